This is an optimization exercise on Yosys and OpenROAD, whose aim is small area and a short achievable clock period, not a production implementation.
RTL that was checked went through simulation tests only; none was proved equivalent to the original.
The runs stand in the order in which they began. Some may have run side by side, so a run need not build on the results above it, and the first need not be the original design.
The series may have gaps, and a smaller design here may also do less where the tests do not look.
The RTL of run 2 was laid out without a check of its function.
No activity file was given, so power comes from the tool's default toggle rates.

==> design.v <==
package rv_core_pkg;
    localparam int xlen = 32;
    localparam logic [6:0] op_lui    = 7'b0110111;
    localparam logic [6:0] op_auipc  = 7'b0010111;
    localparam logic [6:0] op_jal    = 7'b1101111;
    localparam logic [6:0] op_jalr   = 7'b1100111;
    localparam logic [6:0] op_branch = 7'b1100011;
    localparam logic [6:0] op_load   = 7'b0000011;
    localparam logic [6:0] op_store  = 7'b0100011;
    localparam logic [6:0] op_imm    = 7'b0010011;
    localparam logic [6:0] op_reg    = 7'b0110011;
    typedef enum logic [3:0] {
        alu_add,
        alu_sub,
        alu_sll,
        alu_slt,
        alu_sltu,
        alu_xor,
        alu_srl,
        alu_sra,
        alu_or,
        alu_and,
        alu_pass_b
    } alu_function_t;
    typedef enum logic [1:0] {
        wb_alu,
        wb_load,
        wb_pc_plus_4
    } wb_select_t;
    typedef enum logic [1:0] {
        branch_sequential,
        branch_conditional,
        branch_jal,
        branch_jalr
    } branch_kind_t;
    typedef struct packed {
        logic [6:0] funct7;
        logic [4:0] rs2;
        logic [4:0] rs1;
        logic [2:0] funct3;
        logic [4:0] rd;
        logic [6:0] opcode;
    } r_type_t;
    typedef struct packed {
        logic [11:0] imm_11_0;
        logic [4:0]  rs1;
        logic [2:0]  funct3;
        logic [4:0]  rd;
        logic [6:0]  opcode;
    } i_type_t;
    typedef struct packed {
        logic [6:0] imm_11_5;
        logic [4:0] rs2;
        logic [4:0] rs1;
        logic [2:0] funct3;
        logic [4:0] imm_4_0;
        logic [6:0] opcode;
    } s_type_t;
    typedef struct packed {
        logic       imm_12;
        logic [5:0] imm_10_5;
        logic [4:0] rs2;
        logic [4:0] rs1;
        logic [2:0] funct3;
        logic [3:0] imm_4_1;
        logic       imm_11;
        logic [6:0] opcode;
    } b_type_t;
    typedef struct packed {
        logic [19:0] imm_31_12;
        logic [4:0]  rd;
        logic [6:0]  opcode;
    } u_type_t;
    typedef struct packed {
        logic       imm_20;
        logic [9:0] imm_10_1;
        logic       imm_11;
        logic [7:0] imm_19_12;
        logic [4:0] rd;
        logic [6:0] opcode;
    } j_type_t;
    typedef union packed {
        r_type_t r_type;
        i_type_t i_type;
        s_type_t s_type;
        b_type_t b_type;
        u_type_t u_type;
        j_type_t j_type;
    } inst_word_t;
endpackage
`timescale 1ns/1ps
import rv_core_pkg::*;
module regfile (
    input  logic                        clock,
    input  logic                        arst_n,
    input  logic                        write_enable,
    input  logic [4:0]                  rd_address,
    input  logic [4:0]                  rs1_address,
    input  logic [4:0]                  rs2_address,
    input  logic [rv_core_pkg::xlen-1:0] rd_data,
    output logic [rv_core_pkg::xlen-1:0] rs1_data,
    output logic [rv_core_pkg::xlen-1:0] rs2_data
);
    logic [xlen-1:0] registers [31:1];
    always_ff @(posedge clock or negedge arst_n) begin
        if (!arst_n) begin
            for (int i = 1; i < 32; i++) begin
                registers[i] <= '0;
            end
        end else if (write_enable && rd_address != 5'd0) begin
            registers[rd_address] <= rd_data;
        end
    end
    assign rs1_data = (rs1_address == 5'd0) ? '0 : registers[rs1_address];
    assign rs2_data = (rs2_address == 5'd0) ? '0 : registers[rs2_address];
endmodule
`timescale 1ns/1ps
import rv_core_pkg::*;
module alu (
    input  rv_core_pkg::alu_function_t   alu_function,
    input  logic [rv_core_pkg::xlen-1:0] operand_a,
    input  logic [rv_core_pkg::xlen-1:0] operand_b,
    output logic [rv_core_pkg::xlen-1:0] result,
    output logic                         result_equal_zero
);
    logic [4:0] shift_amount;
    assign shift_amount = operand_b[4:0];
    always_comb begin
        case (alu_function)
            alu_add:
                result = operand_a + operand_b;
            alu_sub:
                result = operand_a - operand_b;
            alu_sll:
                result = operand_a << shift_amount;
            alu_slt:
                result = {{(xlen-1){1'b0}}, $signed(operand_a) < $signed(operand_b)};
            alu_sltu:
                result = {{(xlen-1){1'b0}}, operand_a < operand_b};
            alu_xor:
                result = operand_a ^ operand_b;
            alu_srl:
                result = operand_a >> shift_amount;
            alu_sra:
                result = $unsigned($signed(operand_a) >>> shift_amount);
            alu_or:
                result = operand_a | operand_b;
            alu_and:
                result = operand_a & operand_b;
            alu_pass_b:
                result = operand_b;
            default:
                result = '0;
        endcase
    end
    assign result_equal_zero = (result == '0);
endmodule
`timescale 1ns/1ps
import rv_core_pkg::*;
module instruction_decoder (
    input  rv_core_pkg::inst_word_t      instruction,
    output logic [rv_core_pkg::xlen-1:0] immediate,
    output logic [4:0]                   rs1_address,
    output logic [4:0]                   rs2_address,
    output logic [4:0]                   rd_address,
    output logic                         regfile_write_enable,
    output logic                         data_write_enable,
    output logic                         operand_a_select,
    output logic                         operand_b_select,
    output rv_core_pkg::alu_function_t   alu_function,
    output rv_core_pkg::wb_select_t      wb_select,
    output rv_core_pkg::branch_kind_t    branch_kind,
    output logic [2:0]                   branch_funct3
);
    logic [6:0]      opcode;
    logic [2:0]      funct3;
    logic            alternate;
    logic [xlen-1:0] imm_i;
    logic [xlen-1:0] imm_s;
    logic [xlen-1:0] imm_b;
    logic [xlen-1:0] imm_u;
    logic [xlen-1:0] imm_j;
    assign opcode        = instruction.r_type.opcode;
    assign funct3        = instruction.r_type.funct3;
    assign alternate     = instruction.r_type.funct7[5];
    assign rs1_address   = instruction.r_type.rs1;
    assign rs2_address   = instruction.r_type.rs2;
    assign rd_address    = instruction.r_type.rd;
    assign branch_funct3 = funct3;
    assign imm_i = {{20{instruction.i_type.imm_11_0[11]}}, instruction.i_type.imm_11_0};
    assign imm_s = {{20{instruction.s_type.imm_11_5[6]}}, instruction.s_type.imm_11_5,
                    instruction.s_type.imm_4_0};
    assign imm_b = {{20{instruction.b_type.imm_12}}, instruction.b_type.imm_11,
                    instruction.b_type.imm_10_5, instruction.b_type.imm_4_1, 1'b0};
    assign imm_u = {instruction.u_type.imm_31_12, 12'b0};
    assign imm_j = {{12{instruction.j_type.imm_20}}, instruction.j_type.imm_19_12,
                    instruction.j_type.imm_11, instruction.j_type.imm_10_1, 1'b0};
    always_comb begin
        immediate            = '0;
        regfile_write_enable = 1'b0;
        data_write_enable    = 1'b0;
        operand_a_select     = 1'b0;
        operand_b_select     = 1'b1;
        alu_function         = alu_add;
        wb_select            = wb_alu;
        branch_kind          = branch_sequential;
        case (opcode)
            op_lui: begin
                immediate            = imm_u;
                regfile_write_enable = 1'b1;
                alu_function         = alu_pass_b;
            end
            op_auipc: begin
                immediate            = imm_u;
                regfile_write_enable = 1'b1;
                operand_a_select     = 1'b1;
            end
            op_jal: begin
                immediate            = imm_j;
                regfile_write_enable = 1'b1;
                wb_select            = wb_pc_plus_4;
                branch_kind          = branch_jal;
            end
            op_jalr: begin
                immediate            = imm_i;
                regfile_write_enable = 1'b1;
                wb_select            = wb_pc_plus_4;
                branch_kind          = branch_jalr;
            end
            op_branch: begin
                immediate        = imm_b;
                operand_b_select = 1'b0;
                branch_kind      = branch_conditional;
                case (funct3[2:1])
                    2'b10:   alu_function = alu_slt;
                    2'b11:   alu_function = alu_sltu;
                    default: alu_function = alu_sub;
                endcase
            end
            op_load: begin
                immediate            = imm_i;
                regfile_write_enable = 1'b1;
                wb_select            = wb_load;
            end
            op_store: begin
                immediate         = imm_s;
                data_write_enable = 1'b1;
            end
            op_imm: begin
                immediate            = imm_i;
                regfile_write_enable = 1'b1;
                case (funct3)
                    3'b000:  alu_function = (alternate && funct3 == 3'b101) ? alu_sub : alu_add;
                    3'b001:  alu_function = alu_sll;
                    3'b010:  alu_function = alu_slt;
                    3'b011:  alu_function = alu_sltu;
                    3'b100:  alu_function = alu_xor;
                    3'b101:  alu_function = (alternate && funct3 == 3'b101) ? alu_sra : alu_srl;
                    3'b110:  alu_function = alu_or;
                    default: alu_function = alu_and;
                endcase
            end
            op_reg: begin
                regfile_write_enable = 1'b1;
                operand_b_select     = 1'b0;
                case (funct3)
                    3'b000:  alu_function = (alternate) ? alu_sub : alu_add;
                    3'b001:  alu_function = alu_sll;
                    3'b010:  alu_function = alu_slt;
                    3'b011:  alu_function = alu_sltu;
                    3'b100:  alu_function = alu_xor;
                    3'b101:  alu_function = (alternate) ? alu_sra : alu_srl;
                    3'b110:  alu_function = alu_or;
                    default: alu_function = alu_and;
                endcase
            end
            default: begin
                branch_kind = branch_sequential;
            end
        endcase
    end
endmodule
`timescale 1ns/1ps
import rv_core_pkg::*;
module singlecycle_datapath (
    input  logic                         clock,
    input  logic                         arst_n,
    output logic [rv_core_pkg::xlen-1:0] instruction_address,
    input  logic [rv_core_pkg::xlen-1:0] data_read_data,
    output logic [rv_core_pkg::xlen-1:0] data_address,
    output logic [rv_core_pkg::xlen-1:0] data_write_data,
    input  logic [rv_core_pkg::xlen-1:0] immediate,
    input  logic [4:0]                   rs1_address,
    input  logic [4:0]                   rs2_address,
    input  logic [4:0]                   rd_address,
    input  logic                         regfile_write_enable,
    input  logic                         operand_a_select,
    input  logic                         operand_b_select,
    input  rv_core_pkg::alu_function_t   alu_function,
    input  rv_core_pkg::wb_select_t      wb_select,
    input  rv_core_pkg::branch_kind_t    branch_kind,
    input  logic [2:0]                   branch_funct3
);
    logic [xlen-1:0] pc;
    logic [xlen-1:0] next_pc;
    logic [xlen-1:0] pc_plus_4;
    logic [xlen-1:0] pc_plus_immediate;
    logic [xlen-1:0] rs1_data;
    logic [xlen-1:0] rs2_data;
    logic [xlen-1:0] rd_data;
    logic [xlen-1:0] alu_operand_a;
    logic [xlen-1:0] alu_operand_b;
    logic [xlen-1:0] alu_result;
    logic            alu_result_equal_zero;
    logic            condition;
    logic            branch_taken;
    always_ff @(posedge clock or negedge arst_n) begin
        if (!arst_n) begin
            pc <= '0;
        end else begin
            pc <= next_pc;
        end
    end
    assign instruction_address = pc;
    assign pc_plus_4           = pc + xlen'(4);
    assign pc_plus_immediate   = pc + immediate;
    assign alu_operand_a = operand_a_select ? pc : rs1_data;
    assign alu_operand_b = operand_b_select ? immediate : rs2_data;
    assign data_address    = alu_result;
    assign data_write_data = rs2_data;
    assign condition    = branch_funct3[2] ? !alu_result_equal_zero : alu_result_equal_zero;
    assign branch_taken = (branch_funct3[2:1] != 2'b01) && (condition ^ branch_funct3[0]);
    always_comb begin
        case (branch_kind)
            branch_conditional: next_pc = branch_taken ? pc_plus_immediate : pc_plus_4;
            branch_jal:         next_pc = pc_plus_immediate;
            branch_jalr:        next_pc = {alu_result[xlen-1:1], 1'b0};
            default:            next_pc = pc_plus_4;
        endcase
    end
    always_comb begin
        case (wb_select)
            wb_load:      rd_data = data_read_data;
            wb_pc_plus_4: rd_data = pc_plus_4;
            default:      rd_data = alu_result;
        endcase
    end
    regfile regfile (
        .clock        (clock),
        .arst_n       (arst_n),
        .write_enable (regfile_write_enable),
        .rd_address   (rd_address),
        .rs1_address  (rs1_address),
        .rs2_address  (rs2_address),
        .rd_data      (rd_data),
        .rs1_data     (rs1_data),
        .rs2_data     (rs2_data)
    );
    alu alu (
        .alu_function      (alu_function),
        .operand_a         (alu_operand_a),
        .operand_b         (alu_operand_b),
        .result            (alu_result),
        .result_equal_zero (alu_result_equal_zero)
    );
endmodule
`timescale 1ns/1ps
import rv_core_pkg::*;
module simple_core (
    input  logic                         clock,
    input  logic                         arst_n,
    output logic [rv_core_pkg::xlen-1:0] pc,
    input  logic [rv_core_pkg::xlen-1:0] instruction,
    output logic [rv_core_pkg::xlen-1:0] data_address,
    output logic [rv_core_pkg::xlen-1:0] data_write_data,
    output logic                         data_write_enable,
    input  logic [rv_core_pkg::xlen-1:0] data_read_data
);
    logic [xlen-1:0] immediate;
    logic [4:0]      rs1_address;
    logic [4:0]      rs2_address;
    logic [4:0]      rd_address;
    logic            regfile_write_enable;
    logic            store_enable;
    logic            operand_a_select;
    logic            operand_b_select;
    rv_core_pkg::alu_function_t alu_function;
    rv_core_pkg::wb_select_t wb_select;
    rv_core_pkg::branch_kind_t branch_kind;
    logic [2:0]      branch_funct3;
    assign data_write_enable = store_enable && arst_n;
    instruction_decoder instruction_decoder (
        .instruction          (instruction),
        .immediate            (immediate),
        .rs1_address          (rs1_address),
        .rs2_address          (rs2_address),
        .rd_address           (rd_address),
        .regfile_write_enable (regfile_write_enable),
        .data_write_enable    (store_enable),
        .operand_a_select     (operand_a_select),
        .operand_b_select     (operand_b_select),
        .alu_function         (alu_function),
        .wb_select            (wb_select),
        .branch_kind          (branch_kind),
        .branch_funct3        (branch_funct3)
    );
    singlecycle_datapath singlecycle_datapath (
        .clock                (clock),
        .arst_n               (arst_n),
        .instruction_address  (pc),
        .data_read_data       (data_read_data),
        .data_address         (data_address),
        .data_write_data      (data_write_data),
        .immediate            (immediate),
        .rs1_address          (rs1_address),
        .rs2_address          (rs2_address),
        .rd_address           (rd_address),
        .regfile_write_enable (regfile_write_enable),
        .operand_a_select     (operand_a_select),
        .operand_b_select     (operand_b_select),
        .alu_function         (alu_function),
        .wb_select            (wb_select),
        .branch_kind          (branch_kind),
        .branch_funct3        (branch_funct3)
    );
endmodule
==> run.sh <==
#!/bin/bash
# synth_recipe.tcl (not shown) runs the flow's synth.tcl, then flattens the netlist and writes it again
# the make line also repeats each setting of config.mk as NAME=value (left out here)
make -C /OpenROAD-flow-scripts/flow DESIGN_CONFIG=/design/flow/config.mk WORK_HOME=/design/flow/orfs CLKGATE_MAP_FILE= SYNTH_SCRIPT=/design/flow/synth_recipe.tcl finish
==> config.mk <==
export PLATFORM = sky130hd
export DESIGN_NAME = simple_core
export DESIGN_NICKNAME = simple_core
export VERILOG_FILES = /design/flow/design.v
export SDC_FILE = /design/flow/constraint.sdc
export NUM_CORES = 4
export LEC_CHECK = 0
export CAP_MARGIN = 20
export CORE_MARGIN = 2
export CORE_UTILIZATION = 40
export SLEW_MARGIN = 20
==> constraint.sdc <==
create_clock -name core_clock -period 12.0 [get_ports {clock}]
set_input_delay 2.4000 -clock core_clock [delete_from_list [all_inputs] [get_ports {clock}]]
set_output_delay 2.4000 -clock core_clock [all_outputs]
set_load 0.01 [all_outputs]
==> impl_metrics.sql, run 1 <==
INSERT INTO impl_metrics (metric_group, metric, value, unit) VALUES
('global_routing', 'grt_max_degree', '155', ''),
('setup_path', 'crit-reg2reg-launch', 'singlecycle_datapath.regfile.registers[28][0]$_DFFE_PN0P_', ''),
('timing', 'setup_repair_after_global_routing_missed_its_margin', 'false', ''),
('setup_path', 'critPathBufInv', '7', ''),
('setup_path', 'crit_type', 'input port to primary output', ''),
('setup_path', 'worst_ep_required_time', '9.60', 'ns'),
('setup_path', 'path_max_fanout', '12', ''),
('synthesis', 'postSynthAreaPerCell', '8.193', 'sq um'),
('global_routing', 'number_of_antenna_violations_at_the_first_check_in_global_routing', '45', ''),
('synthesis', 'largest_cells_by_area_after_synthesis', 'dfrtp_1 40%, o21ai_0 9.2%, nand2_1 8.1%', ''),
('route', 'route.detailed.wl_per_inst', '41.46', 'microns'),
('timing', 'timing_worst_slew_pin_value', '1.333', 'ns'),
('final_layout', 'num-fill-cells', '15480', ''),
('timing', 'final_setup_violation_count', '0', ''),
('clocking', 'cts.reportedPaths.clkPinSlew', '0.06', 'ns'),
('synthesis', 'post_synth_instance_area', '64120', 'sq um'),
('final_layout', 'final_nets', '8386', ''),
('outcome', 'status', 'complete, no violations', ''),
('final_layout', 'final_cell_area', '77170', 'sq um'),
('synthesis', 'mapped_cells', '7826', ''),
('synthesis', 'yosys_warnings', '5', ''),
('power', 'cellLeakagePower', '0.03497', 'uW'),
('floorplan', 'rows', '146', ''),
('floorplan', 'initial_utilization', '40.39', '%'),
('floorplan', 'floorplan.io_pins', '163', ''),
('floorplan', 'dieArea', '163500', 'sq um'),
('synthesis', 'synth_top_flop_cell', 'dfrtp_1', ''),
('min_path', 'min_delay_worst_endpoint', 'singlecycle_datapath.regfile.registers[21][24]$_DFFE_PN0P_', ''),
('floorplan', 'die_w', '404.4', 'microns'),
('floorplan', 'coreArea', '158700', 'sq um'),
('setup_path', 'startpoint_type', 'input port', ''),
('placed_design', 'io_buffers', '162', ''),
('route', 'initialDrtViolationCount', '13290', ''),
('route', 'highest_layer', 'met5', ''),
('placed_design', 'placedInstanceArea', '72480', 'sq um'),
('setup_path', 'path_delay_family', 'compound AO/OA/AOI/OAI gates', ''),
('route', 'met2_length', '173900', 'microns'),
('setup_path', 'critical_path.max_stage_delay', '1.04', 'ns'),
('route', 'route.detailed.vias_per_inst', '7.105', ''),
('route', 'drt_pre_antenna_iters', '12', ''),
('synthesis', 'synth_cell_type_count', '118', ''),
('synthesis', 'yosysTopAreaCell', 'dfrtp_1', ''),
('synthesis', 'ys_seq_area_share', '39.97', '%'),
('global_routing', 'groute.usage.overall', '51.48', '%'),
('timing', 'final-max-slew-violation-count', '0', ''),
('clocking', 'clockBufferDepth', '3', ''),
('synthesis', 'yosys_top_cell_area_share', '39.97', '%'),
('setup_path', 'r2r_end', 'singlecycle_datapath.pc[31]$_DFF_PN0_', ''),
('global_routing', 'overflow', '0', ''),
('setup_path', 'setup.worst_path.end_class', 'primary output', ''),
('timing', 'timing.final.hold_violations', '0', ''),
('placed_design', 'dpl.hpwl', '307900', 'microns'),
('timing', 'period_share', '99.48', '%'),
('route', 'num_vias', '73730', ''),
('power', 'power_per_cell_area', '115.3', 'nW/um^2'),
('clocking', 'htreeDepth', '3', ''),
('route', 'detail_route.wirelength', '430300', 'microns'),
('min_path', 'timing.hold.worst.class', 'register to register', ''),
('min_path', 'worst_hold_path_startpoint', 'singlecycle_datapath.regfile.registers[21][24]$_DFFE_PN0P_', ''),
('timing', 'fmax', '83.77', 'MHz'),
('clocking', 'tritoncts', 'built', ''),
('setup_path', 'critical_path_cell_count', '27', ''),
('route', 'detail_route.wirelength.met1', '153900', 'microns'),
('route', 'drcViolationCount', '0', ''),
('final_layout', 'multiInputGateArea', '36190', 'sq um'),
('timing', 'clock_skew', '0.09298', 'ns'),
('global_routing', 'first_global_vias', '68950', ''),
('setup_path', 'worstRegToRegCells', '34', ''),
('clocking', 'clock-root-buffer', 'clkbuf_16', ''),
('min_path', 'min_path_cells', '2', ''),
('final_layout', 'final-seq-area', '25620', 'sq um');
-- synth_stat cells (46+ instances only) --
| cell type | n |
|---|---|
| nor4_1 | 47 |
| nand4_1 | 114 |
| a21o_1 | 46 |
| o211ai_1 | 72 |
| o21ai_0 | 1176 |
| mux2i_1 | 104 |
| a221oi_1 | 71 |
| a22oi_1 | 469 |
| nand2_1 | 1378 |
| a2111oi_0 | 100 |
| inv_1 | 131 |
| clkbuf_1 | 569 |
| a21oi_1 | 269 |
| and3_1 | 427 |
| nor3_1 | 96 |
| nand3_1 | 248 |
| dfrtp_1 | 1024 |
| xnor2_1 | 50 |
| ha_1 | 132 |
| buf_2 | 75 |
| nor2_1 | 313 |
-- cells in the final DEF (no fill, tap or decap), types with 28 or more instances in the layout --
cell,count
o22ai_1,36
nand2_1,1354
nor2b_1,32
and3_1,426
nor4_1,36
clkdlybuf4s50_1,151
a21oi_1,242
o221ai_1,37
xnor2_1,50
nand3_1,240
nand2b_1,34
a221oi_1,71
a211oi_1,36
diode_2,29
inv_1,131
o211ai_1,72
a2111oi_0,93
a22o_1,36
xor2_1,33
clkbuf_16,113
a21o_1,46
a22oi_1,469
mux2i_1,89
or3_1,30
nor2_4,33
buf_4,743
a21oi_2,28
buf_12,45
nor3_1,88
nand4_1,114
ha_1,131
nor2_1,260
o21ai_0,1169
dfrtp_1,1024
-- worst reg2reg max path, delay by kind of cell, from the launching register on --
kind	cells	cell delay, ns
DFF	1	0.50
AOI/OAI and AO/OA	13	3.05
and+or+nand+nor	10	2.94
adders and majority gates	2	0.65
buffers and inverters	8	1.66
xor gates and xnor gates	1	0.14
-- what timing repair did --
item / in CTS / in global routing
hold buffers: 0 / 0
resized for setup: 28 / 57
pin swaps: 12 / 21
setup buffers: 9 / 22
setup endpoints to repair: 4 / 6
-- cells by family (layout without fill, tap and decap cells) --
kind of cell / Yosys count / count (layout) / share of synthesized area (%)
multiplexers: 137 / 137 / 2.258
AO/OA/AOI/OAI: 2695 / 2695 / 27.08
XOR/XNOR: 83 / 83 / 1.134
AND/OR/NAND/NOR: 2896 / 2896 / 21.46
flip-flops: 1024 / 1024 / 39.97
adder cells (fa/ha/maj): 135 / 135 / 2.670
other: 0 / 29 / 0
buffers and inverters: 856 / 1307 / 5.437
-- worst max-delay path by stage --
stage	from	to	slack, ns
after detailed placement	instruction[17]	data_address[31]	-0.78
after global routing	instruction[24]	data_address[30]	0.007
final	instruction[17]	data_address[31]	0.06
after CTS	instruction[24]	data_address[31]	0.02
after global placement	instruction[17]	data_address[31]	-0.76
after floorplan	instruction[20]	data_address[31]	1.41
-- layout make-up --
| class | instances | area share, % |
|---|---|---|
| Sequential cell | 1024 | 33.21 |
| Timing Repair Buffer | 963 | 10.69 |
| Clock inverter | 49 | 0.8837 |
| Inverter | 137 | 0.6697 |
| Clock buffer | 158 | 4.195 |
| Tap cell | 2072 | 3.360 |
| Multi-Input combinational cell | 5946 | 46.90 |
| Antenna cell | 29 | 0.09404 |
-- power breakdown --
group / internal (uW) / switching [uW] / leakage [uW]
Clock: 2090 / 1620 / 0.00191
Sequential: 3540 / 192 / 0.0142
Combinational: 481 / 977 / 0.0188
-- registers in the layout, summed over array words and instances (netlist names) --
register / count
singlecycle_datapath.pc: 32
singlecycle_datapath.regfile.registers: 992
-- stage by stage --
stage	TNS [ns]	total power, uW	cells	utilization, %
final	0	8899	10380	48.61
after global routing	0	9074	10360	48.58
after CTS	0	8810	10330	48.25
after detailed placement	-1.255	5153	10110	45.66
after global placement	-1.181	5144	10110	45.62
after floorplan	0	4307	7826	-
-- routing by layer --
metal / up-vias / GRT usage (%)
li1: 29460 / -
met5: - / 0.1487
met4: 28 / 42.19
met3: 2065 / 19.20
met2: 6406 / 72.63
met1: 35770 / 62.31
==> run 2: changes to the inputs <==
==> design.v (replaced) <==
package rv_core_pkg;
    localparam int xlen = 32;
    localparam logic [6:0] op_lui    = 7'b0110111;
    localparam logic [6:0] op_auipc  = 7'b0010111;
    localparam logic [6:0] op_jal    = 7'b1101111;
    localparam logic [6:0] op_jalr   = 7'b1100111;
    localparam logic [6:0] op_branch = 7'b1100011;
    localparam logic [6:0] op_load   = 7'b0000011;
    localparam logic [6:0] op_store  = 7'b0100011;
    localparam logic [6:0] op_imm    = 7'b0010011;
    localparam logic [6:0] op_reg    = 7'b0110011;
    typedef enum logic [3:0] {
        alu_add,
        alu_sub,
        alu_sll,
        alu_slt,
        alu_sltu,
        alu_xor,
        alu_srl,
        alu_sra,
        alu_or,
        alu_and,
        alu_pass_b
    } alu_function_t;
    typedef enum logic [1:0] {
        wb_alu,
        wb_load,
        wb_pc_plus_4
    } wb_select_t;
    typedef enum logic [1:0] {
        branch_sequential,
        branch_conditional,
        branch_jal,
        branch_jalr
    } branch_kind_t;
    typedef struct packed {
        logic [6:0] funct7;
        logic [4:0] rs2;
        logic [4:0] rs1;
        logic [2:0] funct3;
        logic [4:0] rd;
        logic [6:0] opcode;
    } r_type_t;
    typedef struct packed {
        logic [11:0] imm_11_0;
        logic [4:0]  rs1;
        logic [2:0]  funct3;
        logic [4:0]  rd;
        logic [6:0]  opcode;
    } i_type_t;
    typedef struct packed {
        logic [6:0] imm_11_5;
        logic [4:0] rs2;
        logic [4:0] rs1;
        logic [2:0] funct3;
        logic [4:0] imm_4_0;
        logic [6:0] opcode;
    } s_type_t;
    typedef struct packed {
        logic       imm_12;
        logic [5:0] imm_10_5;
        logic [4:0] rs2;
        logic [4:0] rs1;
        logic [2:0] funct3;
        logic [3:0] imm_4_1;
        logic       imm_11;
        logic [6:0] opcode;
    } b_type_t;
    typedef struct packed {
        logic [19:0] imm_31_12;
        logic [4:0]  rd;
        logic [6:0]  opcode;
    } u_type_t;
    typedef struct packed {
        logic       imm_20;
        logic [9:0] imm_10_1;
        logic       imm_11;
        logic [7:0] imm_19_12;
        logic [4:0] rd;
        logic [6:0] opcode;
    } j_type_t;
    typedef union packed {
        r_type_t r_type;
        i_type_t i_type;
        s_type_t s_type;
        b_type_t b_type;
        u_type_t u_type;
        j_type_t j_type;
    } inst_word_t;
endpackage
`timescale 1ns/1ps
module regfile_hold_bit (
    input  logic hold,
    input  logic write_data_n,
    input  logic value,
    output logic next_value
);
    assign next_value = ~((write_data_n | hold) & ~(value & hold));
endmodule
module regfile_read3_bit (
    input  logic [2:0] select,
    input  logic [2:0] value,
    output logic       group_n
);
    assign group_n = ~(|(select & value));
endmodule
module regfile_read_merge_bit (
    input  logic [10:0] group_n,
    output logic        data
);
    assign data = ~(&group_n[3:0]) | ~(&group_n[7:4]) | ~(&group_n[10:8]);
endmodule
module regfile_read_bit (
    input  logic [31:1] select,
    input  logic [31:1] value,
    input  logic        extra_select,
    input  logic        extra_value,
    output logic        data
);
    logic [10:0] group_n;
    for (genvar k = 0; k < 10; k++) begin : g_group
        regfile_read3_bit group (
            .select  (select[3*k+3:3*k+1]),
            .value   (value[3*k+3:3*k+1]),
            .group_n (group_n[k])
        );
    end
    assign group_n[10] = ~((select[31] & value[31]) | (extra_select & extra_value));
    regfile_read_merge_bit merge (
        .group_n (group_n),
        .data    (data)
    );
endmodule
`timescale 1ns/1ps
import rv_core_pkg::*;
module simple_core (
    input  logic                         clock,
    input  logic                         arst_n,
    output logic [rv_core_pkg::xlen-1:0] pc,
    input  logic [rv_core_pkg::xlen-1:0] instruction,
    output logic [rv_core_pkg::xlen-1:0] data_address,
    output logic [rv_core_pkg::xlen-1:0] data_write_data,
    output logic                         data_write_enable,
    input  logic [rv_core_pkg::xlen-1:0] data_read_data
);
    logic [6:0]      opcode;
    logic [2:0]      funct3;
    logic [4:0]      rs1_address;
    logic [4:0]      rs2_address;
    logic [4:0]      rd_address;
    logic            is_lui, is_auipc, is_jal, is_jalr, is_branch;
    logic            is_load, is_store, is_op_imm, is_op, is_alu;
    logic            regfile_write_enable;
    logic            alu_subtract;
    logic            alu_arithmetic;
    logic [2:0]      alu_funct3;
    logic            rs1_is_pc;
    logic            rs1_is_zero;
    logic            rs2_is_immediate;
    logic [xlen-1:0] rs2_immediate;
    logic [xlen-1:0] imm_i, imm_s, imm_b, imm_u, imm_j;
    logic [xlen-1:0] address_immediate;
    logic [xlen-1:0] pc_immediate;
    assign opcode      = instruction[6:0];
    assign funct3      = instruction[14:12];
    assign rs1_address = instruction[19:15];
    assign rs2_address = instruction[24:20];
    assign rd_address  = instruction[11:7];
    assign imm_i = {{20{instruction[31]}}, instruction[31:20]};
    assign imm_s = {{20{instruction[31]}}, instruction[31:25], instruction[11:7]};
    assign imm_b = {{20{instruction[31]}}, instruction[7], instruction[30:25], instruction[11:8], 1'b0};
    assign imm_u = {instruction[31:12], 12'b0};
    assign imm_j = {{12{instruction[31]}}, instruction[19:12], instruction[20], instruction[30:21], 1'b0};
    assign is_lui    = (opcode == op_lui);
    assign is_auipc  = (opcode == op_auipc);
    assign is_jal    = (opcode == op_jal);
    assign is_jalr   = (opcode == op_jalr);
    assign is_branch = (opcode == op_branch);
    assign is_load   = (opcode == op_load);
    assign is_store  = (opcode == op_store);
    assign is_op_imm = (opcode == op_imm);
    assign is_op     = (opcode == op_reg);
    assign is_alu    = is_op_imm || is_op;
    assign regfile_write_enable = is_lui || is_auipc || is_jal || is_jalr || is_load || is_alu;
    assign alu_subtract   = (is_op && funct3 == 3'b000 && instruction[30]) || is_branch
                            || (is_alu && funct3[2:1] == 2'b01);
    assign alu_funct3     = is_alu ? funct3 : 3'b000;
    assign alu_arithmetic = instruction[30];
    assign rs1_is_pc        = is_auipc;
    assign rs1_is_zero      = is_lui;
    assign rs2_is_immediate = is_op_imm || is_lui || is_auipc;
    assign rs2_immediate    = is_op_imm ? imm_i : imm_u;
    assign address_immediate = is_store ? imm_s : imm_i;
    assign pc_immediate      = is_jal ? imm_j : imm_b;
    assign data_write_enable = is_store && arst_n;
    logic [xlen-1:0]       pc_register;
    logic [31:1][xlen-1:0] registers;
    logic [31:1][xlen-1:0] next_registers;
    logic [31:1]           valid;
    logic [31:1]           row_write;
    logic [31:1]           rs1_select;
    logic [31:1]           rs2_select;
    logic [xlen-1:0]       rd_data;
    logic [xlen-1:0]       rd_data_n;
    logic [xlen-1:0]       rs1_data;
    logic [xlen-1:0]       rs2_data;
    assign rd_data_n = ~rd_data;
    for (genvar i = 1; i < 32; i++) begin : g_row
        assign row_write[i]  = regfile_write_enable && (rd_address == 5'(i));
        assign rs1_select[i] = valid[i] && (rs1_address == 5'(i)) && !rs1_is_pc && !rs1_is_zero;
        assign rs2_select[i] = valid[i] && (rs2_address == 5'(i)) && !rs2_is_immediate;
        for (genvar j = 0; j < xlen; j++) begin : g_bit
            regfile_hold_bit hold_bit (
                .hold         (!row_write[i]),
                .write_data_n (rd_data_n[j]),
                .value        (registers[i][j]),
                .next_value   (next_registers[i][j])
            );
        end
    end
    always_ff @(posedge clock) begin
        registers <= next_registers;
    end
    always_ff @(posedge clock or negedge arst_n) begin
        if (!arst_n) begin
            valid <= '0;
        end else begin
            valid <= valid | row_write;
        end
    end
    for (genvar j = 0; j < xlen; j++) begin : g_read
        logic [31:1] column;
        for (genvar i = 1; i < 32; i++) begin : g_column
            assign column[i] = registers[i][j];
        end
        regfile_read_bit read_1 (
            .select       (rs1_select),
            .value        (column),
            .extra_select (rs1_is_pc),
            .extra_value  (pc_register[j]),
            .data         (rs1_data[j])
        );
        regfile_read_bit read_2 (
            .select       (rs2_select),
            .value        (column),
            .extra_select (rs2_is_immediate),
            .extra_value  (rs2_immediate[j]),
            .data         (rs2_data[j])
        );
    end
    logic [xlen-1:0] operand_a;
    logic [xlen-1:0] operand_b;
    logic [xlen:0]   sum_ext;
    logic [xlen-1:0] sum;
    logic [xlen-1:0] bitwise_xor;
    logic            equal;
    logic            less_signed;
    logic            less_unsigned;
    logic [xlen-1:0] shift_in;
    logic [xlen-1:0] shift_out;
    logic [xlen-1:0] shifted;
    logic            shift_left;
    logic            fill;
    logic [xlen-1:0] alu_result;
    assign operand_a = rs1_data;
    assign operand_b = rs2_data;
    assign sum_ext = {operand_a, 1'b1} + {operand_b ^ {xlen{alu_subtract}}, alu_subtract};
    assign sum     = sum_ext[xlen:1];
    assign bitwise_xor   = operand_a ^ operand_b;
    assign equal         = (bitwise_xor == '0);
    assign less_unsigned = (operand_a[xlen-1] == operand_b[xlen-1]) ? sum[xlen-1] : operand_b[xlen-1];
    assign less_signed   = (operand_a[xlen-1] == operand_b[xlen-1]) ? sum[xlen-1] : operand_a[xlen-1];
    assign shift_left = !funct3[2];
    assign fill       = alu_arithmetic && !shift_left && operand_a[xlen-1];
    always_comb begin
        for (int i = 0; i < xlen; i++) begin
            shift_in[i] = shift_left ? operand_a[xlen-1-i] : operand_a[i];
        end
        shift_out = $unsigned($signed({fill, shift_in}) >>> operand_b[4:0]);
        for (int i = 0; i < xlen; i++) begin
            shifted[i] = shift_left ? shift_out[xlen-1-i] : shift_out[i];
        end
    end
    always_comb begin
        case (alu_funct3)
            3'b000:  alu_result = sum;
            3'b001:  alu_result = shifted;
            3'b010:  alu_result = {{(xlen-1){1'b0}}, less_signed};
            3'b011:  alu_result = {{(xlen-1){1'b0}}, less_unsigned};
            3'b100:  alu_result = bitwise_xor;
            3'b101:  alu_result = shifted;
            3'b110:  alu_result = operand_a | operand_b;
            default: alu_result = operand_a & operand_b;
        endcase
    end
    logic [xlen-1:0] next_pc;
    logic [xlen-1:0] pc_plus_4;
    logic [xlen-1:0] pc_target;
    logic [xlen-1:0] address;
    logic            condition;
    logic            branch_taken;
    always_ff @(posedge clock or negedge arst_n) begin
        if (!arst_n) begin
            pc_register <= '0;
        end else begin
            pc_register <= next_pc;
        end
    end
    assign pc        = pc_register;
    assign pc_plus_4 = {pc_register[xlen-1:2] + 30'd1, pc_register[1:0]};
    assign pc_target = pc_register + pc_immediate;
    assign address   = rs1_data + address_immediate;
    assign data_address    = address;
    assign data_write_data = rs2_data;
    always_comb begin
        case (funct3[2:1])
            2'b00:   condition = equal;
            2'b10:   condition = less_signed;
            2'b11:   condition = less_unsigned;
            default: condition = 1'b0;
        endcase
    end
    assign branch_taken = (funct3[2:1] != 2'b01) && (condition ^ funct3[0]);
    always_comb begin
        if (is_jalr) begin
            next_pc = {address[xlen-1:1], 1'b0};
        end else if (is_jal || (is_branch && branch_taken)) begin
            next_pc = pc_target;
        end else begin
            next_pc = pc_plus_4;
        end
    end
    assign rd_data = ({xlen{is_alu || is_lui || is_auipc}} & alu_result)
                   | ({xlen{is_load}} & data_read_data)
                   | ({xlen{is_jal || is_jalr}} & pc_plus_4);
endmodule
--- a/config.mk
+++ b/config.mk
@@ -7,5 +7,10 @@
 export LEC_CHECK = 0
 export CAP_MARGIN = 20
 export CORE_MARGIN = 2
-export CORE_UTILIZATION = 40
+export CORE_UTILIZATION = 65
+export CTS_BUF_LIST = sky130_fd_sc_hd__clkbuf_8
+export CTS_CLUSTER_DIAMETER = 200
+export CTS_CLUSTER_SIZE = 30
+export SETUP_SLACK_MARGIN = 4.0
 export SLEW_MARGIN = 20
+export SYNTH_HIERARCHICAL = 1
==> run 2 against run 1 <==
Area after synthesis is 19% lower. The flow now stops in global routing. Synthesized cell count is 25% lower.
==> impl_metrics.sql, run 2 <==
INSERT INTO impl_metrics (metric_group, metric, value, unit) VALUES
('floorplan', 'floorplan.die.height', '286.2', 'microns'),
('global_routing', 'grt_max_degree', '66', ''),
('floorplan', 'floorplan.io_pins', '163', ''),
('outcome', 'status', 'aborted with a tool error', ''),
('floorplan', 'die_w', '286.2', 'microns'),
('placed_design', 'post-place-cells', '7164', ''),
('clocking', 'cts_num_sinks', '1054', ''),
('synthesis', 'postSynthAreaPerCell', '8.796', 'sq um'),
('floorplan', 'initial_utilization', '65.65', '%'),
('synthesis', 'yosysTopAreaCell', 'dfxtp_1', ''),
('synthesis', 'synth_cell_type_count', '85', ''),
('synthesis', 'synth_compound_area_share', '31.23', '%'),
('clocking', 'htreeDepth', '2', ''),
('outcome', 'firstError', '[ERROR GRT-0232] Routing congestion too high. Check the congestion heatmap in the GUI.', ''),
('synthesis', 'ys_top_cells_by_count', '1167 x nand2_1, 995 x o21ai_1, 992 x dfxtp_1', ''),
('synthesis', 'largest_cells_by_area_after_synthesis', 'dfxtp_1 38%, a222oi_1 12%, o21ai_1 9.6%', ''),
('synthesis', 'mapped_cells', '5886', ''),
('floorplan', 'rows', '103', ''),
('synthesis', 'yosys_top_cell_area_share', '38.36', '%'),
('outcome', 'lastStage', 'global routing', ''),
('synthesis', 'main_combinational_cell_family_by_area_after_synthesis', 'compound AO/OA/AOI/OAI gates', ''),
('synthesis', 'synth-async-reset-ratio', '5.882', '%'),
('synthesis', 'synth_top_flop_cell', 'dfxtp_1', ''),
('synthesis', 'synthXorXnorAreaFrac', '2.334', '%'),
('synthesis', 'yosys.cell_count.top_type', 'nand2_1', ''),
('placed_design', 'gp_congestion', '1.107', ''),
('global_routing', 'groute.usage.overall', '80.36', '%'),
('clocking', 'clock-root-buffer', 'clkbuf_8', ''),
('clocking', 'clockBufferDepth', '3', ''),
('global_routing', 'overflow', '103', ''),
('clocking', 'tritoncts.num_buffers', '41', ''),
('synthesis', 'synth_simple_gate_area_share', '16.55', '%'),
('synthesis', 'post_synth_instance_area', '51770', 'sq um'),
('placed_design', 'io_buffers', '161', ''),
('placed_design', 'dpl.hpwl', '161400', 'microns'),
('synthesis', 'yosys_warnings', '7', ''),
('synthesis', 'ys_ff_latch', '1054', ''),
('synthesis', 'synth.area.mux_share', '3.064', '%'),
('synthesis', 'synthAdderAreaFrac', '3.896', '%'),
('synthesis', 'ys_seq_area_share', '41.35', '%'),
('clocking', 'hold_buffers', '0', ''),
('synthesis', 'synth_edf_count', '0', '');
==> run 2: cell types whose count changed after synthesis, moves of 100 or more <==
| cell | previous run | this run |
|---|---|---|
| o21ai_0 | 1176 | 123 |
| dfxtp_1 | 0 | 992 |
| o21ai_1 | 19 | 995 |
| dfrtp_1 | 1024 | 62 |
| a222oi_1 | 25 | 646 |
| clkbuf_1 | 569 | 77 |
| a22oi_1 | 469 | 4 |
| and3_1 | 427 | 88 |
| nand2_1 | 1378 | 1167 |
| nor2_1 | 313 | 144 |
| nand3_1 | 248 | 115 |
| a2111oi_0 | 100 | 0 |
| a21oi_1 | 269 | 169 |
==> run 2: Yosys stat by module (local to each module, per instance) <==
module	times used	cell area [sq um]	flops+latches	cells inside
regfile_read_merge_bit	64	23.77	0	4
regfile_hold_bit	992	8.758	0	2
regfile_read_bit	64	12.51	0	1
simple_core	1	34360	1054	2942
regfile_read3_bit	640	10.01	0	1
==> run 2: logic make-up after synthesis <==
kind of cell	count (synthesis)
AO/OA/AOI/OAI	2308
XOR/XNOR	138
adder cells (fa/ha/maj)	160
buffers and inverters	203
flip-flops	1054
multiplexers	106
other	1
AND/OR/NAND/NOR	1916
==> run 2: worst max path at each step <==
stage / startpoint / slack, ns / to / cells after the start
after global placement: instruction[4] / 0.48 / data_address[30] / 22
after floorplan: instruction[6] / 2.14 / registers[119]$_DFF_P_ / 26
after detailed placement: instruction[4] / 0.43 / data_address[31] / 22
after CTS: instruction[6] / 2.33 / data_address[31] / 22
==> run 2: repair_timing <==
action | in CTS
pin swaps | 566
endpoints found under the setup margin | 1087
cloned | 99
gates resized for setup | 1124
setup buffers | 391
==> run 2: metrics by stage <==
step	utilization [%]	setup slack [ns]	hold slack (ns)	cell area (sq um)	power, uW
floorplan	-	2.143	0.4399	52220	4291
global placement	71.41	0.4789	0.4476	56320	4750
detailed placement	71.41	0.4269	0.4549	56320	4761
CTS	83.06	2.334	0.4731	65510	6172
==> run 2: power groups by stage <==
stage               Clock, uW  Combinational (uW)  Sequential, uW
floorplan                   0                 552            3740
global placement            0                 940            3810
detailed placement          0                 951            3810
CTS                      1370                1050            3750
==> run 2: metal layers <==
metal | GRT overflow | track usage [%]
met2 | 57 | 93.14
met4 | 35 | 76.95
met5 | 1 | 48.26
met1 | 4 | 81.39
met3 | 6 | 68.45
==> run 3: changes to the inputs <==
--- a/design.v
+++ b/design.v
@@ -87,6 +87,28 @@
         u_type_t u_type;
         j_type_t j_type;
     } inst_word_t;
+    function automatic logic [31:0] sklansky_add(input logic [31:0] a, input logic [31:0] b,
+                                                 input logic carry_in);
+        logic [31:0] g0, p0, g, p, g_next, p_next;
+        g0   = a & b;
+        p0   = a ^ b;
+        g    = g0;
+        p    = p0;
+        g[0] = g0[0] | (p0[0] & carry_in);
+        for (int l = 0; l < 5; l++) begin
+            g_next = g;
+            p_next = p;
+            for (int i = 0; i < 32; i++) begin
+                if ((i >> l) & 1) begin
+                    g_next[i] = g[i] | (p[i] & g[((i >> l) << l) - 1]);
+                    p_next[i] = p[i] & p[((i >> l) << l) - 1];
+                end
+            end
+            g = g_next;
+            p = p_next;
+        end
+        sklansky_add = p0 ^ {g[30:0], carry_in};
+    endfunction
 endpackage
 `timescale 1ns/1ps
 module regfile_hold_bit (
@@ -106,16 +128,14 @@
 endmodule
 module regfile_read_merge_bit (
     input  logic [10:0] group_n,
-    output logic        data
+    output logic        data_n
 );
-    assign data = ~(&group_n[3:0]) | ~(&group_n[7:4]) | ~(&group_n[10:8]);
+    assign data_n = ~(~(&group_n[3:0]) | ~(&group_n[7:4]) | ~(&group_n[10:8]));
 endmodule
 module regfile_read_bit (
     input  logic [31:1] select,
     input  logic [31:1] value,
-    input  logic        extra_select,
-    input  logic        extra_value,
-    output logic        data
+    output logic        data_n
 );
     logic [10:0] group_n;
     for (genvar k = 0; k < 10; k++) begin : g_group
@@ -125,13 +145,61 @@
             .group_n (group_n[k])
         );
     end
-    assign group_n[10] = ~((select[31] & value[31]) | (extra_select & extra_value));
+    assign group_n[10] = ~(select[31] & value[31]);
     regfile_read_merge_bit merge (
         .group_n (group_n),
-        .data    (data)
+        .data_n  (data_n)
     );
 endmodule
 `timescale 1ns/1ps
+module address_adder_pg (
+    input  logic [31:0] a_n,
+    input  logic [31:0] b,
+    output logic [31:0] g,
+    output logic [31:0] p
+);
+    assign g = ~a_n & b;
+    assign p = ~a_n ^ b;
+endmodule
+module address_adder_level #(
+    parameter int span = 1
+) (
+    input  logic [31:0]    g_in,
+    input  logic [31:0]    p_in,
+    output logic [31:span] g_out,
+    output logic [31:span] p_out
+);
+    for (genvar i = span; i < 32; i++) begin : g_bit
+        assign g_out[i] = g_in[i] | (p_in[i] & g_in[i-span]);
+        assign p_out[i] = p_in[i] & p_in[i-span];
+    end
+endmodule
+module address_adder (
+    input  logic [31:0] a_n,
+    input  logic [31:0] b,
+    output logic [31:0] sum
+);
+    logic [5:0][31:0] g;
+    logic [5:0][31:0] p;
+    address_adder_pg pg (
+        .a_n (a_n),
+        .b   (b),
+        .g   (g[0]),
+        .p   (p[0])
+    );
+    for (genvar l = 0; l < 5; l++) begin : g_level
+        address_adder_level #(.span(1 << l)) level (
+            .g_in  (g[l]),
+            .p_in  (p[l]),
+            .g_out (g[l+1][31:(1 << l)]),
+            .p_out (p[l+1][31:(1 << l)])
+        );
+        assign g[l+1][(1 << l)-1:0] = g[l][(1 << l)-1:0];
+        assign p[l+1][(1 << l)-1:0] = p[l][(1 << l)-1:0];
+    end
+    assign sum = p[0] ^ {g[5][30:0], 1'b0};
+endmodule
+`timescale 1ns/1ps
 import rv_core_pkg::*;
 module simple_core (
     input  logic                         clock,
@@ -153,11 +221,6 @@
     logic            regfile_write_enable;
     logic            alu_subtract;
     logic            alu_arithmetic;
-    logic [2:0]      alu_funct3;
-    logic            rs1_is_pc;
-    logic            rs1_is_zero;
-    logic            rs2_is_immediate;
-    logic [xlen-1:0] rs2_immediate;
     logic [xlen-1:0] imm_i, imm_s, imm_b, imm_u, imm_j;
     logic [xlen-1:0] address_immediate;
     logic [xlen-1:0] pc_immediate;
@@ -184,14 +247,9 @@
     assign regfile_write_enable = is_lui || is_auipc || is_jal || is_jalr || is_load || is_alu;
     assign alu_subtract   = (is_op && funct3 == 3'b000 && instruction[30]) || is_branch
                             || (is_alu && funct3[2:1] == 2'b01);
-    assign alu_funct3     = is_alu ? funct3 : 3'b000;
     assign alu_arithmetic = instruction[30];
-    assign rs1_is_pc        = is_auipc;
-    assign rs1_is_zero      = is_lui;
-    assign rs2_is_immediate = is_op_imm || is_lui || is_auipc;
-    assign rs2_immediate    = is_op_imm ? imm_i : imm_u;
     assign address_immediate = is_store ? imm_s : imm_i;
-    assign pc_immediate      = is_jal ? imm_j : imm_b;
+    assign pc_immediate      = is_jal ? imm_j : (is_branch ? imm_b : imm_u);
     assign data_write_enable = is_store && arst_n;
     logic [xlen-1:0]       pc_register;
     logic [31:1][xlen-1:0] registers;
@@ -204,11 +262,15 @@
     logic [xlen-1:0]       rd_data_n;
     logic [xlen-1:0]       rs1_data;
     logic [xlen-1:0]       rs2_data;
+    logic [xlen-1:0]       rs1_data_n;
+    logic [xlen-1:0]       rs2_data_n;
     assign rd_data_n = ~rd_data;
+    assign rs1_data  = ~rs1_data_n;
+    assign rs2_data  = ~rs2_data_n;
     for (genvar i = 1; i < 32; i++) begin : g_row
         assign row_write[i]  = regfile_write_enable && (rd_address == 5'(i));
-        assign rs1_select[i] = valid[i] && (rs1_address == 5'(i)) && !rs1_is_pc && !rs1_is_zero;
-        assign rs2_select[i] = valid[i] && (rs2_address == 5'(i)) && !rs2_is_immediate;
+        assign rs1_select[i] = valid[i] && (rs1_address == 5'(i));
+        assign rs2_select[i] = valid[i] && (rs2_address == 5'(i));
         for (genvar j = 0; j < xlen; j++) begin : g_bit
             regfile_hold_bit hold_bit (
                 .hold         (!row_write[i]),
@@ -236,21 +298,16 @@
         regfile_read_bit read_1 (
             .select       (rs1_select),
             .value        (column),
-            .extra_select (rs1_is_pc),
-            .extra_value  (pc_register[j]),
-            .data         (rs1_data[j])
+            .data_n       (rs1_data_n[j])
         );
         regfile_read_bit read_2 (
             .select       (rs2_select),
             .value        (column),
-            .extra_select (rs2_is_immediate),
-            .extra_value  (rs2_immediate[j]),
-            .data         (rs2_data[j])
+            .data_n       (rs2_data_n[j])
         );
     end
     logic [xlen-1:0] operand_a;
     logic [xlen-1:0] operand_b;
-    logic [xlen:0]   sum_ext;
     logic [xlen-1:0] sum;
     logic [xlen-1:0] bitwise_xor;
     logic            equal;
@@ -263,9 +320,8 @@
     logic            fill;
     logic [xlen-1:0] alu_result;
     assign operand_a = rs1_data;
-    assign operand_b = rs2_data;
-    assign sum_ext = {operand_a, 1'b1} + {operand_b ^ {xlen{alu_subtract}}, alu_subtract};
-    assign sum     = sum_ext[xlen:1];
+    assign operand_b = is_op_imm ? imm_i : rs2_data;
+    assign sum = rv_core_pkg::sklansky_add(operand_a, operand_b ^ {xlen{alu_subtract}}, alu_subtract);
     assign bitwise_xor   = operand_a ^ operand_b;
     assign equal         = (bitwise_xor == '0);
     assign less_unsigned = (operand_a[xlen-1] == operand_b[xlen-1]) ? sum[xlen-1] : operand_b[xlen-1];
@@ -282,7 +338,7 @@
         end
     end
     always_comb begin
-        case (alu_funct3)
+        case (funct3)
             3'b000:  alu_result = sum;
             3'b001:  alu_result = shifted;
             3'b010:  alu_result = {{(xlen-1){1'b0}}, less_signed};
@@ -308,8 +364,12 @@
     end
     assign pc        = pc_register;
     assign pc_plus_4 = {pc_register[xlen-1:2] + 30'd1, pc_register[1:0]};
-    assign pc_target = pc_register + pc_immediate;
-    assign address   = rs1_data + address_immediate;
+    assign pc_target = rv_core_pkg::sklansky_add(pc_register, pc_immediate, 1'b0);
+    address_adder address_adder (
+        .a_n (rs1_data_n),
+        .b   (address_immediate),
+        .sum (address)
+    );
     assign data_address    = address;
     assign data_write_data = rs2_data;
     always_comb begin
@@ -330,7 +390,9 @@
             next_pc = pc_plus_4;
         end
     end
-    assign rd_data = ({xlen{is_alu || is_lui || is_auipc}} & alu_result)
+    assign rd_data = ({xlen{is_alu}} & alu_result)
                    | ({xlen{is_load}} & data_read_data)
-                   | ({xlen{is_jal || is_jalr}} & pc_plus_4);
+                   | ({xlen{is_jal || is_jalr}} & pc_plus_4)
+                   | ({xlen{is_auipc}} & pc_target)
+                   | ({xlen{is_lui}} & imm_u);
 endmodule
==> flow/run.sh (new file) <==
#!/bin/bash
# The standard layout flow, with two changes:
# - the input and output ports are buffered with buf_4 instead of the buffer
#   ORFS picks by default (a slow clkdlybuf4s50_1 delay buffer on sky130hd);
#   every port still gets a buffer;
# - the resizer may change a gate's drive strength across cell footprints
#   (MATCH_CELL_FOOTPRINT=0), so timing repair can upsize gates instead of
#   only adding buffers.
set -euo pipefail
export BUFFER_PORTS_ARGS="-buffer_cell sky130_fd_sc_hd__buf_4"
bash standard.sh MATCH_CELL_FOOTPRINT=0 finish > standard.log 2>&1
==> standard.sh (new file) <==
#!/bin/bash
# synth_recipe.tcl (not shown) runs the flow's synth.tcl, then flattens the netlist and writes it again
# the make line also repeats each setting of config.mk as NAME=value (left out here)
make -C /OpenROAD-flow-scripts/flow DESIGN_CONFIG=/design/flow/config.mk WORK_HOME=/design/flow/orfs CLKGATE_MAP_FILE= SYNTH_SCRIPT=/design/flow/synth_recipe.tcl "${@:-finish}"
--- a/config.mk
+++ b/config.mk
@@ -7,10 +7,8 @@
 export LEC_CHECK = 0
 export CAP_MARGIN = 20
 export CORE_MARGIN = 2
-export CORE_UTILIZATION = 65
-export CTS_BUF_LIST = sky130_fd_sc_hd__clkbuf_8
-export CTS_CLUSTER_DIAMETER = 200
-export CTS_CLUSTER_SIZE = 30
+export CORE_UTILIZATION = 50
 export SETUP_SLACK_MARGIN = 4.0
 export SLEW_MARGIN = 20
 export SYNTH_HIERARCHICAL = 1
+export TNS_END_PERCENT = 30
removed: run.sh
==> run 3 against run 2 <==
The layout now fails its checks (capacitance limit, slew limit). Area after synthesis grew 1.3%. Synthesized cell count up 3.5%.
==> impl_metrics.sql, run 3 <==
INSERT INTO impl_metrics (metric_group, metric, value, unit) VALUES
('clocking', 'hold_buffers', '0', ''),
('timing', 'final-max-slew-violation-count', '3', ''),
('final_layout', 'final_nets', '6906', ''),
('clocking', 'tritoncts', 'built', ''),
('outcome', 'violatedChecks', 'capacitance limit, slew limit', ''),
('floorplan', 'coreArea', '103800', 'sq um'),
('setup_path', 'startpoint_type', 'input port', ''),
('placed_design', 'post-place-cells', '7681', ''),
('floorplan', 'rows', '118', ''),
('timing', 'clock_skew', '0.08871', 'ns'),
('global_routing', 'grt_max_degree', '66', ''),
('setup_path', 'path_delay_family', 'simple AND/OR/NAND/NOR gates', ''),
('route', 'final_antenna_net_count', '0', ''),
('timing', 'period_share', '76.90', '%'),
('floorplan', 'floorplan.die.height', '327.9', 'microns'),
('power', 'ir_worst_vdd', '0.0001271', 'V'),
('global_routing', 'first_global_vias', '52260', ''),
('setup_path', 'worst_ep_required_time', '9.60', 'ns'),
('clocking', 'clockBufferDepth', '3', ''),
('setup_path', 'worst_setup_path_endpoint', 'data_address[30]', ''),
('final_layout', 'reg_top3', 'registers (992), pc_register (31), valid (31)', ''),
('placed_design', 'io_buffers', '161', ''),
('min_path', 'timing.hold.worst.class', 'register to register', ''),
('flow_run', 'maxCapViolations', '1', ''),
('global_routing', 'wire_length_of_the_first_global_routing_pass', '380800', 'microns'),
('clocking', 'htreeDepth', '3', ''),
('timing', 'timing_worst_slew_pin_value', '1.999', 'ns'),
('final_layout', 'largest_register_ffs', '992', ''),
('timing', 'minimum_period_implied_by_the_final_worst_setup_slack', '9.229', 'ns'),
('setup_path', 'path_cells', 'buf_12, and2_4, and3_4, buf_12, a222oi_1, nand4_1, nor3_4, buf_6, inv_4, ha_4, a21o_1, a21o_1, a21o_1, a21o_1, a21o_1, xor2_2, buf_4', ''),
('timing', 'finalSetupTns', '0', 'ns'),
('timing', 'fin_hold_ws', '0.4637', 'ns'),
('final_layout', 'final_common_cell', 'nand2_1', ''),
('setup_path', 'setup.worst_path.end_class', 'primary output', ''),
('setup_path', 'critical_path.startpoint', 'instruction[16]', ''),
('clocking', 'tritoncts.num_buffers', '108', ''),
('route', 'route.detailed.vias_per_inst', '7.197', ''),
('synthesis', 'yosys_warnings', '7', ''),
('route', 'detail_route.wirelength', '278000', 'microns'),
('synthesis', 'postSynthAreaPerCell', '8.606', 'sq um'),
('clocking', 'cts.reportedPaths.clkPinSlew', '0.06', 'ns'),
('placed_design', 'gp_congestion', '1.063', ''),
('power', 'power_per_cell_area', '126.9', 'nW/um^2'),
('power', 'cellLeakagePower', '0.02516', 'uW'),
('timing', 'setup_repair_after_global_routing_missed_its_margin', 'true', ''),
('final_layout', 'drive_above_1_share', '17.18', '%'),
('timing', 'max_slew_margin', '-34.67', '%'),
('floorplan', 'die_w', '327.9', 'microns'),
('outcome', 'status', 'failed layout checks', ''),
('min_path', 'worst_hold_path_startpoint', 'registers[724]$_DFF_P_', ''),
('setup_path', 'flop2flop_setup_slack', '5.48', 'ns'),
('floorplan', 'initial_utilization', '50.53', '%'),
('setup_path', 'crit_arrival', '6.83', 'ns'),
('global_routing', 'number_of_antenna_violations_at_the_first_check_in_global_routing', '8', ''),
('final_layout', 'finish.cell_count_without_fillers', '8146', ''),
('route', 'drt_pre_antenna_iters', '13', ''),
('final_layout', 'area_delta_synth_final', '24.25', '%'),
('final_layout', 'top_register', 'registers', ''),
('setup_path', 'critical_path_cell_count', '17', ''),
('global_routing', 'overflow', '0', ''),
('final_layout', 'layout.cells.most_common_list', '1191 x nand2_1, 1001 x o21ai_1, 992 x dfxtp_1', ''),
('floorplan', 'dieArea', '107500', 'sq um'),
('setup_path', 'r2r_end', 'registers[849]$_DFF_P_', ''),
('setup_path', 'critical_path.max_stage_delay', '0.89', 'ns'),
('setup_path', 'crit-reg2reg-launch', 'valid[15]$_DFF_PN0_', ''),
('timing', 'timing.final.hold_violations', '0', ''),
('floorplan', 'floorplan.io_pins', '163', ''),
('timing', 'final_setup_violation_count', '0', ''),
('synthesis', 'mapped_cells', '6094', ''),
('clocking', 'cts_num_sinks', '1054', ''),
('route', 'initialDrtViolationCount', '11730', ''),
('power', 'report.power.total', '8270', 'uW'),
('setup_path', 'critPathBufInv', '5', ''),
('setup_path', 'critPathMostFrequentCell', 'a21o_1', ''),
('setup_path', 'crit_type', 'input port to primary output', ''),
('synthesis', 'post_synth_instance_area', '52450', 'sq um'),
('route', 'drcViolationCount', '0', ''),
('clocking', 'clock_latency', '0.79', 'ns'),
('route', 'num_vias', '58620', ''),
('setup_path', 'slowest_stage', 'nand4_1', ''),
('route', 'route.detailed.wl_per_inst', '34.12', 'microns'),
('setup_path', 'path_max_fanout', '6', ''),
('placed_design', 'dpl.hpwl', '172500', 'microns'),
('clocking', 'clock-root-buffer', 'clkbuf_16', ''),
('timing', 'fmax', '108.4', 'MHz'),
('setup_path', 'worstRegToRegCells', '24', ''),
('global_routing', 'groute.usage.overall', '48.65', '%');
run 3: cell type report:
type	count	area, sq um
antenna	3	7.507
clock buffer	163	3209
clock inverter	35	531.8
fill	9141	38630
inverter	153	624.3
multi-input combinational	4788	32270
sequential	1054	21410
tap	1380	1727
timing repair buffer	568	5366
timing repair inverter	2	15.01
run 3: worst min-delay path by stage:
stage / end / slack, ns / cells past startpoint
detailed placement: registers[328]$_DFF_P_ / 0.45 / 2
CTS: registers[328]$_DFF_P_ / 0.46 / 2
floorplan: valid[12]$_DFF_PN0_ / 0.44 / 1
global route: registers[224]$_DFF_P_ / 0.48 / 2
finish: registers[724]$_DFF_P_ / 0.46 / 2
global placement: registers[439]$_DFF_P_ / 0.45 / 2
run 3: worst min-delay path, delay by kind of cell (launching register included):
| family | cells | cell delay, ns |
|---|---|---|
| DFF | 1 | 0.32 |
| and+or+nand+nor | 1 | 0.05 |
| AOI/OAI and AO/OA | 1 | 0.05 |
run 3: power breakdown:
part | total (uW) | internal [uW] | switching [uW]
Clock | 3570 | 2030 | 1550
Sequential | 3710 | 3570 | 136
Combinational | 988 | 372 | 616
run 3: routing by layer:
metal / share of wire (%) / track usage, % / up-vias / routed length [microns]
li1: - / - / 25200 / -
met1: 36 / 61.69 / 27460 / 99700
met4: 9.3 / 36.67 / 10 / 25880
met3: 16 / 16.78 / 1139 / 43550
met5: 0.070 / 0.7542 / - / 195
met2: 39 / 67.71 / 4814 / 108700
run 3: through the flow:
step                cell area, sq um  utilization [%]  worst slack, ns
floorplan                      52730                -            3.876
global placement               56780            54.71            2.006
detailed placement             56780            54.71            1.804
CTS                            63620            61.30            3.144
global route                   65160            62.78            2.856
finish                         65160            62.78            2.771
run 3: timing repair:
item	CTS	global route
cloned	31	9
pin swaps	173	139
setup buffers	132	91
setup endpoints to repair	1064	868
resized for setup	305	156
==> run 4: changes to the inputs <==
==> run.sh (new file) <==
#!/bin/bash
# synth_recipe.tcl (not shown) runs the flow's synth.tcl, then flattens the netlist and writes it again
# the make line also repeats each setting of config.mk as NAME=value (left out here)
make -C /OpenROAD-flow-scripts/flow DESIGN_CONFIG=/design/flow/config.mk WORK_HOME=/design/flow/orfs CLKGATE_MAP_FILE= SYNTH_SCRIPT=/design/flow/synth_recipe.tcl finish
--- a/config.mk
+++ b/config.mk
@@ -8,7 +8,7 @@
 export CAP_MARGIN = 20
 export CORE_MARGIN = 2
 export CORE_UTILIZATION = 50
-export SETUP_SLACK_MARGIN = 4.0
+export SETUP_SLACK_MARGIN = 3.5
 export SLEW_MARGIN = 20
 export SYNTH_HIERARCHICAL = 1
 export TNS_END_PERCENT = 30
removed: flow/run.sh
removed: standard.sh
==> run 4 against run 3 <==
Total power down 1.1%. Critical path type unchanged. Via count down 1.8%. Sequential share of layout area up 0.78 points. Global-route usage down 0.87 points. Utilization down 1.5 points. Synthesized cell count unchanged. Flip-flop and latch count unchanged. Now clean on timing, DRC and antenna. Register-to-register slack worse by 0.41 ns. Area after synthesis unchanged. First-iteration DRC count up 11%.
==> impl_metrics.sql, run 4 <==
INSERT INTO impl_metrics (metric_group, metric, value, unit) VALUES
('placed_design', 'gp_congestion', '1.088', ''),
('placed_design', 'dpl.hpwl', '180200', 'microns'),
('flow_run', 'maxCapViolations', '0', ''),
('clocking', 'clockBufferDepth', '3', ''),
('synthesis', 'postSynthAreaPerCell', '8.606', 'sq um'),
('final_layout', 'drive_above_1_share', '13.45', '%'),
('clocking', 'hold_buffers', '0', ''),
('route', 'drt_pre_antenna_iters', '22', ''),
('final_layout', 'top_register', 'registers', ''),
('floorplan', 'initial_utilization', '50.53', '%'),
('clocking', 'clock-root-buffer', 'clkbuf_16', ''),
('setup_path', 'slowest_stage', 'nand4_1', ''),
('min_path', 'timing.hold.worst.class', 'register to register', ''),
('power', 'power_per_cell_area', '128.5', 'nW/um^2'),
('route', 'detail_route.wirelength', '267100', 'microns'),
('final_layout', 'largest_register_ffs', '992', ''),
('clocking', 'tritoncts', 'built', ''),
('power', 'report.power.total', '8179', 'uW'),
('floorplan', 'floorplan.io_pins', '163', ''),
('setup_path', 'crit_type', 'input port to primary output', ''),
('global_routing', 'wire_length_of_the_first_global_routing_pass', '376200', 'microns'),
('route', 'final_antenna_net_count', '0', ''),
('outcome', 'status', 'complete, no violations', ''),
('floorplan', 'floorplan.die.height', '327.9', 'microns'),
('placed_design', 'io_buffers', '161', ''),
('global_routing', 'number_of_antenna_violations_at_the_first_check_in_global_routing', '9', ''),
('route', 'num_vias', '57580', ''),
('final_layout', 'final_common_cell', 'nand2_1', ''),
('setup_path', 'critPathMostFrequentCell', 'a21o_1', ''),
('timing', 'final_setup_violation_count', '0', ''),
('clocking', 'cts.reportedPaths.clkPinSlew', '0.06', 'ns'),
('timing', 'finalSetupTns', '0', 'ns'),
('floorplan', 'coreArea', '103800', 'sq um'),
('floorplan', 'rows', '118', ''),
('clocking', 'cts_num_sinks', '1054', ''),
('timing', 'minimum_period_implied_by_the_final_worst_setup_slack', '8.951', 'ns'),
('setup_path', 'path_max_fanout', '6', ''),
('timing', 'timing_worst_slew_pin_value', '1.299', 'ns'),
('clocking', 'htreeDepth', '3', ''),
('route', 'route.detailed.wl_per_inst', '33.12', 'microns'),
('timing', 'fmax', '111.7', 'MHz'),
('final_layout', 'layout.cells.most_common_list', '1192 x nand2_1, 996 x o21ai_1, 992 x dfxtp_1', ''),
('route', 'initialDrtViolationCount', '13020', ''),
('setup_path', 'path_cells', 'buf_12, buf_6, and3b_2, and3_4, buf_12, buf_16, buf_4, a222oi_1, nand4_1, nor3_2, inv_2, ha_4, a21o_1, a21o_1, a21o_1, a21o_1, buf_4, xor2_2, buf_2', ''),
('timing', 'max_slew_margin', '12.68', '%'),
('timing', 'final-max-slew-violation-count', '0', ''),
('floorplan', 'die_w', '327.9', 'microns'),
('global_routing', 'overflow', '0', ''),
('synthesis', 'mapped_cells', '6094', ''),
('timing', 'period_share', '74.59', '%'),
('final_layout', 'reg_top3', 'registers (992), pc_register (31), valid (31)', ''),
('global_routing', 'first_global_vias', '51850', ''),
('synthesis', 'yosys_warnings', '7', ''),
('setup_path', 'critical_path.max_stage_delay', '0.55', 'ns'),
('setup_path', 'worst_ep_required_time', '9.60', 'ns'),
('clocking', 'clock_latency', '0.74', 'ns'),
('power', 'ir_worst_vdd', '0.0001511', 'V'),
('timing', 'setup_repair_after_global_routing_missed_its_margin', 'true', ''),
('timing', 'clock_skew', '0.05351', 'ns'),
('clocking', 'tritoncts.num_buffers', '107', ''),
('setup_path', 'setup.worst_path.end_class', 'primary output', ''),
('final_layout', 'final_nets', '6825', ''),
('setup_path', 'startpoint_type', 'input port', ''),
('synthesis', 'post_synth_instance_area', '52450', 'sq um'),
('route', 'route.detailed.vias_per_inst', '7.140', ''),
('global_routing', 'groute.usage.overall', '47.78', '%'),
('power', 'cellLeakagePower', '0.02432', 'uW'),
('timing', 'timing.final.hold_violations', '0', ''),
('global_routing', 'grt_max_degree', '66', ''),
('route', 'drcViolationCount', '0', ''),
('setup_path', 'crit_arrival', '6.55', 'ns'),
('final_layout', 'area_delta_synth_final', '21.35', '%'),
('floorplan', 'dieArea', '107500', 'sq um');
## run 4: what timing repair did
| action | CTS | global route |
|---|---|---|
| pin swaps | 182 | 64 |
| cloned | 13 | 2 |
| resized for setup | 371 | 61 |
| endpoints found under the hold margin | 0 | 0 |
| endpoints found under the setup margin | 995 | 550 |
| setup buffers | 85 | 38 |
## run 4: worst paths after layout
check                                        from                        end  slack, ns  cells after the start
setup reg to reg               valid[1]$_DFF_PN0_     registers[707]$_DFF_P_       5.07                     16
min in group asynchronous                  arst_n         valid[9]$_DFF_PN0_       1.76                      2
hold / removal             registers[536]$_DFF_P_     registers[536]$_DFF_P_       0.46                      2
setup / recovery                  instruction[15]           data_address[14]       3.05                     19
max in group asynchronous                  arst_n  pc_register[27]$_DFF_PN0_       9.34                      3
hold reg to reg            registers[536]$_DFF_P_     registers[536]$_DFF_P_       0.46                      2
## run 4: through the flow
| stage | util, % | cell area (sq um) | std cells | hold WS, ns | worst slack (ns) |
|---|---|---|---|---|---|
| after floorplan | - | 52580 | 6094 | 0.4403 | 2.900 |
| after global placement | 55.42 | 57530 | 7727 | 0.4475 | 1.400 |
| after detailed placement | 55.42 | 57530 | 7727 | 0.4541 | 1.353 |
| after CTS | 60.78 | 63090 | 8022 | 0.4622 | 3.284 |
| after global routing | 61.31 | 63640 | 8062 | 0.4766 | 3.105 |
| final | 61.32 | 63640 | 8064 | 0.4631 | 3.049 |
## run 4: cell type report
class	instances	area, sq um
Antenna cell	2	5.005
Clock buffer	168	3301
Clock inverter	29	337.8
Fill cell	9284	40150
Inverter	153	591.8
Multi-Input combinational cell	4775	31760
Sequential cell	1054	21410
Tap cell	1380	1727
Timing Repair Buffer	503	4513
## run 4: power by group
| group | switching (uW) | leakage (uW) | internal [uW] | total [uW] |
|---|---|---|---|---|
| clock network | 1490 | 0.00179 | 1980 | 3470 |
| registers | 143 | 0.00877 | 3570 | 3710 |
| logic | 617 | 0.0138 | 380 | 997 |
| total | 2250 | 0.0243 | 5930 | 8180 |
## run 4: worst max-delay path: cells and delay by family
family,cells,cell delay [ns]
XOR/XNOR,1,0.23
adder cells (fa/ha/maj),1,0.25
buffers and inverters,8,1.13
AO/OA/AOI/OAI,5,1.17
AND/OR/NAND/NOR,4,1.36
## run 4: layer usage
layer | track usage, % | routed length [microns] | vias up
li1 | - | - | 25030
met1 | 61.75 | 96200 | 26660
met2 | 67.44 | 106100 | 4805
met3 | 15.40 | 41270 | 1059
met4 | 32.83 | 23430 | 16
met5 | 0 | 123 | -
==> run 5: changes to the inputs <==
--- a/config.mk
+++ b/config.mk
@@ -7,8 +7,9 @@
 export LEC_CHECK = 0
 export CAP_MARGIN = 20
 export CORE_MARGIN = 2
-export CORE_UTILIZATION = 50
-export SETUP_SLACK_MARGIN = 3.5
+export CORE_UTILIZATION = 40
+export PLACE_DENSITY = 0.45
+export SETUP_SLACK_MARGIN = 3.0
 export SLEW_MARGIN = 20
 export SYNTH_HIERARCHICAL = 1
 export TNS_END_PERCENT = 30
==> run 5 against run 4 <==
Still clean on timing, DRC and antenna. Worst setup slack got worse by 0.24 ns. Non-clock buffer count decreased by 65. Synthesized cell count unchanged. Area after synthesis unchanged. Critical path depth decreased by 5. Cell count increased by 4.1%. Fmax decreased by 2.6%. Register-to-register slack got worse by 0.33 ns. Clock-buffer cell count increased by 8. Flip-flop and latch count unchanged. First-iteration DRC count decreased by 16%. Clock power increased by 6.1%. Largest cell class unchanged.
==> impl_metrics.sql, run 5 <==
INSERT INTO impl_metrics (metric_group, metric, value, unit) VALUES
('setup_path', 'setup.worst_path.end_class', 'primary output', ''),
('timing', 'minimum_period_implied_by_the_final_worst_setup_slack', '9.189', 'ns'),
('clocking', 'tritoncts', 'built', ''),
('setup_path', 'startpoint_type', 'input port', ''),
('clocking', 'clock_latency', '0.80', 'ns'),
('setup_path', 'flop2flop_setup_slack', '4.74', 'ns'),
('power', 'ir_worst_vdd', '0.0001241', 'V'),
('floorplan', 'floorplan.io_pins', '163', ''),
('clocking', 'clockBufferDepth', '3', ''),
('final_layout', 'layout.cells.most_common_list', '1192 x nand2_1, 994 x o21ai_1, 992 x dfxtp_1', ''),
('synthesis', 'mapped_cells', '6094', ''),
('floorplan', 'initial_utilization', '40.40', '%'),
('timing', 'fmax', '108.8', 'MHz'),
('setup_path', 'critical_path.max_stage_delay', '0.74', 'ns'),
('outcome', 'status', 'complete, no violations', ''),
('floorplan', 'die_w', '366.1', 'microns'),
('flow_run', 'maxCapViolations', '0', ''),
('placed_design', 'pre_cts_ws', '1.197', 'ns'),
('global_routing', 'number_of_antenna_violations_at_the_first_check_in_global_routing', '21', ''),
('floorplan', 'rows', '132', ''),
('power', 'report.power.total', '8363', 'uW'),
('min_path', 'min_delay_worst_endpoint', 'registers[445]$_DFF_P_', ''),
('final_layout', 'final_common_cell', 'nand2_1', ''),
('clocking', 'tritoncts.num_buffers', '114', ''),
('clocking', 'cts.reportedPaths.clkPinSlew', '0.06', 'ns'),
('setup_path', 'crit_type', 'input port to primary output', ''),
('timing', 'period_share', '76.57', '%'),
('setup_path', 'crit-reg2reg-launch', 'valid[4]$_DFF_PN0_', ''),
('route', 'final_antenna_net_count', '0', ''),
('timing', 'setup_repair_after_global_routing_missed_its_margin', 'true', ''),
('setup_path', 'r2r_end', 'registers[323]$_DFF_P_', ''),
('route', 'drcViolationCount', '0', ''),
('placed_design', 'gp_congestion', '1.025', ''),
('route', 'num_vias', '56370', ''),
('clocking', 'clock-root-buffer', 'clkbuf_16', ''),
('route', 'initialDrtViolationCount', '10950', ''),
('floorplan', 'dieArea', '134000', 'sq um'),
('final_layout', 'num-fill-cells', '12790', ''),
('timing', 'timing_worst_slew_pin_value', '1.220', 'ns'),
('synthesis', 'post_synth_instance_area', '52450', 'sq um'),
('final_layout', 'largest_register_ffs', '992', ''),
('route', 'route.detailed.wl_per_inst', '34.47', 'microns'),
('placed_design', 'dpl.hpwl', '192100', 'microns'),
('setup_path', 'crit_arrival', '6.79', 'ns'),
('global_routing', 'overflow', '0', ''),
('synthesis', 'postSynthAreaPerCell', '8.606', 'sq um'),
('timing', 'clock_skew', '0.08584', 'ns'),
('clocking', 'cts_num_sinks', '1054', ''),
('route', 'detail_route.wirelength', '289200', 'microns'),
('min_path', 'min_path_cells', '2', ''),
('min_path', 'worst_hold_path_startpoint', 'registers[445]$_DFF_P_', ''),
('global_routing', 'first_global_vias', '51770', ''),
('setup_path', 'worst_ep_required_time', '9.60', 'ns'),
('global_routing', 'grt_max_degree', '66', ''),
('route', 'drt_pre_antenna_iters', '15', ''),
('global_routing', 'wire_length_of_the_first_global_routing_pass', '395700', 'microns'),
('power', 'power_per_cell_area', '131.7', 'nW/um^2'),
('final_layout', 'final_cell_area', '63500', 'sq um'),
('final_layout', 'drive_above_1_share', '12.00', '%'),
('global_routing', 'groute.usage.overall', '40.63', '%'),
('final_layout', 'top_register', 'registers', ''),
('final_layout', 'finish.cell_count_without_fillers', '8391', ''),
('final_layout', 'area_delta_synth_final', '21.08', '%'),
('power', 'cellLeakagePower', '0.02428', 'uW'),
('setup_path', 'worstRegToRegCells', '14', ''),
('timing', 'timing.final.hold_violations', '0', ''),
('min_path', 'timing.hold.worst.class', 'register to register', ''),
('final_layout', 'reg_top3', 'registers (992), pc_register (31), valid (31)', ''),
('floorplan', 'coreArea', '129800', 'sq um'),
('setup_path', 'path_cells', 'buf_4, nor2_4, and3_4, a222oi_1, nand4_1, nor3_2, buf_4, inv_1, ha_1, and2_1, a21o_1, a21o_1, xor2_2, clkdlybuf4s50_1', ''),
('setup_path', 'slowest_stage', 'and3_4', ''),
('timing', 'minimum_setup_slack_in_the_final_design', '2.811', 'ns'),
('placed_design', 'post-place-cells', '8079', ''),
('synthesis', 'yosys_warnings', '7', ''),
('setup_path', 'path_max_fanout', '32', ''),
('timing', 'finalSetupTns', '0', 'ns'),
('clocking', 'htreeDepth', '3', ''),
('timing', 'final_setup_violation_count', '0', ''),
('final_layout', 'final_nets', '6776', ''),
('placed_design', 'io_buffers', '161', ''),
('floorplan', 'floorplan.die.height', '366.1', 'microns'),
('placed_design', 'placedInstanceArea', '57940', 'sq um'),
('timing', 'max_slew_margin', '18.70', '%'),
('route', 'route.detailed.vias_per_inst', '6.718', ''),
('timing', 'final-max-slew-violation-count', '0', '');
==> run 5: cell type report <==
type | instances | area [sq um] | share of cell area (%)
repair buffers | 438 | 3866 | 6.089
diodes | 6 | 15.01 | 0.02365
multi-input cells | 4784 | 31510 | 49.62
inverters | 153 | 574.3 | 0.9044
clock buffers | 176 | 3521 | 5.545
clock inverters | 38 | 422.9 | 0.6660
well taps | 1742 | 2180 | 3.433
flip-flops and latches | 1054 | 21410 | 33.72
==> run 5: where the power goes <==
group          internal, uW  switching [uW]
Sequential             3570             140
Combinational           368             599
Clock                  2090            1590
Total                  6030            2330
==> run 5: timing repair <==
action,CTS,global route
gates resized for setup,196,59
hold buffers,0,0
pin swaps,95,51
cloned,11,8
setup buffers,52,21
setup endpoints to repair,537,562
==> run 5: per-stage QoR <==
step / hold slack [ns] / util (%)
floorplan: 0.4403 / -
global placement: 0.4474 / 44.63
detailed placement: 0.4540 / 44.63
CTS: 0.4622 / 48.58
global route: 0.4768 / 48.91
finish: 0.4629 / 48.91
==> run 5: worst max-delay path, delay by kind of cell <==
kind,cells,cell delay [ns]
XOR/XNOR,1,0.39
AND/OR/NAND/NOR,5,1.99
AO/OA/AOI/OAI,3,0.62
adder cells (fa/ha/maj),1,0.26
buffers and inverters,4,1.01
==> run 5: layer usage <==
metal	GRT usage, %	routed length, microns	part of all wire (%)	vias up
met5	0	80	0.028	-
met4	25.18	21300	7.4	14
met3	11.04	35670	12	786
met2	58.41	117100	40	3756
met1	53.78	115000	40	26790
li1	-	-	-	25020
==> run 5: worst max path at each step <==
| stage | from | to | cells past startpoint |
|---|---|---|---|
| 2_1_floorplan | instruction[21] | registers[126]$_DFF_P_ | 26 |
| 3_3_place_gp | instruction[16] | data_address[28] | 16 |
| 3_5_place_dp | instruction[16] | data_address[31] | 16 |
| 4_1_cts | instruction[19] | data_address[31] | 16 |
| 5_1_grt | instruction[15] | data_address[30] | 18 |
| 6_report | instruction[17] | data_address[5] | 14 |

## port drivers added, routing unchanged
The flow's constraints put no driver on any port. The routed layouts listed below were extracted and timed again, unchanged, in two steps.
Step 1 (the two cells are an assumption about what drives the block):
set clk [get_ports {clock}]
set_driving_cell -lib_cell sky130_fd_sc_hd__clkbuf_16 $clk
set_driving_cell -lib_cell sky130_fd_sc_hd__buf_2 [delete_from_list [all_inputs] $clk]
Step 2 times the ports against the registers' clock, not the clock port: input delays grow and output delays shrink by t, the midpoint of the rising clock arrivals with the driver on.
a / b / c = ideal / step 1 / step 2; a / b = the first two.
run | t, ns | setup WS [ns] | hold WS [ns] | worst register clock-pin slew, ns | worst data-port slew with drivers (ns)
run 1 | 0.851 | 0.062 / 0.032 / 0.032 | 0.502 / 0.502 / 0.502 | 0.07 / 0.07 | 0.22
run 3 | 0.821 | 2.771 / 2.580 / 2.580 | 0.464 / 0.464 / 0.464 | 0.08 / 0.08 | 0.23
run 4 | 0.787 | 3.049 / 2.988 / 2.625 | 0.463 / 0.463 / 0.463 | 0.07 / 0.07 | 0.10
run 5 | 0.833 | 2.811 / 2.770 / 2.163 | 0.463 / 0.463 / 0.463 | 0.08 / 0.08 | 0.07
For run 5, which loses most, drivers alone change the setup slack by -0.041 ns; drivers and shift together by -0.648 ns.
